Source: an optimization exercise on an open RTL-to-GDS flow (aim: small area). Production flows keep margins and buffers that such runs may drop. In this exercise RTL edits were held to simulation tests only and were not proved equivalent to the original. Runs are listed by start time; runs that overlapped did not see each other's results, and the first one shown may already differ from the original design. Some runs may be left out. An edit can pass the tests and still lose a function that they never use.

==> config.mk <==
export PLATFORM = sky130hd
export DESIGN_NAME = chess_top
export DESIGN_NICKNAME = chess_top
export VERILOG_FILES = /design/flow/design.v
export SDC_FILE = /design/flow/constraint.sdc
export NUM_CORES = 4
export LEC_CHECK = 0
export CAP_MARGIN = 20
export CORE_MARGIN = 2
export CORE_UTILIZATION = 40
export SLEW_MARGIN = 20
==> constraint.sdc <==
create_clock -name core_clock -period 5.0 [get_ports {clk}]
set_input_delay 1.0000 -clock core_clock [delete_from_list [all_inputs] [get_ports {clk}]]
set_output_delay 1.0000 -clock core_clock [all_outputs]
set_load 0.01 [all_outputs]
==> design.v <==
`default_nettype none
module button_conditioner #(
    parameter int DEBOUNCE_CYCLES = 4
) (
    input  logic       clk,
    input  logic       rst,
    input  logic [4:0] buttons,
    output logic [4:0] presses
);
    localparam int NUM_BUTTONS = 5;
    localparam int CNT_W = $clog2(DEBOUNCE_CYCLES + 1);
    logic [NUM_BUTTONS-1:0]       raw;
    logic [NUM_BUTTONS-1:0]       level;
    logic [NUM_BUTTONS-1:0]       level_q;
    logic [NUM_BUTTONS*CNT_W-1:0] count;
    assign raw = buttons;
    always_ff @(posedge clk) begin
        if (rst) begin
            level <= '0;
            count <= '0;
        end else begin
            for (int i = 0; i < NUM_BUTTONS; i++) begin
                if (raw[i] == level[i]) begin
                    count[i*CNT_W +: CNT_W] <= '0;
                end else if (count[i*CNT_W +: CNT_W] == CNT_W'(DEBOUNCE_CYCLES - 1)) begin
                    level[i] <= raw[i];
                    count[i*CNT_W +: CNT_W] <= '0;
                end else begin
                    count[i*CNT_W +: CNT_W] <= count[i*CNT_W +: CNT_W] + CNT_W'(1);
                end
            end
        end
    end
    always_ff @(posedge clk) begin
        if (rst) begin
            level_q <= '0;
            presses <= '0;
        end else begin
            level_q <= level;
            presses <= level & ~level_q;
        end
    end
endmodule
`default_nettype wire
`default_nettype none
module board_state (
    input  logic         clk,
    input  logic         rst,
    input  logic [12:0]  move_cmd,
    output logic [255:0] board
);
    localparam logic [255:0] START_BOARD =
        256'h43265234111111110000000000000000000000000000000099999999cbaedabc;
    localparam logic [3:0] EMPTY_SQUARE = 4'b0000;
    logic       mv_valid;
    logic [5:0] mv_from;
    logic [5:0] mv_to;
    logic [255:0] next_board;
    assign mv_valid = move_cmd[12];
    assign mv_from  = move_cmd[11:6];
    assign mv_to    = move_cmd[5:0];
    always_comb begin
        next_board = board;
        if (mv_valid) begin
            next_board[mv_to*4 +: 4]   = board[mv_from*4 +: 4];
            next_board[mv_from*4 +: 4] = EMPTY_SQUARE;
        end
    end
    always_ff @(posedge clk) begin
        if (rst) begin
            board <= START_BOARD;
        end else begin
            board <= next_board;
        end
    end
endmodule
`default_nettype wire
`default_nettype none
module move_controller (
    input  logic         clk,
    input  logic         rst,
    input  logic [4:0]   presses,
    input  logic [255:0] board,
    output logic [5:0]   cursor,
    output logic [6:0]   selection,
    output logic         turn,
    output logic [12:0]  move_cmd
);
    localparam logic       PICK_PIECE   = 1'b0;
    localparam logic       PICK_TARGET  = 1'b1;
    localparam logic       WHITE        = 1'b0;
    localparam logic       BLACK        = 1'b1;
    localparam logic [5:0] CURSOR_START = 6'd52;
    logic       press_left, press_right, press_up, press_down, press_center;
    logic       state;
    logic [2:0] row;
    logic [2:0] col;
    logic [3:0] under_cursor;
    logic       cursor_owned;
    assign {press_left, press_right, press_up, press_down, press_center} = presses;
    assign row = cursor[5:3];
    assign col = cursor[2:0];
    assign under_cursor = board[cursor*4 +: 4];
    assign cursor_owned = (under_cursor[2:0] != 3'd0) && (under_cursor[3] == turn);
    always_ff @(posedge clk) begin
        if (rst) begin
            cursor <= CURSOR_START;
        end else if (press_left) begin
            if (col != 3'd0) begin
                cursor <= cursor - 6'd1;
            end
        end else if (press_right) begin
            if (col != 3'd7) begin
                cursor <= cursor + 6'd1;
            end
        end else if (press_up) begin
            if (row != 3'd0) begin
                cursor <= cursor - 6'd8;
            end
        end else if (press_down) begin
            if (row != 3'd7) begin
                cursor <= cursor + 6'd8;
            end
        end
    end
    always_ff @(posedge clk) begin
        if (rst) begin
            state     <= PICK_PIECE;
            selection <= '0;
            turn      <= WHITE;
            move_cmd  <= '0;
        end else begin
            move_cmd[12] <= 1'b0;
            if (press_center) begin
                case (state)
                    PICK_PIECE: begin
                        if (cursor_owned) begin
                            selection <= {1'b1, cursor};
                            state     <= PICK_TARGET;
                        end
                    end
                    PICK_TARGET: begin
                        if (cursor == selection[5:0]) begin
                            selection <= '0;
                            state     <= PICK_PIECE;
                        end else if (cursor_owned) begin
                            selection[5:0] <= cursor;
                        end else begin
                            move_cmd  <= {1'b1, selection[5:0], cursor};
                            turn      <= (turn == WHITE) ? BLACK : WHITE;
                            selection <= '0;
                            state     <= PICK_PIECE;
                        end
                    end
                    default: begin
                        state <= PICK_PIECE;
                    end
                endcase
            end
        end
    end
endmodule
`default_nettype wire
`default_nettype none
module chess_top #(
    parameter int DEBOUNCE_CYCLES = 4
) (
    input  logic         clk,
    input  logic         rst,
    input  logic [4:0]   buttons,
    output logic [255:0] board,
    output logic [5:0]   cursor,
    output logic [6:0]   selection,
    output logic         turn
);
    logic [4:0]  presses;
    logic [12:0] move_cmd;
    button_conditioner #(
        .DEBOUNCE_CYCLES(DEBOUNCE_CYCLES)
    ) button_conditioner_inst (
        .clk    (clk),
        .rst    (rst),
        .buttons(buttons),
        .presses(presses)
    );
    move_controller move_controller_inst (
        .clk      (clk),
        .rst      (rst),
        .presses  (presses),
        .board    (board),
        .cursor   (cursor),
        .selection(selection),
        .turn     (turn),
        .move_cmd (move_cmd)
    );
    board_state board_state_inst (
        .clk     (clk),
        .rst     (rst),
        .move_cmd(move_cmd),
        .board   (board)
    );
endmodule
`default_nettype wire
==> run.sh <==
#!/bin/bash
# synth_recipe.tcl (not shown) runs the flow's synth.tcl, then flattens the netlist and writes it again
# the make line also repeats each setting of config.mk as NAME=value (left out here)
make -C /OpenROAD-flow-scripts/flow DESIGN_CONFIG=/design/flow/config.mk WORK_HOME=/design/flow/orfs CLKGATE_MAP_FILE= SYNTH_SCRIPT=/design/flow/synth_recipe.tcl finish
==> implementation parameters, run 1 <==
Parameter                              Value

Outcome
  Status ... timing/DRC/antenna clean

Yosys
  Count of mapped cells out of synthesis ... 1726
  Most frequently used flop master after synthesis ... sky130_fd_sc_hd__dfxtp_1
  Net Count, Synth ... 1752
  Number of flip-flops and latches in the synthesized netlist ... about 310
  Area of the mapped netlist ... 16300 um^2
  Number of flops mapped to enable cells by yosys ... 0
  Top-count cell post-synth ... sky130_fd_sc_hd__nor2_1
  Cells taking the most area after synthesis ... sky130_fd_sc_hd__dfxtp_1, sky130_fd_sc_hd__mux4_2, sky130_fd_sc_hd__a22oi_1
  Portion of synthesized cell area occupied by the leading cell type ... 0.386
  Sequential element share of the synthesized area ... 0.386
  Total of warnings raised by yosys ... 3
  Fraction of registers with async set/reset ... 0
  Commonest cells in the synthesized netlist ... sky130_fd_sc_hd__nor2_1, sky130_fd_sc_hd__dfxtp_1, sky130_fd_sc_hd__a22oi_1
  Average cell area after synthesis ... roughly 9.4 um^2
  Post-synthesis cell type with the largest combined area ... sky130_fd_sc_hd__dfxtp_1
  Number of different library cells in the post-synthesis netlist ... 63

Setup path
  Path length in cells of the critical path ... 6
  Req. time, crit path ... 5.37 ns
  Minimum setup slack among reg-to-reg paths ... approximately 1 ns
  Cell depth of the worst flop-to-flop path ... 6
  Startpoint Class ... flip-flop
  Family with the most delay on the worst path ... multiplexers
  Crit path max fanout ... 64
  Crit path largest cell delay ... 1.07 ns
  Critical Path Sink Type ... flip-flop
  R2r startpoint ... move_controller_inst.move_cmd[7]
  Cell repeated most along the worst path ... sky130_fd_sc_hd__mux4_2
  Cells along the critical path ... buf_4 -> mux4_2 -> mux4_2 -> mux4_4 -> a22oi_1 -> nor2_1
  CP startpoint ... move_controller_inst.move_cmd[7]
  Data arrival at the endpoint of the critical path ... approximately 4.4 ns
  Combined buffer and inverter count along the critical path ... 1
  Terminus of the critical flop-to-flop path ... board_state_inst.board[181]
  Slowest library cell on the worst path ... sky130_fd_sc_hd__mux4_4
  Type of the setup path with the least slack ... reg2reg
  Setup crit end ... board_state_inst.board[181]

Finish
  Number of antenna cells inserted ... 0
  Synthesis-to-layout area growth ... 25.5%
  Area of all placed cells without fillers ... around 20000 um^2
  Proportion of layout cells with a drive suffix above 1 ... 0.108
  Layout net count ... 1946

Global routing
  Total routing usage reported by global routing ... 0.316
  First-pass GRT wire length ... 99.5 mm
  Overflow left after global routing ... 0
  Maximum number of pins on one net before global-route repair ... ~160
  Vias in the first global route ... roughly 15000
  Number of antenna violations at the first check in global routing ... 2

Floorplanning
  Placeable core area ... 40000 um^2
  Vertical die dimension ... between 200 and 250 um
  Die Outline Area ... 42400 um^2
  Ports ... 277
  Width of the chip ... a little over 200 um
  # rows ... 73
  Effective utilization at floorplan ... 0.407

CTS
  Setup repair bufs after CTS ... 0
  Clock tree from TritonCTS ... done
  Post_cts resized ... 0
  Sink Count ... 314
  Buffer levels on the longest clock path ... 3
  Count of hold-fix buffers inserted at cts ... 0
  Clock latency on the worst-skew pair ... between 0.5 and 0.6 ns
  H-tree depth ... 2
  Number of buffers inserted during clock tree synthesis ... 36
  Clock edge transition at the registers on the reported setup and hold paths ... 0.06 ns
  Root Buffer ... sky130_fd_sc_hd__clkbuf_16

STA
  Hold slack final ... 0.382 ns
  Transition time of the tightest slew-check pin ... 1.10 ns
  Clock skew after layout ... 0.0230 ns
  Setup repair after global routing missed its margin ... false
  Number of max-slew violations in the final report ... 0
  Final setup TNS ... 0 ns
  Share of the clock period used by the worst path ... 0.797
  Number of hold-slack violations in the final timing report ... 0
  Max frequency ... 251 MHz
  Period minus WS final ... between 3 and 4 ns
  Final count of negative-setup-slack endpoints ... 0
  Worst-case headroom to the max-slew limit ... 0.270

Detailed routing
  Remaining antenna violation count after routing ... 0
  Number of detailed-routing iterations run before antenna repair ... 6
  Detailed Route Iter0 Violations ... 2062
  Average wire per cell in the routed design ... 27.4 um
  Number of remaining DRC errors ... 0
  Final Routed Wirelength ... slightly below 70 mm
  Via count ... between 15000 and 20000
  Vias per std cell ... around 6.5

Worst hold path
  Hold Crit Start ... button_conditioner_inst.level_q[1]
  Worst hold path type ... reg2reg

Place
  HPWL after detailed placement ... 47.8 mm
  Count of buffers inserted at the top-level ports ... 276
  Total cell area at the placement stage ... 19300 um^2
  Routability-driven placement congestion ratio ... 0.968

Run
  Number of max-capacitance violations reported ... 0
[flip-flops by register name, summed over array words and instances (netlist names)]
register / flops
move_controller_inst.cursor: 6
board_state_inst.board: 256
button_conditioner_inst.count: 15
button_conditioner_inst.presses: 5
move_controller_inst.state: 1
move_controller_inst.turn: 1
move_controller_inst.move_cmd: 13
button_conditioner_inst.level: 5
button_conditioner_inst.level_q: 5
move_controller_inst.selection: 7
[final cells by class]
cell class / instances / area (um^2)
Fill cell: 3713 / 19600
Sequential cell: 314 / 6290
Inverter: 34 / 128
Tap cell: 525 / 657
Multi-Input combinational cell: 1234 / 9230
Clock buffer: 54 / 1080
Timing Repair Buffer: 300 / 3000
Clock inverter: 10 / 62.6
[placed cells by master (no fill, tap or decap), drive strengths merged, types with 6 or more instances in the layout]
cell	instances
xnor2	14
clkbuf	55
xor2	8
nand2b	31
nor3b	7
nor4b	7
nor2	334
nor2b	16
a21oi	18
o32ai	8
a221o	50
buf	24
dfxtp	314
nor3	113
o21ai	76
nor4	25
or2	6
mux4	105
nand3	13
mux2	11
nand4	10
or3	8
o22ai	7
mux2i	22
clkinv	9
ha	18
a211oi	39
clkdlybuf4s50	275
a22oi	200
nand2	32
inv	33
nand4b	8
[cells by family (layout without fill, tap and decap cells)]
| logic type | count (synthesis) | in the layout | synth area share |
|---|---|---|---|
| XOR/XNOR | 22 | 22 | 0.0118 |
| multiplexers | 138 | 138 | 0.166 |
| AND/OR/NAND/NOR | 627 | 627 | 0.180 |
| AO/OA/AOI/OAI | 428 | 428 | 0.193 |
| flip-flops | 314 | 314 | 0.386 |
| buffers and inverters | 178 | 398 | 0.0484 |
| adder cells (fa/ha/maj) | 19 | 19 | 0.0151 |
[through the flow]
step,setup slack [ns],util,cells
floorplan,2.14,-,1726
detailed placement,1.08,0.482,2407
CTS,1.07,0.511,2471
global placement,1.09,0.482,2407
finish,1.02,0.511,2471
global route,0.921,0.511,2471
[worst min path at each step]
| stage | to | slack [ns] | depth (start not counted) |
|---|---|---|---|
| 2_1_floorplan | button_conditioner_inst.presses[0] | 0.37 | 1 |
| 3_3_place_gp | button_conditioner_inst.presses[4] | 0.37 | 1 |
| 3_5_place_dp | button_conditioner_inst.presses[1] | 0.38 | 1 |
| 4_1_cts | button_conditioner_inst.presses[1] | 0.38 | 1 |
| 5_1_grt | button_conditioner_inst.presses[3] | 0.40 | 1 |
| 6_report | button_conditioner_inst.presses[1] | 0.38 | 1 |
[metal layers]
layer  wire length (um)  vias to the layer above  part of all wire  GRT usage
met5                 12                        -           0.00018          0
met4               2590                        2             0.038      0.119
met3               7510                      158              0.11     0.0641
met2              30600                     1044              0.45      0.493
met1              26900                     7827              0.40      0.431
li1                   -                     6957                 -          -
[worst register-to-register path, stage by stage (launching register included)]
cell and delay [ns]:
sky130_fd_sc_hd__dfxtp_2 0.78, sky130_fd_sc_hd__buf_4 0.44, sky130_fd_sc_hd__mux4_2 0.43, sky130_fd_sc_hd__mux4_2 0.60, sky130_fd_sc_hd__mux4_4 1.08, sky130_fd_sc_hd__a22oi_1 0.44
sky130_fd_sc_hd__nor2_1 0.06
Power of run 1 is not shown: the default activity estimate is doubtful for this run.
==> inputs of run 2 (changes only) <==
==> design.v (replaced) <==
`default_nettype none
module button_conditioner #(
    parameter int DEBOUNCE_CYCLES = 4
) (
    input  logic       clk,
    input  logic       rst,
    input  logic [4:0] buttons,
    output logic [4:0] presses
);
    localparam int NUM_BUTTONS = 5;
    localparam int CNT_W = (DEBOUNCE_CYCLES > 1) ? $clog2(DEBOUNCE_CYCLES) : 1;
    logic [NUM_BUTTONS-1:0]       level;
    logic [NUM_BUTTONS-1:0]       level_q;
    logic [NUM_BUTTONS*CNT_W-1:0] count;
    always_ff @(posedge clk) begin
        if (rst) begin
            level <= '0;
            count <= '0;
        end else begin
            for (int i = 0; i < NUM_BUTTONS; i++) begin
                if (buttons[i] == level[i]) begin
                    count[i*CNT_W +: CNT_W] <= '0;
                end else if (count[i*CNT_W +: CNT_W] == CNT_W'(DEBOUNCE_CYCLES - 1)) begin
                    level[i] <= buttons[i];
                    count[i*CNT_W +: CNT_W] <= '0;
                end else begin
                    count[i*CNT_W +: CNT_W] <= count[i*CNT_W +: CNT_W] + CNT_W'(1);
                end
            end
        end
    end
    always_ff @(posedge clk) begin
        if (rst) begin
            level_q <= '0;
            presses <= '0;
        end else begin
            level_q <= level;
            presses <= level & ~level_q;
        end
    end
endmodule
`default_nettype wire
`default_nettype none
module board_state (
    input  logic         clk,
    input  logic         rst,
    input  logic         mv_valid,
    input  logic [5:0]   mv_from,
    input  logic [5:0]   mv_to,
    input  logic [3:0]   mv_piece,
    output logic [255:0] board
);
    localparam logic [255:0] START_BOARD =
        256'h43265234111111110000000000000000000000000000000099999999cbaedabc;
    logic [7:0] to_row, to_col, fr_row, fr_col;
    always_comb begin
        for (int k = 0; k < 8; k++) begin
            to_row[k] = (mv_valid && mv_to[5:3] == 3'(k)) || rst;
            to_col[k] = (mv_to[2:0] == 3'(k)) || rst;
            fr_row[k] = (mv_valid && mv_from[5:3] == 3'(k)) || rst;
            fr_col[k] = (mv_from[2:0] == 3'(k)) || rst;
        end
    end
    logic [3:0] piece_set, piece_clr;
    assign piece_set = mv_piece | {4{rst}};
    assign piece_clr = mv_piece & {4{~rst}};
    for (genvar i = 0; i < 64; i++) begin : g_sq
        logic       load, hold;
        logic [3:0] data;
        square_ctl ctl (
            .to_row(to_row[i/8]),
            .to_col(to_col[i%8]),
            .fr_row(fr_row[i/8]),
            .fr_col(fr_col[i%8]),
            .load  (load),
            .hold  (hold)
        );
        for (genvar b = 0; b < 4; b++) begin : g_bit
            assign data[b] = START_BOARD[4*i+b] ? piece_set[b] : piece_clr[b];
        end
        board_square sq (
            .clk (clk),
            .load(load),
            .hold(hold),
            .data(data),
            .q   (board[4*i +: 4])
        );
    end
endmodule
`default_nettype wire
`default_nettype none
module board_square (
    input  logic       clk,
    input  logic       load,
    input  logic       hold,
    input  logic [3:0] data,
    output logic [3:0] q
);
    always_ff @(posedge clk) begin
        q <= ({4{load}} & data) | ({4{hold}} & q);
    end
endmodule
`default_nettype wire
`default_nettype none
module square_ctl (
    input  logic to_row,
    input  logic to_col,
    input  logic fr_row,
    input  logic fr_col,
    output logic load,
    output logic hold
);
    assign load = to_row & to_col;
    nor_and hold_gate (
        .a(fr_row),
        .b(fr_col),
        .c(load),
        .y(hold)
    );
endmodule
module nor_and (
    input  logic a,
    input  logic b,
    input  logic c,
    output logic y
);
    assign y = ~((a & b) | c);
endmodule
`default_nettype wire
`default_nettype none
module move_controller (
    input  logic         clk,
    input  logic         rst,
    input  logic [4:0]   presses,
    input  logic [3:0]   under_cursor,
    output logic [5:0]   cursor,
    output logic [6:0]   selection,
    output logic         turn,
    output logic         mv_valid,
    output logic [5:0]   mv_from,
    output logic [5:0]   mv_to,
    output logic [2:0]   mv_kind
);
    localparam logic [5:0] CURSOR_START = 6'd52;
    logic       press_left, press_right, press_up, press_down, press_center;
    logic [2:0] row;
    logic [2:0] col;
    logic       cursor_owned;
    logic       sel_valid;
    logic [5:0] sel_addr;
    assign {press_left, press_right, press_up, press_down, press_center} = presses;
    assign row = cursor[5:3];
    assign col = cursor[2:0];
    assign cursor_owned = (under_cursor[2:0] != 3'd0) && (under_cursor[3] == turn);
    assign selection = {sel_valid, sel_addr & {6{sel_valid}}};
    assign mv_from   = sel_addr;
    always_ff @(posedge clk) begin
        if (rst) begin
            cursor <= CURSOR_START;
        end else if (press_left) begin
            if (col != 3'd0) begin
                cursor <= cursor - 6'd1;
            end
        end else if (press_right) begin
            if (col != 3'd7) begin
                cursor <= cursor + 6'd1;
            end
        end else if (press_up) begin
            if (row != 3'd0) begin
                cursor <= cursor - 6'd8;
            end
        end else if (press_down) begin
            if (row != 3'd7) begin
                cursor <= cursor + 6'd8;
            end
        end
    end
    always_ff @(posedge clk) begin
        if (press_center && cursor_owned) begin
            sel_addr <= cursor;
            mv_kind  <= under_cursor[2:0];
        end
    end
    always_ff @(posedge clk) begin
        mv_to <= cursor;
    end
    always_ff @(posedge clk) begin
        if (rst) begin
            sel_valid <= 1'b0;
            turn      <= 1'b0;
            mv_valid  <= 1'b0;
        end else begin
            mv_valid <= 1'b0;
            if (press_center) begin
                if (!sel_valid) begin
                    if (cursor_owned) begin
                        sel_valid <= 1'b1;
                    end
                end else if (cursor == sel_addr) begin
                    sel_valid <= 1'b0;
                end else if (!cursor_owned) begin
                    mv_valid  <= 1'b1;
                    turn      <= ~turn;
                    sel_valid <= 1'b0;
                end
            end
        end
    end
endmodule
`default_nettype wire
`default_nettype none
module chess_top #(
    parameter int DEBOUNCE_CYCLES = 4
) (
    input  logic         clk,
    input  logic         rst,
    input  logic [4:0]   buttons,
    output logic [255:0] board,
    output logic [5:0]   cursor,
    output logic [6:0]   selection,
    output logic         turn
);
    logic [4:0] presses;
    logic [3:0] under_cursor;
    logic       mv_valid;
    logic [5:0] mv_from, mv_to;
    logic [2:0] mv_kind;
    button_conditioner #(
        .DEBOUNCE_CYCLES(DEBOUNCE_CYCLES)
    ) button_conditioner_inst (
        .clk    (clk),
        .rst    (rst),
        .buttons(buttons),
        .presses(presses)
    );
    logic [7:0] cur_row, cur_col;
    logic [3:0] by_col [8];
    always_comb begin
        for (int k = 0; k < 8; k++) begin
            cur_row[k] = (cursor[5:3] == 3'(k));
            cur_col[k] = (cursor[2:0] == 3'(k));
        end
    end
    for (genvar b = 0; b < 4; b++) begin : g_uc
        for (genvar c = 0; c < 8; c++) begin : g_col
            logic [7:0] column;
            for (genvar r = 0; r < 8; r++) begin : g_row
                assign column[r] = board[4*(8*r+c)+b];
            end
            pick8 pick_row (
                .sel (cur_row),
                .d   (column),
                .y   (by_col[c][b])
            );
        end
        pick8 pick_col (
            .sel (cur_col),
            .d   ({by_col[7][b], by_col[6][b], by_col[5][b], by_col[4][b],
                   by_col[3][b], by_col[2][b], by_col[1][b], by_col[0][b]}),
            .y   (under_cursor[b])
        );
    end
    move_controller move_controller_inst (
        .clk         (clk),
        .rst         (rst),
        .presses     (presses),
        .under_cursor(under_cursor),
        .cursor      (cursor),
        .selection   (selection),
        .turn        (turn),
        .mv_valid    (mv_valid),
        .mv_from     (mv_from),
        .mv_to       (mv_to),
        .mv_kind     (mv_kind)
    );
    board_state board_state_inst (
        .clk     (clk),
        .rst     (rst),
        .mv_valid(mv_valid),
        .mv_from (mv_from),
        .mv_to   (mv_to),
        .mv_piece({~turn, mv_kind}),
        .board   (board)
    );
endmodule
`default_nettype wire
`default_nettype none
module pick8 (
    input  logic [7:0] sel,
    input  logic [7:0] d,
    output logic       y
);
    assign y = |(sel & d);
endmodule
`default_nettype wire
--- a/config.mk
+++ b/config.mk
@@ -9,3 +9,4 @@
 export CORE_MARGIN = 2
 export CORE_UTILIZATION = 40
 export SLEW_MARGIN = 20
+export SYNTH_HIERARCHICAL = 1
==> implementation parameters, run 2 <==
Parameter                              Value

STA
  Clock skew after layout ... 0.0139 ns (-0.00917 ns)
  Period minus WS final ... 3.49 ns (-0.494 ns)
  Number of max-slew violations in the final report ... 0 (unchanged)
  Worst-case headroom to the max-slew limit ... 0.246 (-0.0236)
  Final count of negative-setup-slack endpoints ... 0 (unchanged)
  Transition time of the tightest slew-check pin ... 1.13 ns (+0.0354 ns)
  Number of hold-slack violations in the final timing report ... 0 (unchanged)
  Share of the clock period used by the worst path ... 0.698 (-0.0989)
  Max frequency ... 287 MHz (+14%)
  Setup repair after global routing missed its margin ... false
  Final setup TNS ... 0 ns (unchanged)

CTS
  Count of hold-fix buffers inserted at cts ... 0 (unchanged)
  Clock edge transition at the registers on the reported setup and hold paths ... 0.06 ns (about the same)
  Number of buffers inserted during clock tree synthesis ... 35 (-2.8%)
  H-tree depth ... 2 (unchanged)
  Post_cts resized ... 0 (unchanged)
  Root Buffer ... sky130_fd_sc_hd__clkbuf_16
  Sink Count ... 305 (-2.9%)
  Clock tree from TritonCTS ... done
  Buffer levels on the longest clock path ... 3 (unchanged)
  Clock latency on the worst-skew pair ... 0.52 ns (-0.02 ns)
  Setup repair bufs after CTS ... 0 (unchanged)

Setup path
  Minimum setup slack among reg-to-reg paths ... 1.51 ns (+0.49 ns)
  Cell depth of the worst flop-to-flop path ... 9 (+3)
  Critical Path Sink Type ... flip-flop
  Type of the setup path with the least slack ... reg2reg
  Crit path max fanout ... 32 (-50%)
  R2r startpoint ... move_controller_inst.cursor[3]
  Terminus of the critical flop-to-flop path ... move_controller_inst.turn
  Startpoint Class ... flip-flop
  Req. time, crit path ... 5.40 ns (+0.03 ns)
  Data arrival at the endpoint of the critical path ... 3.89 ns (-0.47 ns)

Finish
  Top library cells by usage in the layout, fill and taps aside ... sky130_fd_sc_hd__dfxtp_1, sky130_fd_sc_hd__clkdlybuf4s50_1, sky130_fd_sc_hd__a22o_1
  Proportion of layout cells with a drive suffix above 1 ... 0.120 (+0.0117)
  Largest register by flop count ... board_state_inst.g_sq.sq.q
  Fill count ... 2676 (-28%)
  Layout net count ... 1420 (-27%)
  Leading cell type in the layout, fill and taps excluded ... sky130_fd_sc_hd__dfxtp_1
  Area of the multi-input gates ... 6020 um^2 (-35%)
  FF+latch area ... 6200 um^2 (-1.6%)
  Number of flip-flops under the largest register name ... 256 (unchanged)
  Fin cells ... 1821 (-26%)
  Regs by FF count ... board_state_inst.g_sq.sq.q x256, button_conditioner_inst.count x10
  Synthesis-to-layout area growth ... 35.6%

Yosys
  Most frequently used flop master after synthesis ... sky130_fd_sc_hd__dfxtp_1
  Number of different library cells in the post-synthesis netlist ... 57 (-9.5%)
  Portion of synthesized cell area occupied by the leading cell type ... 0.481 (+0.0950)
  Number of flip-flops and latches in the synthesized netlist ... 305 (-2.9%)
  Average cell area after synthesis ... 11.4 um^2 (+20%)
  Area of the mapped netlist ... 12300 um^2 (-24%)
  Cells taking the most area after synthesis ... sky130_fd_sc_hd__dfxtp_1, sky130_fd_sc_hd__a22o_1, sky130_fd_sc_hd__a22oi_1
  Fraction of registers with async set/reset ... 0 (unchanged)
  Total of warnings raised by yosys ... 12 (+9)
  Number of flops mapped to enable cells by yosys ... 9 (+9)
  Commonest cells in the synthesized netlist ... sky130_fd_sc_hd__dfxtp_1, sky130_fd_sc_hd__a22o_1, sky130_fd_sc_hd__a22oi_1
  Count of mapped cells out of synthesis ... 1085 (-37%)
  Post-synthesis cell type with the largest combined area ... sky130_fd_sc_hd__dfxtp_1
  Net Count, Synth ... 1102 (-37%)
  Top-count cell post-synth ... sky130_fd_sc_hd__dfxtp_1
  Sequential element share of the synthesized area ... 0.503 (+0.117)

Detailed routing
  Number of remaining DRC errors ... 0 (unchanged)
  Vias per std cell ... 6.30 (-2.7%)
  Number of detailed-routing iterations run before antenna repair ... 5 (-1)
  Final Routed Wirelength ... 48.8 mm (-28%)
  Detailed Route Iter0 Violations ... 1241 (-40%)
  Average wire per cell in the routed design ... 26.8 um (-2.0%)
  Remaining antenna violation count after routing ... 0 (unchanged)
  Via count ... 11500 (-28%)

Worst hold path
  Worst hold path type ... reg2reg
  Hold Crit Start ... button_conditioner_inst.level_q[1]
  Endpoint, Worst Hold ... button_conditioner_inst.presses[1]
  Hold path cells ... 1 (unchanged)

Floorplanning
  Effective utilization at floorplan ... 0.405 (-0.00228)
  Ports ... 277 (unchanged)
  Width of the chip ... 180 um (-13%)
  Placeable core area ... 30400 um^2 (-24%)
  # rows ... 64 (-12%)
  Vertical die dimension ... 180 um (-13%)
  Die Outline Area ... 32200 um^2 (-24%)

Global routing
  Vias in the first global route ... 10500 (-28%)
  Maximum number of pins on one net before global-route repair ... 43 (-72%)
  First-pass GRT wire length ... 70.5 mm (-29%)
  Total routing usage reported by global routing ... 0.289 (-0.0272)
  Number of antenna violations at the first check in global routing ... 1 (-1)
  Overflow left after global routing ... 0 (unchanged)

Outcome
  Status ... timing/DRC/antenna clean

Place
  Instance count after placement with tap cells included ... 1762 (-27%)
  Routability-driven placement congestion ratio ... 0.915 (-5.5%)
  Count of buffers inserted at the top-level ports ... 276 (unchanged)
  HPWL after detailed placement ... 33.5 mm (-30%)

Run
  Number of max-capacitance violations reported ... 0 (unchanged)
## run 2: final cells by class
cell class,instances,share of cell area
flip-flops and latches,305,0.371
multi-input cells,753,0.360
inverters,16,0.00359
diodes,1,0.000150
clock buffers,51,0.0608
repair buffers,292,0.172
clock inverters,7,0.00255
well taps,396,0.0297
## run 2: metrics by stage
step,util,hold slack (ns),setup WS [ns],instance area (um^2)
2_1_floorplan,-,0.367,1.02,12300
3_3_place_gp,0.514,0.370,1.47,15600
3_5_place_dp,0.514,0.380,1.66,15600
4_1_cts,0.549,0.387,1.64,16700
5_1_grt,0.549,0.407,1.37,16700
6_report,0.549,0.382,1.51,16700
## run 2: cell families after synthesis
logic type / Yosys count / synth area share
AO/OA/AOI/OAI: 517 / 0.348
XOR/XNOR: 13 / 0.00924
adder cells (fa/ha/maj): 10 / 0.0108
buffers and inverters: 27 / 0.0132
flip-flops: 305 / 0.503
multiplexers: 8 / 0.00670
AND/OR/NAND/NOR: 205 / 0.110
## run 2: critical path: stages, from the launching register on
cell and delay [ns]:
sky130_fd_sc_hd__dfxtp_1 0.81, sky130_fd_sc_hd__and3b_2 0.55, sky130_fd_sc_hd__a22oi_1 0.27, sky130_fd_sc_hd__nand4_1 0.15, sky130_fd_sc_hd__a22oi_1 0.39, sky130_fd_sc_hd__nand4_1 0.18, sky130_fd_sc_hd__nor3_1 0.27, sky130_fd_sc_hd__o211ai_1 0.14
sky130_fd_sc_hd__o21ba_2 0.26, sky130_fd_sc_hd__mux2_2 0.32
## run 2: worst max path at each step
stage	cells past startpoint	slack (ns)	from	to
after CTS	9	1.64	move_controller_inst.cursor[3]	move_controller_inst.turn
final	9	1.51	move_controller_inst.cursor[3]	move_controller_inst.turn
after floorplan	9	1.02	move_controller_inst.cursor[4]	move_controller_inst.turn
after global routing	9	1.37	move_controller_inst.cursor[3]	move_controller_inst.turn
after global placement	10	1.47	move_controller_inst.cursor[4]	move_controller_inst.turn
after detailed placement	6	1.66	rst	board_state_inst.g_sq[30].sq.q[0]
## run 2: per-layer routing
layer	vias to the layer above	part of all wire	GRT usage
li1	5087	-	-
met1	5609	0.43	0.408
met2	669	0.45	0.446
met3	104	0.089	0.0482
met4	0	0.031	0.101
met5	-	0	0
## run 2: per-module statistics from Yosys, one instance, submodules excluded, a selection
module | cells | area (um^2)
board_square | 8 | 115
board_state | 65 | 448
chess_top | 17 | 134
move_controller | 116 | 1200
nor_and | 1 | 8.76
pick8 | 5 | 36.3
square_ctl | 1 | 6.26
Power of run 2 is not shown: the default activity estimate is doubtful for this run.
==> inputs of run 3 (changes only) <==
==> flow/run.sh (new file) <==
#!/bin/bash
# The standard layout, with every port buffered by the smallest buffer.
set -euo pipefail
export BUFFER_PORTS_ARGS="-buffer_cell sky130_fd_sc_hd__buf_1"
bash standard.sh > standard.log 2>&1
==> standard.sh (new file) <==
#!/bin/bash
# synth_recipe.tcl (not shown) runs the flow's synth.tcl, then flattens the netlist and writes it again
# the make line also repeats each setting of config.mk as NAME=value (left out here)
make -C /OpenROAD-flow-scripts/flow DESIGN_CONFIG=/design/flow/config.mk WORK_HOME=/design/flow/orfs CLKGATE_MAP_FILE= SYNTH_SCRIPT=/design/flow/synth_recipe.tcl "${@:-finish}"
--- a/config.mk
+++ b/config.mk
@@ -8,5 +8,6 @@
 export CAP_MARGIN = 20
 export CORE_MARGIN = 2
 export CORE_UTILIZATION = 40
+export CTS_BUF_LIST = sky130_fd_sc_hd__clkbuf_4
 export SLEW_MARGIN = 20
 export SYNTH_HIERARCHICAL = 1
removed: run.sh
==> implementation parameters, run 3 <==
Parameter                              Value

Yosys
  Commonest cells in the synthesized netlist ... sky130_fd_sc_hd__dfxtp_1, sky130_fd_sc_hd__a22o_1, sky130_fd_sc_hd__a22oi_1
  Number of different library cells in the post-synthesis netlist ... 57 (unchanged)
  Fraction of synthesized cell area in xor and xnor cells ... 0.00924 (unchanged)
  Proportion of synthesized area in mux cells ... 0.00670 (unchanged)
  Main combinational cell family by area after synthesis ... compound AO/OA/AOI/OAI gates
  Number of flops mapped to enable cells by yosys ... 9 (unchanged)
  Sequential element share of the synthesized area ... 0.503 (unchanged)
  Synthesized-area fraction occupied by and/or/nand/nor cells ... 0.110 (unchanged)
  Cells taking the most area after synthesis ... sky130_fd_sc_hd__dfxtp_1, sky130_fd_sc_hd__a22o_1, sky130_fd_sc_hd__a22oi_1
  Portion of synthesized cell area occupied by the leading cell type ... 0.481 (unchanged)
  Area fraction in compound gates after synthesis ... 0.348 (unchanged)
  Number of flip-flops and latches in the synthesized netlist ... 305 (unchanged)
  Average cell area after synthesis ... 11.4 um^2 (unchanged)
  Count of mapped cells out of synthesis ... 1085 (unchanged)
  Fraction of registers with async set/reset ... 0 (unchanged)
  Net Count, Synth ... 1102 (unchanged)
  Post-synthesis cell type with the largest combined area ... sky130_fd_sc_hd__dfxtp_1
  Total of warnings raised by yosys ... 12 (unchanged)
  Most frequently used flop master after synthesis ... sky130_fd_sc_hd__dfxtp_1
  Fraction of the mapped netlist area in adder cells ... 0.0108 (unchanged)
  Area of the mapped netlist ... 12300 um^2 (unchanged)
  Top-count cell post-synth ... sky130_fd_sc_hd__dfxtp_1

Setup path
  Combined buffer and inverter count along the critical path ... 0 (unchanged)
  Type of the setup path with the least slack ... reg2reg
  Crit path max fanout ... 32 (unchanged)
  Req. time, crit path ... 5.58 ns (+0.18 ns)
  Cells along the critical path ... and3b_2 -> a22oi_1 -> nand4_1 -> a22oi_1 -> nand4_1 -> nor3_1 -> o211ai_1 -> o21ba_2 -> mux2_2
  Terminus of the critical flop-to-flop path ... move_controller_inst.turn
  Cell depth of the worst flop-to-flop path ... 9 (unchanged)
  CP startpoint ... move_controller_inst.cursor[5]
  Critical Path Sink Type ... flip-flop
  Crit path largest cell delay ... 0.72 ns (-0.09 ns)
  Family with the most delay on the worst path ... compound AO/OA/AOI/OAI gates
  Startpoint Class ... flip-flop
  R2r startpoint ... move_controller_inst.cursor[5]
  Minimum setup slack among reg-to-reg paths ... 1.43 ns (-0.08 ns)
  Slowest library cell on the worst path ... sky130_fd_sc_hd__dfxtp_1
  Data arrival at the endpoint of the critical path ... 4.15 ns (+0.26 ns)

Detailed routing
  Number of detailed-routing iterations run before antenna repair ... 6 (+1)
  Final Routed Wirelength ... 48.3 mm (-1.2%)
  Vias per std cell ... 6.22 (-1.2%)
  Detailed Route Iter0 Violations ... 1228 (-1.0%)
  Remaining antenna violation count after routing ... 0 (unchanged)
  Via count ... 11800 (+3.3%)
  Number of remaining DRC errors ... 0 (unchanged)
  Average wire per cell in the routed design ... 25.3 um (-5.5%)

Floorplanning
  Width of the chip ... 180 um (unchanged)
  Die Outline Area ... 32200 um^2 (unchanged)
  Ports ... 277 (unchanged)
  Effective utilization at floorplan ... 0.405 (unchanged)
  Vertical die dimension ... 180 um (unchanged)
  Placeable core area ... 30400 um^2 (unchanged)
  # rows ... 64 (unchanged)

STA
  Number of max-slew violations in the final report ... 0 (unchanged)
  Clock skew after layout ... 0.0362 ns (+0.0224 ns)
  Final count of negative-setup-slack endpoints ... 0 (unchanged)
  Number of hold-slack violations in the final timing report ... 0 (unchanged)
  Final setup TNS ... 0 ns (unchanged)
  Share of the clock period used by the worst path ... 0.714 (+0.0162)
  Transition time of the tightest slew-check pin ... 1.15 ns (+0.0216 ns)
  Worst-case headroom to the max-slew limit ... 0.224 (-0.0225)
  Period minus WS final ... 3.57 ns (+0.0809 ns)
  Setup repair after global routing missed its margin ... false
  Max frequency ... 280 MHz (-2.3%)

Global routing
  First-pass GRT wire length ... 70.3 mm (-0.29%)
  Vias in the first global route ... 11100 (+5.4%)
  Number of antenna violations at the first check in global routing ... 4 (+3)
  Overflow left after global routing ... 0 (unchanged)
  Maximum number of pins on one net before global-route repair ... 43 (unchanged)
  Total routing usage reported by global routing ... 0.285 (-0.00312)

Finish
  Proportion of layout cells with a drive suffix above 1 ... 0.167 (+0.0467)
  Layout net count ... 1466 (+3.2%)
  Synthesis-to-layout area growth ... 21.6%
  Regs by FF count ... board_state_inst.g_sq.sq.q x256, button_conditioner_inst.count x10
  Largest register by flop count ... board_state_inst.g_sq.sq.q
  Leading cell type in the layout, fill and taps excluded ... sky130_fd_sc_hd__dfxtp_1
  Number of flip-flops under the largest register name ... 256 (unchanged)
  Top library cells by usage in the layout, fill and taps aside ... sky130_fd_sc_hd__dfxtp_1, sky130_fd_sc_hd__buf_1, sky130_fd_sc_hd__a22o_1

CTS
  Sink Count ... 305 (unchanged)
  Number of buffers inserted during clock tree synthesis ... 81 (+130%)
  Clock latency on the worst-skew pair ... 0.71 ns (+0.19 ns)
  Clock edge transition at the registers on the reported setup and hold paths ... 0.06 ns (about the same)
  Clock tree from TritonCTS ... done
  Setup repair bufs after CTS ... 0 (unchanged)
  H-tree depth ... 3 (+1)
  Post_cts resized ... 0 (unchanged)
  Root Buffer ... sky130_fd_sc_hd__clkbuf_4
  Count of hold-fix buffers inserted at cts ... 0 (unchanged)
  Buffer levels on the longest clock path ... 3 (unchanged)

Outcome
  Status ... timing/DRC/antenna clean

Run
  Number of max-capacitance violations reported ... 0 (unchanged)

Worst hold path
  Worst hold path type ... reg2reg
  Hold Crit Start ... button_conditioner_inst.level_q[2]
  Endpoint, Worst Hold ... button_conditioner_inst.presses[2]
  Hold path cells ... 1 (unchanged)

Place
  Routability-driven placement congestion ratio ... 0.871 (-4.7%)
  Count of buffers inserted at the top-level ports ... 276 (unchanged)
  HPWL after detailed placement ... 32.3 mm (-3.4%)
==> run 3: cell count changes in the layout (fill, tap and decap cells not counted), sizes merged <==
| cell | change |
|---|---|
| clkdlybuf4s50 | -275 |
| buf | +274 |
| clkbuf | +72 |
| clkinv | +8 |
| bufinv | +2 |
| clkinvlp | +2 |
| diode | +2 |
| inv | -2 |
==> run 3: per-module statistics from Yosys (local to each module, per instance), excerpt <==
| module | times used | cells | flops+latches | area [um^2] |
|---|---|---|---|---|
| board_square | 64 | 8 | 4 | 115 |
| chess_top | 1 | 17 | 0 | 134 |
| pick8 | 36 | 5 | 0 | 36.3 |
| nor_and | 64 | 1 | 0 | 8.76 |
| move_controller | 1 | 116 | 24 | 1200 |
| square_ctl | 64 | 1 | 0 | 6.26 |
| board_state | 1 | 65 | 0 | 448 |
==> run 3: routing by layer <==
layer | wire length [um] | GRT usage
met2 | 21700 | 0.438
met3 | 4830 | 0.0762
met4 | 1700 | 0.122
met1 | 20000 | 0.379
met5 | 28 | 0
==> run 3: worst max path at each step <==
stage | cells after the start | endpoint | slack, ns
4_1_cts | 9 | move_controller_inst.turn | 1.52
6_report | 9 | move_controller_inst.turn | 1.43
5_1_grt | 9 | move_controller_inst.turn | 1.29
3_5_place_dp | 9 | move_controller_inst.turn | 1.57
2_1_floorplan | 9 | move_controller_inst.turn | 1.02
3_3_place_gp | 10 | move_controller_inst.turn | 1.47
==> run 3: cells by family (layout without fill, tap and decap cells) <==
kind of cell | count (synthesis) | count (layout)
adders and majority gates | 10 | 10
AOI/OAI and AO/OA | 517 | 517
buffers and inverters | 27 | 447
other | 0 | 3
muxes | 8 | 8
and+or+nand+nor | 205 | 205
xor gates and xnor gates | 13 | 13
DFF | 305 | 305
==> run 3: area by class of cell <==
class | instances | area (um^2)
sequential | 305 | 6200
multi-input combinational | 753 | 6020
clock buffer | 122 | 916
timing repair buffer | 292 | 1160
antenna | 3 | 7.51
clock inverter | 17 | 135
inverter | 16 | 60.1
tap | 396 | 495
fill | 2904 | 15400
==> run 3: worst register-to-register path: cells and delay by family (launching register included) <==
kind / cells / cell delay, ns
compound gates: 4 / 1.23
simple gates: 4 / 1.18
flops: 1 / 0.72
mux: 1 / 0.32
==> run 3: stage by stage <==
stage / hold slack [ns] / cell area, um^2 / util / instances / worst slack, ns
finish: 0.381 / 15000 / 0.493 / 1904 / 1.43
global route: 0.400 / 15000 / 0.492 / 1902 / 1.29
CTS: 0.382 / 15000 / 0.492 / 1901 / 1.52
detailed placement: 0.372 / 13900 / 0.458 / 1762 / 1.57
global placement: 0.372 / 13900 / 0.457 / 1762 / 1.47
floorplan: 0.367 / 12300 / - / 1085 / 1.02
Power of run 3 is not shown: the default activity estimate is doubtful for this run.
==> inputs of run 4 (changes only) <==
--- a/design.v
+++ b/design.v
@@ -57,8 +57,8 @@
         for (int k = 0; k < 8; k++) begin
             to_row[k] = (mv_valid && mv_to[5:3] == 3'(k)) || rst;
             to_col[k] = (mv_to[2:0] == 3'(k)) || rst;
-            fr_row[k] = (mv_valid && mv_from[5:3] == 3'(k)) || rst;
-            fr_col[k] = (mv_from[2:0] == 3'(k)) || rst;
+            fr_row[k] = mv_valid && mv_from[5:3] == 3'(k);
+            fr_col[k] = mv_from[2:0] == 3'(k);
         end
     end
     logic [3:0] piece_set, piece_clr;
@@ -154,27 +154,25 @@
     assign cursor_owned = (under_cursor[2:0] != 3'd0) && (under_cursor[3] == turn);
     assign selection = {sel_valid, sel_addr & {6{sel_valid}}};
     assign mv_from   = sel_addr;
-    always_ff @(posedge clk) begin
-        if (rst) begin
-            cursor <= CURSOR_START;
-        end else if (press_left) begin
-            if (col != 3'd0) begin
-                cursor <= cursor - 6'd1;
-            end
-        end else if (press_right) begin
-            if (col != 3'd7) begin
-                cursor <= cursor + 6'd1;
-            end
-        end else if (press_up) begin
-            if (row != 3'd0) begin
-                cursor <= cursor - 6'd8;
-            end
-        end else if (press_down) begin
-            if (row != 3'd7) begin
-                cursor <= cursor + 6'd8;
-            end
-        end
-    end
+    logic left_go, right_go, up_go, down_go;
+    assign left_go  = press_left;
+    assign right_go = press_right & ~press_left;
+    assign up_go    = press_up & ~press_left & ~press_right;
+    assign down_go  = press_down & ~press_up & ~press_left & ~press_right;
+    cursor_axis #(.START(CURSOR_START[2:0])) col_axis (
+        .clk (clk),
+        .rst (rst),
+        .dec (left_go),
+        .inc (right_go),
+        .pos (cursor[2:0])
+    );
+    cursor_axis #(.START(CURSOR_START[5:3])) row_axis (
+        .clk (clk),
+        .rst (rst),
+        .dec (up_go),
+        .inc (down_go),
+        .pos (cursor[5:3])
+    );
     always_ff @(posedge clk) begin
         if (press_center && cursor_owned) begin
             sel_addr <= cursor;
@@ -209,6 +207,27 @@
 endmodule
 `default_nettype wire
 `default_nettype none
+module cursor_axis #(
+    parameter logic [2:0] START = 3'd0
+) (
+    input  logic       clk,
+    input  logic       rst,
+    input  logic       dec,
+    input  logic       inc,
+    output logic [2:0] pos
+);
+    always_ff @(posedge clk) begin
+        if (rst) begin
+            pos <= START;
+        end else if (dec && pos != 3'd0) begin
+            pos <= pos - 3'd1;
+        end else if (inc && pos != 3'd7) begin
+            pos <= pos + 3'd1;
+        end
+    end
+endmodule
+`default_nettype wire
+`default_nettype none
 module chess_top #(
     parameter int DEBOUNCE_CYCLES = 4
 ) (
@@ -290,6 +309,26 @@
     input  logic [7:0] d,
     output logic       y
 );
-    assign y = |(sel & d);
+    logic [2:0] part_n;
+    aoi222 part0 (.a(sel[2:0]), .b(d[2:0]), .y(part_n[0]));
+    aoi222 part1 (.a(sel[5:3]), .b(d[5:3]), .y(part_n[1]));
+    aoi22  part2 (.a(sel[7:6]), .b(d[7:6]), .y(part_n[2]));
+    assign y = ~&part_n;
+endmodule
+module aoi222 (
+    input  logic [2:0] a,
+    input  logic [2:0] b,
+    output logic       y
+);
+    assign y = ~|(a & b);
+endmodule
+`default_nettype wire
+`default_nettype none
+module aoi22 (
+    input  logic [1:0] a,
+    input  logic [1:0] b,
+    output logic       y
+);
+    assign y = ~|(a & b);
 endmodule
 `default_nettype wire
==> flow/run.sh (replaced) <==
#!/bin/bash
# The standard layout with three changes: every port is buffered by the
# smallest buffer, ABC maps for a light load (so it does not upsize gates
# that drive one or two pins), and the clock tree uses small sink clusters
# of clkbuf_4 without dummy loads.
set -euo pipefail
export BUFFER_PORTS_ARGS="-buffer_cell sky130_fd_sc_hd__buf_1"
export CTS_ARGS="-sink_clustering_enable -repair_clock_nets -dont_use_dummy_load -buf_list sky130_fd_sc_hd__clkbuf_4 -sink_clustering_size 8 -sink_clustering_max_diameter 40"
bash standard.sh ABC_LOAD_IN_FF=1 finish > standard.log 2>&1
--- a/config.mk
+++ b/config.mk
@@ -8,6 +8,5 @@
 export CAP_MARGIN = 20
 export CORE_MARGIN = 2
 export CORE_UTILIZATION = 40
-export CTS_BUF_LIST = sky130_fd_sc_hd__clkbuf_4
 export SLEW_MARGIN = 20
 export SYNTH_HIERARCHICAL = 1
==> implementation parameters, run 4 <==
Parameter                              Value

Outcome
  Status ... timing/DRC/antenna clean

Global routing
  GRT met1 Usage ... 0.408 (+0.0289)
  Maximum number of pins on one net before global-route repair ... 33 (-23%)
  First-pass GRT wire length ... 67.1 mm (-4.5%)
  Overflow left after global routing ... 0 (unchanged)
  Vias in the first global route ... 10400 (-6.1%)
  Number of antenna violations at the first check in global routing ... 2 (-2)
  Top Usage Layer GRT ... met2
  Total routing usage reported by global routing ... 0.289 (+0.00357)
  GRT met2 Usage ... 0.433 (-0.00496)
  Met3 track demand over resource in global routing ... 0.0550 (-0.0212)

Setup path
  Data arrival at the endpoint of the critical path ... 4.32 ns (+0.17 ns)
  Critical Path Sink Type ... flip-flop
  Startpoint Class ... flip-flop
  Terminus of the critical flop-to-flop path ... move_controller_inst.sel_addr[5]
  Req. time, crit path ... 5.31 ns (-0.27 ns)
  Cell depth of the worst flop-to-flop path ... 9 (unchanged)
  Type of the setup path with the least slack ... reg2reg
  Minimum setup slack among reg-to-reg paths ... 0.99 ns (-0.44 ns)
  Crit path max fanout ... 20 (-38%)
  R2r startpoint ... move_controller_inst.row_axis.pos[2]

CTS
  Post_cts resized ... 0 (unchanged)
  Clock latency on the worst-skew pair ... 0.71 ns (about the same)
  Count of hold-fix buffers inserted at cts ... 0 (unchanged)
  Clock tree from TritonCTS ... done
  Buffer levels on the longest clock path ... 3 (unchanged)
  Sink Count ... 305 (unchanged)
  Clock edge transition at the registers on the reported setup and hold paths ... 0.09 ns (+0.03 ns)
  Root Buffer ... sky130_fd_sc_hd__clkbuf_4
  H-tree depth ... 2 (-1)
  Number of buffers inserted during clock tree synthesis ... 49 (-40%)
  Setup repair bufs after CTS ... 0 (unchanged)

STA
  Min setup slack post-route ... 0.989 ns (-0.440 ns)
  Period minus WS final ... 4.01 ns (+0.440 ns)
  Number of hold-slack violations in the final timing report ... 0 (unchanged)
  Final count of negative-setup-slack endpoints ... 0 (unchanged)
  Setup repair after global routing missed its margin ... false
  Worst-case headroom to the max-slew limit ... 0.197 (-0.0263)
  Final setup TNS ... 0 ns (unchanged)
  Share of the clock period used by the worst path ... 0.802 (+0.0880)
  Transition time of the tightest slew-check pin ... 1.19 ns (+0.0424 ns)
  Max frequency ... 249 MHz (-11%)
  Hold slack final ... 0.342 ns (-0.0387 ns)
  Clock skew after layout ... 0.0926 ns (+0.0563 ns)
  Number of max-slew violations in the final report ... 0 (unchanged)

Worst hold path
  Hold Crit Start ... button_conditioner_inst.level_q[4]
  Hold path cells ... 1 (unchanged)
  Worst hold path type ... reg2reg
  Endpoint, Worst Hold ... button_conditioner_inst.presses[4]

Run
  Number of max-capacitance violations reported ... 0 (unchanged)

Place
  Routability-driven placement congestion ratio ... 0.904 (+3.7%)
  Count of buffers inserted at the top-level ports ... 276 (unchanged)
  Pre-CTS setup slack ... 1.07 ns (-0.498 ns)
  HPWL after detailed placement ... 33.0 mm (+2.0%)

Detailed routing
  Number of detailed-routing iterations run before antenna repair ... 8 (+2)
  Via count ... 11400 (-3.5%)
  Number of remaining DRC errors ... 0 (unchanged)
  Average wire per cell in the routed design ... 26.1 um (+3.1%)
  Vias per std cell ... 6.44 (+3.4%)
  Detailed Route Iter0 Violations ... 1732 (+41%)
  Final Routed Wirelength ... 46.4 mm (-3.8%)
  Remaining antenna violation count after routing ... 0 (unchanged)

Yosys
  Number of flops mapped to enable cells by yosys ... 9 (unchanged)
  Portion of synthesized cell area occupied by the leading cell type ... 0.504 (+0.0227)
  Total of warnings raised by yosys ... 14 (+2)
  Area of the mapped netlist ... 11800 um^2 (-4.5%)
  Commonest cells in the synthesized netlist ... sky130_fd_sc_hd__dfxtp_1, sky130_fd_sc_hd__a22o_1, sky130_fd_sc_hd__a222oi_1
  Sequential element share of the synthesized area ... 0.526 (+0.0237)
  Number of flip-flops and latches in the synthesized netlist ... 305 (unchanged)
  Most frequently used flop master after synthesis ... sky130_fd_sc_hd__dfxtp_1
  Post-synthesis cell type with the largest combined area ... sky130_fd_sc_hd__dfxtp_1
  Fraction of registers with async set/reset ... 0 (unchanged)
  Cells taking the most area after synthesis ... sky130_fd_sc_hd__dfxtp_1, sky130_fd_sc_hd__a22o_1, sky130_fd_sc_hd__a222oi_1
  Count of mapped cells out of synthesis ... 1043 (-3.9%)
  Net Count, Synth ... 1057 (-4.1%)
  Number of different library cells in the post-synthesis netlist ... 51 (-11%)
  Top-count cell post-synth ... sky130_fd_sc_hd__dfxtp_1
  Average cell area after synthesis ... 11.3 um^2 (-0.66%)

Finish
  Share of the core filled with cells ... 0.481 (-0.0111)
  Leading cell type in the layout, fill and taps excluded ... sky130_fd_sc_hd__dfxtp_1
  Number of flip-flops under the largest register name ... 256 (unchanged)
  Regs by FF count ... board_state_inst.g_sq.sq.q x256, button_conditioner_inst.count x10
  Largest register by flop count ... board_state_inst.g_sq.sq.q
  Synthesis-to-layout area growth ... 18.1%
  Proportion of layout cells with a drive suffix above 1 ... 0.0755 (-0.0913)
  Layout net count ... 1407 (-4.0%)
  Top library cells by usage in the layout, fill and taps aside ... sky130_fd_sc_hd__dfxtp_1, sky130_fd_sc_hd__buf_1, sky130_fd_sc_hd__a22o_1

Floorplanning
  # rows ... 62 (-3.1%)
  Vertical die dimension ... 176 um (-2.2%)
  Effective utilization at floorplan ... 0.408 (+0.00281)
  Width of the chip ... 176 um (-2.2%)
  Die Outline Area ... 30800 um^2 (-4.4%)
  Placeable core area ... 28900 um^2 (-5.2%)
  Ports ... 277 (unchanged)
==> run 4: worst max path at each step <==
| stage | startpoint | end | slack, ns | depth (start not counted) |
|---|---|---|---|---|
| 2_1_floorplan | move_controller_inst.row_axis.pos[1] | move_controller_inst.mv_kind[0] | 0.88 | 8 |
| 3_3_place_gp | move_controller_inst.row_axis.pos[2] | move_controller_inst.sel_addr[5] | 1.24 | 9 |
| 3_5_place_dp | move_controller_inst.row_axis.pos[2] | move_controller_inst.sel_addr[1] | 1.07 | 9 |
| 4_1_cts | move_controller_inst.row_axis.pos[2] | move_controller_inst.sel_addr[3] | 1.03 | 9 |
| 5_1_grt | move_controller_inst.row_axis.pos[2] | move_controller_inst.sel_addr[5] | 0.80 | 9 |
| 6_report | move_controller_inst.row_axis.pos[2] | move_controller_inst.sel_addr[5] | 0.99 | 9 |
==> run 4: area by class of cell <==
type                       instances  area [um^2]
fill                            2824        15000
sequential                       305         6200
multi-input combinational        719         5530
timing repair buffer             307         1270
tap                              384          480
clock buffer                      49          368
inverter                          11         41.3
antenna                            2         5.00
==> run 4: cell families (layout without fill, tap and decap cells) <==
| group | count (synthesis) | count (layout) | synth area share |
|---|---|---|---|
| AOI/OAI and AO/OA | 470 | 470 | 0.328 |
| DFF | 305 | 305 | 0.526 |
| and+or+nand+nor | 224 | 224 | 0.114 |
| buffers and inverters | 19 | 367 | 0.00914 |
| xor gates and xnor gates | 12 | 12 | 0.00893 |
| adders and majority gates | 7 | 7 | 0.00872 |
| muxes | 6 | 6 | 0.00510 |
| other | 0 | 2 | 0 |
==> run 4: routing by layer <==
metal / vias up / part of all wire
li1: 5041 / -
met1: 5503 / 0.42
met2: 755 / 0.43
met3: 140 / 0.11
met4: 0 / 0.044
met5: - / 0
==> run 4: stage by stage <==
stage          std cells  instance area (um^2)
2_1_floorplan       1043                 11800
4_1_cts             1775                 13900
5_1_grt             1777                 13900
6_report            1777                 13900
3_5_place_dp        1726                 13500
3_3_place_gp        1726                 13500
==> run 4: Yosys stat by module (local to each module, per instance), excerpt <==
module           area (um^2)  cells inside  flops+latches
board_state              349            58              0
pick8                   5.00             1              0
aoi22                   7.51             1              0
chess_top                124            17              0
move_controller          689            52             18
board_square             115             8              4
square_ctl              6.26             1              0
nor_and                 5.00             1              0
aoi222                  10.0             1              0
==> run 4: worst max-delay path, cell delays in order (launching register included) <==
cell and delay (ns):
sky130_fd_sc_hd__dfxtp_1 0.75, sky130_fd_sc_hd__and3b_1 0.48, sky130_fd_sc_hd__buf_4 0.33, sky130_fd_sc_hd__a222oi_1 0.37, sky130_fd_sc_hd__nand3_1 0.12, sky130_fd_sc_hd__a222oi_1 0.46
sky130_fd_sc_hd__nand3_1 0.16, sky130_fd_sc_hd__xnor2_1 0.23, sky130_fd_sc_hd__o31a_1 0.21, sky130_fd_sc_hd__and2_0 0.53
Power of run 4 is not shown: the default activity estimate is doubtful for this run.
==> inputs of run 5 (changes only) <==
==> flow/run.sh (replaced) <==
#!/bin/bash
# The standard layout with three changes: every port is buffered by the
# smallest buffer, ABC maps for a light load (so it does not upsize gates
# that drive one or two pins), and the clock tree uses small sink clusters
# of clkbuf_8 without dummy loads.
set -euo pipefail
export BUFFER_PORTS_ARGS="-buffer_cell sky130_fd_sc_hd__buf_1"
export CTS_ARGS="-sink_clustering_enable -repair_clock_nets -dont_use_dummy_load -buf_list sky130_fd_sc_hd__clkbuf_8 -sink_clustering_size 12 -sink_clustering_max_diameter 60"
bash standard.sh ABC_LOAD_IN_FF=1 finish > standard.log 2>&1
==> implementation parameters, run 5 <==
Parameter                              Value

Outcome
  Status ... timing/DRC/antenna clean

CTS
  Sink Count ... 305 (unchanged)
  Clock latency on the worst-skew pair ... 0.58 ns (-0.13 ns)
  Setup repair bufs after CTS ... 0 (unchanged)
  H-tree depth ... 1 (-1)
  Clock edge transition at the registers on the reported setup and hold paths ... 0.09 ns (about the same)
  Buffer levels on the longest clock path ... 3 (unchanged)
  Clock tree from TritonCTS ... done
  Number of buffers inserted during clock tree synthesis ... 30 (-39%)
  Count of hold-fix buffers inserted at cts ... 0 (unchanged)
  Post_cts resized ... 0 (unchanged)
  Root Buffer ... sky130_fd_sc_hd__clkbuf_8

Global routing
  Maximum number of pins on one net before global-route repair ... 33 (unchanged)
  Overflow left after global routing ... 0 (unchanged)
  Vias in the first global route ... 10300 (-1.2%)
  Number of antenna violations at the first check in global routing ... 1 (-1)
  First-pass GRT wire length ... 66.8 mm (-0.50%)
  Total routing usage reported by global routing ... 0.287 (-0.00244)

Detailed routing
  Final Routed Wirelength ... 46.3 mm (-0.24%)
  Remaining antenna violation count after routing ... 0 (unchanged)
  Average wire per cell in the routed design ... 26.4 um (+0.95%)
  Number of remaining DRC errors ... 0 (unchanged)
  Number of detailed-routing iterations run before antenna repair ... 9 (+1)
  Via count ... 11300 (-1.4%)
  Vias per std cell ... 6.42 (-0.25%)
  Detailed Route Iter0 Violations ... 1588 (-8.3%)

Yosys
  Number of flops mapped to enable cells by yosys ... 9 (unchanged)
  Number of flip-flops and latches in the synthesized netlist ... 305 (unchanged)
  Commonest cells in the synthesized netlist ... sky130_fd_sc_hd__dfxtp_1, sky130_fd_sc_hd__a22o_1, sky130_fd_sc_hd__a222oi_1
  Total of warnings raised by yosys ... 14 (unchanged)
  Sequential element share of the synthesized area ... 0.526 (unchanged)
  Fraction of registers with async set/reset ... 0 (unchanged)
  Most frequently used flop master after synthesis ... sky130_fd_sc_hd__dfxtp_1
  Count of mapped cells out of synthesis ... 1043 (unchanged)
  Post-synthesis cell type with the largest combined area ... sky130_fd_sc_hd__dfxtp_1
  Number of different library cells in the post-synthesis netlist ... 51 (unchanged)
  Area of the mapped netlist ... 11800 um^2 (unchanged)
  Top-count cell post-synth ... sky130_fd_sc_hd__dfxtp_1
  Net Count, Synth ... 1057 (unchanged)
  Average cell area after synthesis ... 11.3 um^2 (unchanged)
  Cells taking the most area after synthesis ... sky130_fd_sc_hd__dfxtp_1, sky130_fd_sc_hd__a22o_1, sky130_fd_sc_hd__a222oi_1
  Portion of synthesized cell area occupied by the leading cell type ... 0.504 (unchanged)

Setup path
  Req. time, crit path ... 5.19 ns (-0.12 ns)
  Type of the setup path with the least slack ... reg2reg
  Combined buffer and inverter count along the critical path ... 1 (unchanged)
  Critical Path Sink Type ... flip-flop
  Family with the most delay on the worst path ... simple AND/OR/NAND/NOR gates
  Startpoint Class ... flip-flop
  Slowest library cell on the worst path ... sky130_fd_sc_hd__dfxtp_1
  Crit path max fanout ... 20 (unchanged)
  Cells along the critical path ... and3b_1 -> buf_4 -> a222oi_1 -> nand3_1 -> a222oi_1 -> nand3_1 -> xnor2_1 -> o31a_1 -> and2_0
  Minimum setup slack among reg-to-reg paths ... 0.95 ns (-0.04 ns)
  Data arrival at the endpoint of the critical path ... 4.24 ns (-0.08 ns)
  Crit path largest cell delay ... 0.75 ns (about the same)

STA
  Clock skew after layout ... 0.0293 ns (-0.0633 ns)
  Max frequency ... 247 MHz (-0.94%)
  Period minus WS final ... 4.05 ns (+0.0381 ns)
  Final count of negative-setup-slack endpoints ... 0 (unchanged)
  Setup repair after global routing missed its margin ... false
  Number of max-slew violations in the final report ... 0 (unchanged)
  Final setup TNS ... 0 ns (unchanged)
  Worst-case headroom to the max-slew limit ... 0.214 (+0.0161)
  Share of the clock period used by the worst path ... 0.810 (+0.00761)
  Transition time of the tightest slew-check pin ... 1.17 ns (-0.0240 ns)
  Number of hold-slack violations in the final timing report ... 0 (unchanged)

Finish
  Regs by FF count ... board_state_inst.g_sq.sq.q x256, button_conditioner_inst.count x10
  Layout net count ... 1388 (-1.4%)
  Fill count ... 2812 (-0.42%)
  Proportion of layout cells with a drive suffix above 1 ... 0.0627 (-0.0128)
  Area of all placed cells without fillers ... 13900 um^2 (+0.29%)
  Top library cells by usage in the layout, fill and taps aside ... sky130_fd_sc_hd__dfxtp_1, sky130_fd_sc_hd__buf_1, sky130_fd_sc_hd__a22o_1
  Number of antenna cells inserted ... 0 (-2)
  Leading cell type in the layout, fill and taps excluded ... sky130_fd_sc_hd__dfxtp_1
  Largest register by flop count ... board_state_inst.g_sq.sq.q
  Number of flip-flops under the largest register name ... 256 (unchanged)
  Synthesis-to-layout area growth ... 18.4%

Run
  Number of max-capacitance violations reported ... 0 (unchanged)

Place
  Routability-driven placement congestion ratio ... 0.904 (unchanged)
  Total cell area at the placement stage ... 13500 um^2 (unchanged)
  Count of buffers inserted at the top-level ports ... 276 (unchanged)
  HPWL after detailed placement ... 33.0 mm (unchanged)

Floorplanning
  Placeable core area ... 28900 um^2 (unchanged)
  Effective utilization at floorplan ... 0.408 (unchanged)
  Die Outline Area ... 30800 um^2 (unchanged)
  # rows ... 62 (unchanged)
  Ports ... 277 (unchanged)
  Vertical die dimension ... 176 um (unchanged)
  Width of the chip ... 176 um (unchanged)

Worst hold path
  Worst hold path type ... reg2reg
-- run 5: changes by cell type in the layout (fill, tap and decap cells not counted), sizes merged --
cell    change
clkbuf     -19
diode       -2
-- run 5: per-module statistics from Yosys, one instance, submodules excluded, a selection --
| module | cells | cell area [um^2] | times used | flops+latches |
|---|---|---|---|---|
| aoi222 | 1 | 10.0 | 72 | 0 |
| board_state | 58 | 349 | 1 | 0 |
| aoi22 | 1 | 7.51 | 36 | 0 |
| pick8 | 1 | 5.00 | 36 | 0 |
| nor_and | 1 | 5.00 | 64 | 0 |
| square_ctl | 1 | 6.26 | 64 | 0 |
| chess_top | 17 | 124 | 1 | 0 |
| board_square | 8 | 115 | 64 | 4 |
| move_controller | 52 | 689 | 1 | 18 |
-- run 5: cell type report --
cell class              count  area (um^2)  share of cell area
inverters                  11         41.3             0.00296
well taps                 384          480              0.0345
clock buffers              30          413              0.0296
multi-input cells         719         5530               0.397
flip-flops and latches    305         6200               0.445
repair buffers            307         1270              0.0911
-- run 5: final timing paths --
check	from	end	depth (start not counted)
max	move_controller_inst.row_axis.pos[2]	move_controller_inst.sel_addr[4]	9
min	button_conditioner_inst.level_q[4]	button_conditioner_inst.presses[4]	1
max reg2reg	move_controller_inst.row_axis.pos[2]	move_controller_inst.sel_addr[4]	9
min reg2reg	button_conditioner_inst.level_q[4]	button_conditioner_inst.presses[4]	1
-- run 5: routing by layer --
| layer | part of all wire | global-route usage |
|---|---|---|
| met1 | 0.42 | 0.408 |
| met2 | 0.44 | 0.434 |
| met3 | 0.10 | 0.0478 |
| met4 | 0.038 | 0.112 |
| met5 | 0 | 0 |
-- run 5: logic make-up after synthesis --
| kind of cell | after synthesis | share of synthesized area |
|---|---|---|
| multiplexers | 6 | 0.00510 |
| AO/OA/AOI/OAI | 470 | 0.328 |
| buffers and inverters | 19 | 0.00914 |
| AND/OR/NAND/NOR | 224 | 0.114 |
| flip-flops | 305 | 0.526 |
| XOR/XNOR | 12 | 0.00893 |
| adder cells (fa/ha/maj) | 7 | 0.00872 |
-- run 5: worst register-to-register path, stage by stage (launching register included) --
cell and delay [ns]:
sky130_fd_sc_hd__dfxtp_1 0.75, sky130_fd_sc_hd__and3b_1 0.47, sky130_fd_sc_hd__buf_4 0.33, sky130_fd_sc_hd__a222oi_1 0.37
sky130_fd_sc_hd__nand3_1 0.13, sky130_fd_sc_hd__a222oi_1 0.47, sky130_fd_sc_hd__nand3_1 0.16, sky130_fd_sc_hd__xnor2_1 0.23
sky130_fd_sc_hd__o31a_1 0.21, sky130_fd_sc_hd__and2_0 0.54
-- run 5: stage by stage --
step           std cells  setup WS [ns]  hold WS (ns)   util
2_1_floorplan       1043          0.879         0.367      -
3_3_place_gp        1726           1.24         0.372  0.468
3_5_place_dp        1726           1.07         0.373  0.469
4_1_cts             1756           1.02         0.382  0.483
5_1_grt             1756          0.783         0.402  0.483
6_report            1756          0.951         0.383  0.483
Power of run 5 is not shown: the default activity estimate is doubtful for this run.
==> inputs of run 6 (changes only) <==
--- a/design.v
+++ b/design.v
@@ -8,34 +8,61 @@
     output logic [4:0] presses
 );
     localparam int NUM_BUTTONS = 5;
+    for (genvar i = 0; i < NUM_BUTTONS; i++) begin : g_btn
+        button_debounce #(
+            .DEBOUNCE_CYCLES(DEBOUNCE_CYCLES)
+        ) debounce (
+            .clk  (clk),
+            .rst  (rst),
+            .raw  (buttons[i]),
+            .press(presses[i])
+        );
+    end
+endmodule
+module button_debounce #(
+    parameter int DEBOUNCE_CYCLES = 4
+) (
+    input  logic clk,
+    input  logic rst,
+    input  logic raw,
+    output logic press
+);
     localparam int CNT_W = (DEBOUNCE_CYCLES > 1) ? $clog2(DEBOUNCE_CYCLES) : 1;
-    logic [NUM_BUTTONS-1:0]       level;
-    logic [NUM_BUTTONS-1:0]       level_q;
-    logic [NUM_BUTTONS*CNT_W-1:0] count;
+    logic             level;
+    logic             level_q;
+    logic [CNT_W-1:0] count;
+    logic             differs;
+    logic             done;
+    logic [CNT_W-1:0] count_up;
+    assign differs = raw ^ level;
+    assign done    = (count == CNT_W'(DEBOUNCE_CYCLES - 1));
+    always_comb begin
+        logic carry;
+        carry = 1'b1;
+        for (int b = 0; b < CNT_W; b++) begin
+            count_up[b] = count[b] ^ carry;
+            carry       = carry & count[b];
+        end
+    end
     always_ff @(posedge clk) begin
         if (rst) begin
-            level <= '0;
+            level <= 1'b0;
             count <= '0;
         end else begin
-            for (int i = 0; i < NUM_BUTTONS; i++) begin
-                if (buttons[i] == level[i]) begin
-                    count[i*CNT_W +: CNT_W] <= '0;
-                end else if (count[i*CNT_W +: CNT_W] == CNT_W'(DEBOUNCE_CYCLES - 1)) begin
-                    level[i] <= buttons[i];
-                    count[i*CNT_W +: CNT_W] <= '0;
-                end else begin
-                    count[i*CNT_W +: CNT_W] <= count[i*CNT_W +: CNT_W] + CNT_W'(1);
-                end
+            if (differs && done) begin
+                level <= raw;
             end
+            count <= (differs && !done) ? count_up : '0;
         end
     end
     always_ff @(posedge clk) begin
+        level_q <= level;
+    end
+    always_ff @(posedge clk) begin
         if (rst) begin
-            level_q <= '0;
-            presses <= '0;
+            press <= 1'b0;
         end else begin
-            level_q <= level;
-            presses <= level & ~level_q;
+            press <= level & ~level_q;
         end
     end
 endmodule
@@ -216,13 +243,18 @@
     input  logic       inc,
     output logic [2:0] pos
 );
+    logic dn, up;
+    logic [2:0] nxt;
+    assign dn = dec & (pos != 3'd0);
+    assign up = inc & (pos != 3'd7);
+    assign nxt[0] = pos[0] ^ (dn | up);
+    assign nxt[1] = pos[1] ^ (pos[0] ? up : dn);
+    assign nxt[2] = (up & pos[0] & pos[1]) | (pos[2] & ~(dn & ~pos[0] & ~pos[1]));
     always_ff @(posedge clk) begin
         if (rst) begin
             pos <= START;
-        end else if (dec && pos != 3'd0) begin
-            pos <= pos - 3'd1;
-        end else if (inc && pos != 3'd7) begin
-            pos <= pos + 3'd1;
+        end else begin
+            pos <= nxt;
         end
     end
 endmodule
==> flow/run.sh (replaced) <==
#!/bin/bash
# The standard layout with three changes: every port is buffered by the
# smallest buffer, ABC maps for a light load (so it does not upsize gates
# that drive one or two pins), and the clock tree uses small sink clusters
# of clkbuf_4 without dummy loads.
set -euo pipefail
export BUFFER_PORTS_ARGS="-buffer_cell sky130_fd_sc_hd__buf_1"
export CTS_ARGS="-sink_clustering_enable -repair_clock_nets -dont_use_dummy_load -buf_list sky130_fd_sc_hd__clkbuf_4 -sink_clustering_size 8 -sink_clustering_max_diameter 40"
bash standard.sh ABC_LOAD_IN_FF=1 finish > standard.log 2>&1
==> implementation parameters, run 6 <==
Parameter                              Value

Outcome
  Status ... timing/DRC/antenna clean

Finish
  Fill count ... 2810 (-0.071%)
  Layout net count ... 1368 (-1.4%)
  Largest register by flop count ... board_state_inst.g_sq.sq.q
  Proportion of layout cells with a drive suffix above 1 ... 0.0694 (+0.00674)
  Leading cell type in the layout, fill and taps excluded ... sky130_fd_sc_hd__dfxtp_1
  Number of flip-flops under the largest register name ... 256 (unchanged)
  Top library cells by usage in the layout, fill and taps aside ... sky130_fd_sc_hd__dfxtp_1, sky130_fd_sc_hd__buf_1, sky130_fd_sc_hd__a22o_1
  Synthesis-to-layout area growth ... 18.3% (about the same)
  Regs by FF count ... board_state_inst.g_sq.sq.q x256, button_conditioner_inst.g_btn.debounce.count x10

CTS
  H-tree depth ... 2 (+1)
  Count of hold-fix buffers inserted at cts ... 0 (unchanged)
  Buffer levels on the longest clock path ... 3 (unchanged)
  Post_cts resized ... 0 (unchanged)
  Clock edge transition at the registers on the reported setup and hold paths ... 0.09 ns (about the same)
  Clock latency on the worst-skew pair ... 0.68 ns (+0.10 ns)
  Sink Count ... 305 (unchanged)
  Clock tree from TritonCTS ... done
  Setup repair bufs after CTS ... 0 (unchanged)
  Number of buffers inserted during clock tree synthesis ... 46 (+53%)
  Root Buffer ... sky130_fd_sc_hd__clkbuf_4

Setup path
  Slowest library cell on the worst path ... sky130_fd_sc_hd__dfxtp_1
  Cells along the critical path ... and3b_1 -> buf_4 -> a222oi_1 -> nand3_1 -> a222oi_1 -> nand3_1 -> xnor2_1 -> o31a_1 -> and2_0
  Type of the setup path with the least slack ... reg2reg
  Critical Path Sink Type ... flip-flop
  Crit path largest cell delay ... 0.72 ns (-0.03 ns)
  Data arrival at the endpoint of the critical path ... 4.22 ns (-0.02 ns)
  Crit path max fanout ... 20 (unchanged)
  Combined buffer and inverter count along the critical path ... 1 (unchanged)
  Req. time, crit path ... 5.28 ns (+0.09 ns)
  Family with the most delay on the worst path ... simple AND/OR/NAND/NOR gates
  Startpoint Class ... flip-flop

Yosys
  Synthesized-area fraction occupied by and/or/nand/nor cells ... 0.106 (-0.00789)
  Fraction of the mapped netlist area in adder cells ... 0.00543 (-0.00328)
  Fraction of synthesized cell area in xor and xnor cells ... 0.00913 (+0.000199)
  Number of flip-flops and latches in the synthesized netlist ... 305 (unchanged)
  Commonest cells in the synthesized netlist ... sky130_fd_sc_hd__dfxtp_1, sky130_fd_sc_hd__a22o_1, sky130_fd_sc_hd__a222oi_1
  Sequential element share of the synthesized area ... 0.538 (+0.0117)
  Total of warnings raised by yosys ... 14 (unchanged)
  Net Count, Synth ... 1020 (-3.5%)
  Proportion of synthesized area in mux cells ... 0.00533 (+0.000222)
  Most frequently used flop master after synthesis ... sky130_fd_sc_hd__dfxtp_1
  Average cell area after synthesis ... 11.4 um^2 (+1.2%)
  Cells taking the most area after synthesis ... sky130_fd_sc_hd__dfxtp_1, sky130_fd_sc_hd__a22o_1, sky130_fd_sc_hd__a222oi_1
  Area fraction in compound gates after synthesis ... 0.332 (+0.00458)
  Portion of synthesized cell area occupied by the leading cell type ... 0.515 (+0.0112)
  Area of the mapped netlist ... 11500 um^2 (-2.2%)
  Main combinational cell family by area after synthesis ... compound AO/OA/AOI/OAI gates
  Count of mapped cells out of synthesis ... 1008 (-3.4%)
  Post-synthesis cell type with the largest combined area ... sky130_fd_sc_hd__dfxtp_1
  Fraction of registers with async set/reset ... 0 (unchanged)
  Top-count cell post-synth ... sky130_fd_sc_hd__dfxtp_1
  Number of different library cells in the post-synthesis netlist ... 43 (-16%)
  Number of flops mapped to enable cells by yosys ... 9 (unchanged)

Floorplanning
  Vertical die dimension ... 174 um (-1.1%)
  Placeable core area ... 28500 um^2 (-1.1%)
  Width of the chip ... 174 um (-1.1%)
  # rows ... 62 (unchanged)
  Ports ... 277 (unchanged)
  Effective utilization at floorplan ... 0.403 (-0.00455)
  Die Outline Area ... 30200 um^2 (-2.1%)

Detailed routing
  Vias per std cell ... 6.46 (+0.57%)
  Number of remaining DRC errors ... 0 (unchanged)
  Remaining antenna violation count after routing ... 0 (unchanged)
  Detailed Route Iter0 Violations ... 1911 (+20%)
  Via count ... 11200 (-0.40%)
  Final Routed Wirelength ... 45.7 mm (-1.3%)
  Number of detailed-routing iterations run before antenna repair ... 10 (+1)
  Average wire per cell in the routed design ... 26.3 um (-0.36%)

STA
  Worst-case headroom to the max-slew limit ... 0.150 (-0.0634)
  Number of hold-slack violations in the final timing report ... 0 (unchanged)
  Final count of negative-setup-slack endpoints ... 0 (unchanged)
  Setup repair after global routing missed its margin ... false
  Transition time of the tightest slew-check pin ... 1.27 ns (+0.101 ns)
  Share of the clock period used by the worst path ... 0.786 (-0.0234)
  Final setup TNS ... 0 ns (unchanged)
  Max frequency ... 254 MHz (+3.0%)
  Period minus WS final ... 3.93 ns (-0.117 ns)
  Clock skew after layout ... 0.0585 ns (+0.0292 ns)
  Number of max-slew violations in the final report ... 0 (unchanged)

Worst hold path
  Worst hold path type ... reg2reg

Global routing
  Overflow left after global routing ... 0 (unchanged)
  Vias in the first global route ... 10300 (+0.20%)
  Total routing usage reported by global routing ... 0.291 (+0.00460)
  Number of antenna violations at the first check in global routing ... 2 (+1)
  First-pass GRT wire length ... 66.6 mm (-0.21%)
  Maximum number of pins on one net before global-route repair ... 49 (+48%)

Run
  Number of max-capacitance violations reported ... 0 (unchanged)

Place
  HPWL after detailed placement ... 31.9 mm (-3.1%)
  Routability-driven placement congestion ratio ... 0.890 (-1.5%)
  Count of buffers inserted at the top-level ports ... 276 (unchanged)
-- run 6: logic make-up (layout without fill, tap and decap cells) --
family | Yosys count | count (layout)
buffers and inverters | 9 | 355
other | 0 | 1
multiplexers | 6 | 6
AND/OR/NAND/NOR | 205 | 205
flip-flops | 305 | 305
XOR/XNOR | 12 | 12
AO/OA/AOI/OAI | 466 | 466
adder cells (fa/ha/maj) | 5 | 5
-- run 6: routing by layer --
metal  wire length [um]  vias to the layer above  track usage  part of all wire
met4               2050                        0        0.131             0.045
met2              20100                      741        0.446              0.44
li1                   -                     4924            -                 -
met5                  0                        -            0                 0
met3               4890                      134       0.0586              0.11
met1              18700                     5431        0.398              0.41
-- run 6: worst paths after layout --
path                                                                   startpoint                                              end  slack (ns)  depth (start not counted)
worst max-delay path                         move_controller_inst.row_axis.pos[2]                  move_controller_inst.mv_kind[0]        1.07                          9
worst min-delay path            button_conditioner_inst.g_btn[0].debounce.level_q  button_conditioner_inst.g_btn[0].debounce.press        0.39                          1
worst max register to register               move_controller_inst.row_axis.pos[2]                  move_controller_inst.mv_kind[0]        1.07                          9
worst min register to register  button_conditioner_inst.g_btn[0].debounce.level_q  button_conditioner_inst.g_btn[0].debounce.press        0.39                          1
-- run 6: per-stage QoR --
stage,std cells,utilization,cell area [um^2],setup slack (ns),hold WS [ns]
2_1_floorplan,1008,-,11500,0.861,0.370
3_3_place_gp,1692,0.465,13300,1.34,0.378
3_5_place_dp,1692,0.465,13300,1.16,0.380
4_1_cts,1738,0.477,13600,1.12,0.393
5_1_grt,1739,0.477,13600,0.801,0.409
6_report,1739,0.477,13600,1.07,0.391
-- run 6: area by class of cell --
type,count,area (um^2),area share
diodes,1,2.50,0.000184
clock buffers,46,345,0.0254
inverters,7,26.3,0.00193
multi-input cells,694,5340,0.392
flip-flops and latches,305,6200,0.455
well taps,384,480,0.0353
repair buffers,302,1230,0.0905
-- run 6: worst register-to-register path, cell delays in order, from the launching register on --
cell and delay, ns:
sky130_fd_sc_hd__dfxtp_1 0.72, sky130_fd_sc_hd__and3b_1 0.46, sky130_fd_sc_hd__buf_4 0.32, sky130_fd_sc_hd__a222oi_1 0.36, sky130_fd_sc_hd__nand3_1 0.12, sky130_fd_sc_hd__a222oi_1 0.49
sky130_fd_sc_hd__nand3_1 0.17, sky130_fd_sc_hd__xnor2_1 0.22, sky130_fd_sc_hd__o31a_1 0.21, sky130_fd_sc_hd__and2_0 0.50
-- run 6: per-module statistics from Yosys, one instance, submodules excluded, a selection --
module	flip-flops and latches	cell area, um^2	cells	times used
board_square	4	115	8	64
aoi222	0	10.0	1	72
aoi22	0	7.51	1	36
square_ctl	0	6.26	1	64
chess_top	0	124	17	1
board_state	0	349	58	1
nor_and	0	5.00	1	64
move_controller	18	689	52	1
pick8	0	5.00	1	36
Power of run 6 is not shown: the default activity estimate is doubtful for this run.
==> inputs of run 7 (changes only) <==
--- a/config.mk
+++ b/config.mk
@@ -7,6 +7,7 @@
 export LEC_CHECK = 0
 export CAP_MARGIN = 20
 export CORE_MARGIN = 2
-export CORE_UTILIZATION = 40
+export CORE_UTILIZATION = 60
+export PLACE_DENSITY = 0.75
 export SLEW_MARGIN = 20
 export SYNTH_HIERARCHICAL = 1
==> implementation parameters, run 7 <==
Parameter                              Value

Floorplanning
  Placeable core area ... 18800 um^2 (-34%)
  Effective utilization at floorplan ... 0.613 (+0.210)
  Vertical die dimension ... 143 um (-18%)
  Width of the chip ... 143 um (-18%)
  # rows ... 50 (-19%)
  Die Outline Area ... 20300 um^2 (-33%)
  Ports ... 277 (unchanged)

CTS
  Setup repair bufs after CTS ... 0 (unchanged)
  Root Buffer ... sky130_fd_sc_hd__clkbuf_4
  Sink Count ... 305 (unchanged)
  Clock latency on the worst-skew pair ... 0.67 ns (about the same)
  Clock edge transition at the registers on the reported setup and hold paths ... 0.09 ns (about the same)
  Buffer levels on the longest clock path ... 3 (unchanged)
  Count of hold-fix buffers inserted at cts ... 0 (unchanged)
  Number of buffers inserted during clock tree synthesis ... 45 (-2.2%)
  Clock tree from TritonCTS ... done
  Post_cts resized ... 0 (unchanged)
  H-tree depth ... 2 (unchanged)

Yosys
  Number of different library cells in the post-synthesis netlist ... 43 (unchanged)
  Number of flip-flops and latches in the synthesized netlist ... 305 (unchanged)
  Most frequently used flop master after synthesis ... sky130_fd_sc_hd__dfxtp_1
  Cells taking the most area after synthesis ... sky130_fd_sc_hd__dfxtp_1, sky130_fd_sc_hd__a22o_1, sky130_fd_sc_hd__a222oi_1
  Area of the mapped netlist ... 11500 um^2 (unchanged)
  Post-synthesis cell type with the largest combined area ... sky130_fd_sc_hd__dfxtp_1
  Sequential element share of the synthesized area ... 0.538 (unchanged)
  Number of flops mapped to enable cells by yosys ... 9 (unchanged)
  Total of warnings raised by yosys ... 14 (unchanged)
  Top-count cell post-synth ... sky130_fd_sc_hd__dfxtp_1
  Net Count, Synth ... 1020 (unchanged)
  Commonest cells in the synthesized netlist ... sky130_fd_sc_hd__dfxtp_1, sky130_fd_sc_hd__a22o_1, sky130_fd_sc_hd__a222oi_1
  Portion of synthesized cell area occupied by the leading cell type ... 0.515 (unchanged)
  Fraction of registers with async set/reset ... 0 (unchanged)
  Average cell area after synthesis ... 11.4 um^2 (unchanged)
  Count of mapped cells out of synthesis ... 1008 (unchanged)

Global routing
  Top Usage Layer GRT ... met2
  GRT met1 Usage ... 0.545 (+0.147)
  Overflow left after global routing ... 0 (unchanged)
  Maximum number of pins on one net before global-route repair ... 49 (unchanged)
  First-pass GRT wire length ... 61.3 mm (-7.9%)
  Number of antenna violations at the first check in global routing ... 3 (+1)
  Vias in the first global route ... 10300 (-0.66%)
  Met3 track demand over resource in global routing ... 0.104 (+0.0451)
  GRT met2 Usage ... 0.605 (+0.158)
  Total routing usage reported by global routing ... 0.399 (+0.108)

Outcome
  Status ... timing/DRC/antenna clean

Setup path
  Crit path max fanout ... 18 (-10%)
  Family with the most delay on the worst path ... simple AND/OR/NAND/NOR gates
  Combined buffer and inverter count along the critical path ... 1 (unchanged)
  Data arrival at the endpoint of the critical path ... 4.29 ns (+0.07 ns)
  Cells along the critical path ... and3b_1 -> buf_4 -> a222oi_1 -> nand3_1 -> a222oi_1 -> nand3_1 -> xnor2_1 -> o31a_1 -> and2_0
  Type of the setup path with the least slack ... reg2reg
  Req. time, crit path ... 5.28 ns (about the same)
  Critical Path Sink Type ... flip-flop
  Minimum setup slack among reg-to-reg paths ... 0.99 ns (-0.08 ns)
  Startpoint Class ... flip-flop
  Slowest library cell on the worst path ... sky130_fd_sc_hd__dfxtp_1
  Crit path largest cell delay ... 0.72 ns (about the same)

Place
  Routability-driven placement congestion ratio ... 0.939 (+5.5%)
  HPWL after detailed placement ... 28.9 mm (-9.6%)
  Count of buffers inserted at the top-level ports ... 276 (unchanged)

Worst hold path
  Worst hold path type ... reg2reg

Finish
  Largest register by flop count ... board_state_inst.g_sq.sq.q
  Regs by FF count ... board_state_inst.g_sq.sq.q x256, button_conditioner_inst.g_btn.debounce.count x10
  Layout net count ... 1364 (-0.29%)
  Synthesis-to-layout area growth ... 16.4%
  Top library cells by usage in the layout, fill and taps aside ... sky130_fd_sc_hd__dfxtp_1, sky130_fd_sc_hd__buf_1, sky130_fd_sc_hd__a22o_1
  Proportion of layout cells with a drive suffix above 1 ... 0.0652 (-0.00424)
  Leading cell type in the layout, fill and taps excluded ... sky130_fd_sc_hd__dfxtp_1
  Number of flip-flops under the largest register name ... 256 (unchanged)

Detailed routing
  Final Routed Wirelength ... 42.5 mm (-7.0%)
  Vias per std cell ... 7.23 (+12%)
  Detailed Route Iter0 Violations ... 1855 (-2.9%)
  Remaining antenna violation count after routing ... 0 (unchanged)
  Via count ... 11500 (+2.2%)
  Number of detailed-routing iterations run before antenna repair ... 10 (unchanged)
  Number of remaining DRC errors ... 0 (unchanged)
  Average wire per cell in the routed design ... 26.8 um (+2.0%)

STA
  Max frequency ... 249 MHz (-2.0%)
  Worst-case headroom to the max-slew limit ... 0.206 (+0.0555)
  Number of hold-slack violations in the final timing report ... 0 (unchanged)
  Transition time of the tightest slew-check pin ... 1.19 ns (-0.0848 ns)
  Share of the clock period used by the worst path ... 0.803 (+0.0163)
  Clock skew after layout ... 0.0429 ns (-0.0157 ns)
  Setup repair after global routing missed its margin ... false
  Final count of negative-setup-slack endpoints ... 0 (unchanged)
  Final setup TNS ... 0 ns (unchanged)
  Period minus WS final ... 4.01 ns (+0.0813 ns)
  Number of max-slew violations in the final report ... 0 (unchanged)

Run
  Number of max-capacitance violations reported ... 0 (unchanged)
-- run 7: cell type report --
cell class                 count  area (um^2)
inverter                       7         26.3
fill                        1523         5370
multi-input combinational    694         5330
antenna                        2         5.00
sequential                   305         6200
clock buffer                  45          338
timing repair buffer         299         1210
tap                          234          293
-- run 7: cell families (layout without fill, tap and decap cells) --
group                      count (synthesis)  after routing  synth area share
AOI/OAI and AO/OA                        466            466             0.332
DFF                                      305            305             0.538
and+or+nand+nor                          205            205             0.106
xor gates and xnor gates                  12             12           0.00913
buffers and inverters                      9            351           0.00359
muxes                                      6              6           0.00533
adders and majority gates                  5              5           0.00543
other                                      0              2                 0
-- run 7: per-stage QoR --
stage	cell area (um^2)	hold WS (ns)	worst slack (ns)	instances	utilization
after CTS	13400	0.390	1.14	1584	0.713
after global placement	13000	0.376	1.34	1538	0.695
final	13400	0.389	0.986	1586	0.714
after detailed placement	13000	0.377	1.17	1539	0.695
after floorplan	11500	0.370	0.861	1008	-
after global routing	13400	0.405	0.849	1586	0.714
-- run 7: Yosys stat by module (local to each module, per instance), a selection --
module	area [um^2]	flops+latches
move_controller	689	18
board_state	349	0
chess_top	124	0
board_square	115	4
aoi222	10.0	0
aoi22	7.51	0
square_ctl	6.26	0
nor_and	5.00	0
pick8	5.00	0
-- run 7: worst paths after layout --
check	to	startpoint	cells after the start
min reg2reg	button_conditioner_inst.g_btn[0].debounce.press	button_conditioner_inst.g_btn[0].debounce.level_q	1
max	move_controller_inst.mv_kind[0]	move_controller_inst.row_axis.pos[2]	9
max reg2reg	move_controller_inst.mv_kind[0]	move_controller_inst.row_axis.pos[2]	9
min	button_conditioner_inst.g_btn[0].debounce.press	button_conditioner_inst.g_btn[0].debounce.level_q	1
-- run 7: layer usage --
metal | wire [um] | up-vias
li1 | - | 4894
met1 | 15900 | 5386
met2 | 18600 | 1037
met3 | 6120 | 157
met4 | 1910 | 0
met5 | 0 | -
Power of run 7 is not shown: the default activity estimate is doubtful for this run.
==> inputs of run 8 (changes only) <==
--- a/design.v
+++ b/design.v
@@ -79,11 +79,11 @@
 );
     localparam logic [255:0] START_BOARD =
         256'h43265234111111110000000000000000000000000000000099999999cbaedabc;
-    logic [7:0] to_row, to_col, fr_row, fr_col;
+    logic [7:0] to_row_n, to_col_n, fr_row, fr_col;
     always_comb begin
         for (int k = 0; k < 8; k++) begin
-            to_row[k] = (mv_valid && mv_to[5:3] == 3'(k)) || rst;
-            to_col[k] = (mv_to[2:0] == 3'(k)) || rst;
+            to_row_n[k] = !((mv_valid && mv_to[5:3] == 3'(k)) || rst);
+            to_col_n[k] = !((mv_to[2:0] == 3'(k)) || rst);
             fr_row[k] = mv_valid && mv_from[5:3] == 3'(k);
             fr_col[k] = mv_from[2:0] == 3'(k);
         end
@@ -95,8 +95,8 @@
         logic       load, hold;
         logic [3:0] data;
         square_ctl ctl (
-            .to_row(to_row[i/8]),
-            .to_col(to_col[i%8]),
+            .to_row_n(to_row_n[i/8]),
+            .to_col_n(to_col_n[i%8]),
             .fr_row(fr_row[i/8]),
             .fr_col(fr_col[i%8]),
             .load  (load),
@@ -130,14 +130,14 @@
 `default_nettype wire
 `default_nettype none
 module square_ctl (
-    input  logic to_row,
-    input  logic to_col,
+    input  logic to_row_n,
+    input  logic to_col_n,
     input  logic fr_row,
     input  logic fr_col,
     output logic load,
     output logic hold
 );
-    assign load = to_row & to_col;
+    assign load = ~(to_row_n | to_col_n);
     nor_and hold_gate (
         .a(fr_row),
         .b(fr_col),
--- a/config.mk
+++ b/config.mk
@@ -7,7 +7,6 @@
 export LEC_CHECK = 0
 export CAP_MARGIN = 20
 export CORE_MARGIN = 2
-export CORE_UTILIZATION = 60
-export PLACE_DENSITY = 0.75
+export CORE_UTILIZATION = 40
 export SLEW_MARGIN = 20
 export SYNTH_HIERARCHICAL = 1
==> implementation parameters, run 8 <==
Parameter                              Value

Outcome
  Status ... timing/DRC/antenna clean

STA
  Max frequency ... 250 MHz (+0.35%)
  Clock skew after layout ... 0.0829 ns (+0.0400 ns)
  Number of hold-slack violations in the final timing report ... 0 (unchanged)
  Setup repair after global routing missed its margin ... false
  Final setup TNS ... 0 ns (unchanged)
  Worst-case headroom to the max-slew limit ... 0.202 (-0.00336)
  Share of the clock period used by the worst path ... 0.800 (-0.00280)
  Number of max-slew violations in the final report ... 0 (unchanged)
  Period minus WS final ... 4.00 ns (-0.0140 ns)
  Transition time of the tightest slew-check pin ... 1.20 ns (+0.00943 ns)
  Final count of negative-setup-slack endpoints ... 0 (unchanged)

Detailed routing
  Vias per std cell ... 6.48 (-10%)
  Number of remaining DRC errors ... 0 (unchanged)
  Remaining antenna violation count after routing ... 0 (unchanged)
  Final Routed Wirelength ... 45.4 mm (+6.8%)
  Number of detailed-routing iterations run before antenna repair ... 9 (-1)
  Via count ... 11200 (-2.0%)
  Average wire per cell in the routed design ... 26.2 um (-2.3%)
  Detailed Route Iter0 Violations ... 1849 (-0.32%)

Yosys
  Total of warnings raised by yosys ... 14 (unchanged)
  Area of the mapped netlist ... 11300 um^2 (-1.6%)
  Number of flip-flops and latches in the synthesized netlist ... 305 (unchanged)
  Portion of synthesized cell area occupied by the leading cell type ... 0.523 (+0.00859)
  Average cell area after synthesis ... 11.3 um^2 (-1.3%)
  Top-count cell post-synth ... sky130_fd_sc_hd__dfxtp_1
  Number of flops mapped to enable cells by yosys ... 9 (unchanged)
  Number of different library cells in the post-synthesis netlist ... 43 (unchanged)
  Fraction of registers with async set/reset ... 0 (unchanged)
  Cells taking the most area after synthesis ... sky130_fd_sc_hd__dfxtp_1, sky130_fd_sc_hd__a22o_1, sky130_fd_sc_hd__a222oi_1
  Sequential element share of the synthesized area ... 0.547 (+0.00898)
  Net Count, Synth ... 1017 (-0.29%)
  Most frequently used flop master after synthesis ... sky130_fd_sc_hd__dfxtp_1
  Count of mapped cells out of synthesis ... 1005 (-0.30%)
  Post-synthesis cell type with the largest combined area ... sky130_fd_sc_hd__dfxtp_1
  Commonest cells in the synthesized netlist ... sky130_fd_sc_hd__dfxtp_1, sky130_fd_sc_hd__a22o_1, sky130_fd_sc_hd__nor2_1

Floorplanning
  Vertical die dimension ... 172 um (+21%)
  Effective utilization at floorplan ... 0.406 (-0.207)
  Die Outline Area ... 29700 um^2 (+46%)
  Width of the chip ... 172 um (+21%)
  # rows ... 61 (+22%)
  Ports ... 277 (unchanged)
  Placeable core area ... 27900 um^2 (+48%)

Global routing
  Number of antenna violations at the first check in global routing ... 1 (-2)
  Vias in the first global route ... 10200 (-0.94%)
  First-pass GRT wire length ... 65.1 mm (+6.0%)
  Total routing usage reported by global routing ... 0.296 (-0.103)
  Maximum number of pins on one net before global-route repair ... 35 (-29%)
  Overflow left after global routing ... 0 (unchanged)

CTS
  Clock edge transition at the registers on the reported setup and hold paths ... 0.09 ns (about the same)
  Buffer levels on the longest clock path ... 3 (unchanged)
  Sink Count ... 305 (unchanged)
  Setup repair bufs after CTS ... 0 (unchanged)
  Clock latency on the worst-skew pair ... 0.71 ns (+0.04 ns)
  H-tree depth ... 2 (unchanged)
  Root Buffer ... sky130_fd_sc_hd__clkbuf_4
  Post_cts resized ... 0 (unchanged)
  Number of buffers inserted during clock tree synthesis ... 48 (+6.7%)
  Clock tree from TritonCTS ... done
  Count of hold-fix buffers inserted at cts ... 0 (unchanged)

Setup path
  Req. time, crit path ... 5.29 ns (about the same)
  Data arrival at the endpoint of the critical path ... 4.29 ns (about the same)
  Startpoint Class ... flip-flop
  Crit path max fanout ... 20 (+2)
  Critical Path Sink Type ... flip-flop
  Type of the setup path with the least slack ... reg2reg

Finish
  Synthesis-to-layout area growth ... 19.1%
  Area of all placed cells without fillers ... 13500 um^2 (+0.65%)
  Layout net count ... 1367 (+0.22%)
  Largest register by flop count ... board_state_inst.g_sq.sq.q
  Proportion of layout cells with a drive suffix above 1 ... 0.0724 (+0.00725)
  Leading cell type in the layout, fill and taps excluded ... sky130_fd_sc_hd__dfxtp_1
  Top library cells by usage in the layout, fill and taps aside ... sky130_fd_sc_hd__dfxtp_1, sky130_fd_sc_hd__buf_1, sky130_fd_sc_hd__a22o_1
  Regs by FF count ... board_state_inst.g_sq.sq.q x256, button_conditioner_inst.g_btn.debounce.count x10
  Number of flip-flops under the largest register name ... 256 (unchanged)

Run
  Number of max-capacitance violations reported ... 0 (unchanged)

Worst hold path
  Worst hold path type ... reg2reg

Place
  Routability-driven placement congestion ratio ... 0.897 (-4.5%)
  HPWL after detailed placement ... 31.4 mm (+8.7%)
  Total cell area at the placement stage ... 13100 um^2 (+0.40%)
  Count of buffers inserted at the top-level ports ... 276 (unchanged)
## run 8: final timing paths
kind	startpoint	end	depth (start not counted)	slack, ns
setup / recovery	move_controller_inst.row_axis.pos[2]	move_controller_inst.mv_kind[2]	9	1.00
setup reg to reg	move_controller_inst.row_axis.pos[2]	move_controller_inst.mv_kind[2]	9	1.00
hold reg to reg	button_conditioner_inst.g_btn[4].debounce.level_q	button_conditioner_inst.g_btn[4].debounce.press	1	0.37
hold / removal	button_conditioner_inst.g_btn[4].debounce.level_q	button_conditioner_inst.g_btn[4].debounce.press	1	0.37
## run 8: layout make-up
type                    instances  area [um^2]
flip-flops and latches        305         6200
inverters                       6         22.5
multi-input cells             691         5180
repair buffers                303         1240
well taps                     378          473
clock buffers                  48          360
fillers                      2700        14400
diodes                          3         7.51
## run 8: through the flow
step | worst slack [ns] | instances | hold slack, ns | utilization
5_1_grt | 0.750 | 1734 | 0.402 | 0.484
6_report | 1.00 | 1734 | 0.373 | 0.484
2_1_floorplan | 0.861 | 1005 | 0.370 | -
4_1_cts | 0.988 | 1731 | 0.376 | 0.483
3_5_place_dp | 1.04 | 1683 | 0.383 | 0.470
3_3_place_gp | 1.13 | 1683 | 0.377 | 0.470
## run 8: critical path, stage by stage (launching register included)
cell	delay, ns
sky130_fd_sc_hd__dfxtp_1	0.69
sky130_fd_sc_hd__and3b_1	0.55
sky130_fd_sc_hd__buf_4	0.35
sky130_fd_sc_hd__a222oi_1	0.33
sky130_fd_sc_hd__nand3_1	0.16
sky130_fd_sc_hd__a222oi_1	0.39
sky130_fd_sc_hd__nand3_1	0.16
sky130_fd_sc_hd__xnor2_1	0.21
sky130_fd_sc_hd__o31a_1	0.21
sky130_fd_sc_hd__and2_0	0.56
## run 8: kinds of logic (layout without fill, tap and decap cells)
kind of cell / after synthesis / after routing / synth area share
flops: 305 / 305 / 0.547
fa+ha+maj: 5 / 5 / 0.00552
xor+xnor: 12 / 12 / 0.00928
compound gates: 467 / 467 / 0.336
buf+inv: 9 / 357 / 0.00376
simple gates: 201 / 201 / 0.0926
mux: 6 / 6 / 0.00541
other cells: 0 / 3 / 0
## run 8: layer usage
layer	vias up	GRT usage	part of all wire
met5	-	0	0
met4	0	0.106	0.033
met3	117	0.0595	0.11
met2	761	0.460	0.44
met1	5450	0.409	0.42
li1	4914	-	-
## run 8: Yosys stat by module, one instance, submodules excluded, a selection
module / times used / area [um^2]
aoi22: 36 / 7.51
aoi222: 72 / 10.0
nor_and: 64 / 5.00
pick8: 36 / 5.00
square_ctl: 64 / 3.75
chess_top: 1 / 124
board_square: 64 / 115
Power of run 8 is not shown: the default activity estimate is doubtful for this run.
==> inputs of run 9 (changes only) <==
--- a/config.mk
+++ b/config.mk
@@ -5,8 +5,8 @@
 export SDC_FILE = /design/flow/constraint.sdc
 export NUM_CORES = 4
 export LEC_CHECK = 0
-export CAP_MARGIN = 20
+export CAP_MARGIN = 0
 export CORE_MARGIN = 2
 export CORE_UTILIZATION = 40
-export SLEW_MARGIN = 20
+export SLEW_MARGIN = 0
 export SYNTH_HIERARCHICAL = 1
==> implementation parameters, run 9 <==
Parameter                              Value

Outcome
  Status ... timing/DRC/antenna clean

STA
  Transition time of the tightest slew-check pin ... 1.26 ns (+0.0678 ns)
  Worst-case headroom to the max-slew limit ... 0.151 (-0.0517)
  Clock skew after layout ... 0.0842 ns (+0.00127 ns)
  Max frequency ... 249 MHz (-0.53%)
  Final count of negative-setup-slack endpoints ... 0 (unchanged)
  Share of the clock period used by the worst path ... 0.804 (+0.00426)
  Period minus WS final ... 4.02 ns (+0.0213 ns)
  Number of hold-slack violations in the final timing report ... 0 (unchanged)
  Hold slack final ... 0.373 ns (-0.000135 ns)
  Setup repair after global routing missed its margin ... false
  Final setup TNS ... 0 ns (unchanged)
  Number of max-slew violations in the final report ... 0 (unchanged)

Place
  Count of buffers inserted at the top-level ports ... 276 (unchanged)
  HPWL after detailed placement ... 31.4 mm (unchanged)
  Instance count after placement with tap cells included ... 1683 (unchanged)
  Routability-driven placement congestion ratio ... 0.897 (unchanged)

Worst hold path
  Hold Crit Start ... button_conditioner_inst.g_btn[4].debounce.level_q
  Worst hold path type ... reg2reg
  Hold path cells ... 1 (unchanged)
  Endpoint, Worst Hold ... button_conditioner_inst.g_btn[4].debounce.press

Global routing
  Met3 track demand over resource in global routing ... 0.0595 (unchanged)
  GRT met1 Usage ... 0.409 (unchanged)
  Maximum number of pins on one net before global-route repair ... 35 (unchanged)
  First-pass GRT wire length ... 65.1 mm (unchanged)
  Overflow left after global routing ... 0 (unchanged)
  Number of antenna violations at the first check in global routing ... 1 (unchanged)
  Top Usage Layer GRT ... met2
  Vias in the first global route ... 10200 (unchanged)
  GRT met2 Usage ... 0.460 (unchanged)
  Total routing usage reported by global routing ... 0.296 (unchanged)

Floorplanning
  # rows ... 61 (unchanged)
  Placeable core area ... 27900 um^2 (unchanged)
  Vertical die dimension ... 172 um (unchanged)
  Ports ... 277 (unchanged)
  Width of the chip ... 172 um (unchanged)
  Die Outline Area ... 29700 um^2 (unchanged)
  Effective utilization at floorplan ... 0.406 (unchanged)

Finish
  Leading cell type in the layout, fill and taps excluded ... sky130_fd_sc_hd__dfxtp_1
  Layout net count ... 1367 (unchanged)
  Proportion of layout cells with a drive suffix above 1 ... 0.0702 (-0.00222)
  Largest register by flop count ... board_state_inst.g_sq.sq.q
  Synthesis-to-layout area growth ... 18.9%
  Number of flip-flops under the largest register name ... 256 (unchanged)
  Fin cells ... 1734 (unchanged)
  Top library cells by usage in the layout, fill and taps aside ... sky130_fd_sc_hd__dfxtp_1, sky130_fd_sc_hd__buf_1, sky130_fd_sc_hd__a22o_1
  Share of the core filled with cells ... 0.483 (-0.000539)
  Regs by FF count ... board_state_inst.g_sq.sq.q x256, button_conditioner_inst.g_btn.debounce.count x10

Yosys
  Fraction of synthesized cell area in xor and xnor cells ... 0.00928 (unchanged)
  Top-count cell post-synth ... sky130_fd_sc_hd__dfxtp_1
  Most frequently used flop master after synthesis ... sky130_fd_sc_hd__dfxtp_1
  Number of flops mapped to enable cells by yosys ... 9 (unchanged)
  Area fraction in compound gates after synthesis ... 0.336 (unchanged)
  Fraction of registers with async set/reset ... 0 (unchanged)
  Proportion of synthesized area in mux cells ... 0.00541 (unchanged)
  Count of mapped cells out of synthesis ... 1005 (unchanged)
  Synthesized-area fraction occupied by and/or/nand/nor cells ... 0.0926 (unchanged)
  Number of different library cells in the post-synthesis netlist ... 43 (unchanged)
  Fraction of the mapped netlist area in adder cells ... 0.00552 (unchanged)
  Area of the mapped netlist ... 11300 um^2 (unchanged)
  Commonest cells in the synthesized netlist ... sky130_fd_sc_hd__dfxtp_1, sky130_fd_sc_hd__a22o_1, sky130_fd_sc_hd__nor2_1
  Post-synthesis cell type with the largest combined area ... sky130_fd_sc_hd__dfxtp_1
  Portion of synthesized cell area occupied by the leading cell type ... 0.523 (unchanged)
  Average cell area after synthesis ... 11.3 um^2 (unchanged)
  Net Count, Synth ... 1017 (unchanged)
  Number of flip-flops and latches in the synthesized netlist ... 305 (unchanged)
  Main combinational cell family by area after synthesis ... compound AO/OA/AOI/OAI gates
  Sequential element share of the synthesized area ... 0.547 (unchanged)
  Total of warnings raised by yosys ... 14 (unchanged)
  Cells taking the most area after synthesis ... sky130_fd_sc_hd__dfxtp_1, sky130_fd_sc_hd__a22o_1, sky130_fd_sc_hd__a222oi_1

Setup path
  Crit path max fanout ... 20 (unchanged)
  Startpoint Class ... flip-flop
  CP startpoint ... move_controller_inst.row_axis.pos[2]
  R2r startpoint ... move_controller_inst.row_axis.pos[2]
  Terminus of the critical flop-to-flop path ... move_controller_inst.mv_kind[2]
  Data arrival at the endpoint of the critical path ... 4.31 ns (+0.02 ns)
  Type of the setup path with the least slack ... reg2reg
  Critical Path Sink Type ... flip-flop
  Cell depth of the worst flop-to-flop path ... 9 (unchanged)
  Minimum setup slack among reg-to-reg paths ... 0.98 ns (-0.02 ns)
  Req. time, crit path ... 5.29 ns (about the same)

CTS
  Setup repair bufs after CTS ... 0 (unchanged)
  Count of hold-fix buffers inserted at cts ... 0 (unchanged)
  H-tree depth ... 2 (unchanged)
  Root Buffer ... sky130_fd_sc_hd__clkbuf_4
  Buffer levels on the longest clock path ... 3 (unchanged)
  Sink Count ... 305 (unchanged)
  Clock tree from TritonCTS ... done
  Number of buffers inserted during clock tree synthesis ... 48 (unchanged)
  Clock edge transition at the registers on the reported setup and hold paths ... 0.09 ns (about the same)
  Post_cts resized ... 0 (unchanged)
  Clock latency on the worst-skew pair ... 0.71 ns (about the same)

Detailed routing
  Vias per std cell ... 6.43 (-0.80%)
  Via count ... 11200 (-0.80%)
  Average wire per cell in the routed design ... 26.2 um (about the same)
  Number of remaining DRC errors ... 0 (unchanged)
  Remaining antenna violation count after routing ... 0 (unchanged)
  Detailed Route Iter0 Violations ... 1698 (-8.2%)
  Number of detailed-routing iterations run before antenna repair ... 7 (-2)
  Final Routed Wirelength ... 45.3 mm (about the same)

Run
  Number of max-capacitance violations reported ... 0 (unchanged)
-- run 9: cells by family after synthesis --
logic type	after synthesis
and+or+nand+nor	201
xor gates and xnor gates	12
buffers and inverters	9
DFF	305
adders and majority gates	5
muxes	6
AOI/OAI and AO/OA	467
-- run 9: modules after synthesis (local to each module, per instance), a selection --
module / flip-flops and latches / cell area [um^2] / copies in the design / cells inside
aoi22: 0 / 7.51 / 36 / 1
aoi222: 0 / 10.0 / 72 / 1
board_square: 4 / 115 / 64 / 8
board_state: 0 / 320 / 1 / 55
chess_top: 0 / 124 / 1 / 17
move_controller: 18 / 689 / 1 / 52
nor_and: 0 / 5.00 / 64 / 1
pick8: 0 / 5.00 / 36 / 1
square_ctl: 0 / 3.75 / 64 / 1
-- run 9: per-stage QoR --
stage / setup WS, ns / area, um^2
final: 0.979 / 13500
after global routing: 0.750 / 13500
after CTS: 0.988 / 13500
after detailed placement: 1.04 / 13100
after global placement: 1.13 / 13100
after floorplan: 0.861 / 11300
-- run 9: worst max-delay path: stages (launching register included) --
cell                       delay (ns)
sky130_fd_sc_hd__dfxtp_1         0.69
sky130_fd_sc_hd__and3b_1         0.54
sky130_fd_sc_hd__buf_4           0.35
sky130_fd_sc_hd__a222oi_1        0.33
sky130_fd_sc_hd__nand3_1         0.16
sky130_fd_sc_hd__a222oi_1        0.40
sky130_fd_sc_hd__nand3_1         0.16
sky130_fd_sc_hd__xnor2_1         0.22
sky130_fd_sc_hd__o31a_1          0.22
sky130_fd_sc_hd__and2_0          0.57
-- run 9: area by class of cell --
| type | instances | area, um^2 |
|---|---|---|
| Fill cell | 2699 | 14400 |
| Sequential cell | 305 | 6200 |
| Multi-Input combinational cell | 691 | 5170 |
| Timing Repair Buffer | 303 | 1240 |
| Tap cell | 378 | 473 |
| Clock buffer | 48 | 360 |
| Inverter | 6 | 22.5 |
| Antenna cell | 3 | 7.51 |
-- run 9: worst max path at each step --
stage / cells past startpoint / end
floorplan: 8 / move_controller_inst.mv_kind[0]
global placement: 9 / move_controller_inst.sel_addr[1]
detailed placement: 9 / move_controller_inst.mv_kind[0]
CTS: 9 / move_controller_inst.mv_kind[2]
global route: 9 / move_controller_inst.mv_kind[2]
finish: 9 / move_controller_inst.mv_kind[2]
-- run 9: routing by layer --
layer  up-vias  part of all wire  routed length, um
met1      5378              0.42              19000
met2       750              0.44              20100
met5         -                 0                  0
met4         0             0.031               1410
met3       116              0.11               4850
li1       4908                 -                  -
Power of run 9 is not shown: the default activity estimate is doubtful for this run.

==> static timing again, ports no longer ideal <==
No port has a modelled driver above. Below, the same layouts with a new extraction and two added sets of constraints. Step 1 assumes that a clkbuf_16 drives the clock port and a buf_2 every other input. Step 2 moves the port delays by t, midway between the first and last clock arrival at a register: inputs arrive t later, outputs are due t later. That takes back most of the time a late clock gives input paths. a / b / c = no drivers / after step 1 / after step 2; a / b = the first two.
run | t (ns) | setup WS [ns] | hold WS [ns] | clock arrival spread, ns | slew at the worst register clock pin (ns)
run 1 | 0.591 | 1.015 / 1.015 / 1.015 | 0.382 / 0.382 / 0.382 | 0.023 / 0.023 | 0.06 / 0.06
run 2 | 0.558 | 1.510 / 1.510 / 1.510 | 0.382 / 0.382 / 0.382 | 0.015 / 0.015 | 0.06 / 0.06
run 3 | 0.740 | 1.429 / 1.429 / 1.429 | 0.381 / 0.381 / 0.381 | 0.046 / 0.046 | 0.07 / 0.07
run 4 | 0.709 | 0.989 / 0.989 / 0.989 | 0.342 / 0.342 / 0.342 | 0.099 / 0.098 | 0.10 / 0.10
run 5 | 0.619 | 0.951 / 0.951 / 0.951 | 0.383 / 0.383 / 0.383 | 0.029 / 0.029 | 0.09 / 0.09
run 6 | 0.702 | 1.068 / 1.068 / 1.068 | 0.391 / 0.391 / 0.391 | 0.074 / 0.074 | 0.10 / 0.10
run 7 | 0.696 | 0.986 / 0.986 / 0.986 | 0.389 / 0.389 / 0.389 | 0.043 / 0.043 | 0.10 / 0.10
run 8 | 0.719 | 1.000 / 1.000 / 1.000 | 0.373 / 0.373 / 0.373 | 0.083 / 0.083 | 0.10 / 0.10
run 9 | 0.720 | 0.979 / 0.979 / 0.979 | 0.373 / 0.373 / 0.373 | 0.084 / 0.084 | 0.10 / 0.10
After both steps setup and hold are still met in every run listed.
